Context: an optimization exercise on an open-source flow, tuned for small area. The choices shown serve that exercise and are no tape-out recipe.
Only simulation tests tie the RTL to the original design; equivalence was not proved.
The runs stand in the order in which they began. Some may have run side by side, so a run need not build on the results above it, and the first need not be the original design.
Not every run is shown, and edits may drop behaviour that the tests do not exercise.
The flow treats the clock pin as an ideal source, which a real chip does not have.
No activity file was given, so power comes from the tool's default toggle rates.

`flow/config.mk`:
```
export PLATFORM = sky130hd
export DESIGN_NAME = regfile_mp
export DESIGN_NICKNAME = regfile_mp
export VERILOG_FILES = /design/flow/design.v
export SDC_FILE = /design/flow/constraint.sdc
export NUM_CORES = 4
export LEC_CHECK = 0
export CAP_MARGIN = 20
export CELL_PAD_IN_SITES_DETAIL_PLACEMENT = 1
export CELL_PAD_IN_SITES_GLOBAL_PLACEMENT = 2
export CORE_MARGIN = 2
export CORE_UTILIZATION = 35
export PLACE_DENSITY = 0.55
export SLEW_MARGIN = 20
```
`flow/constraint.sdc`:
```
create_clock -name core_clock -period 8.0 [get_ports {clk}]
set_input_delay 1.6000 -clock core_clock [delete_from_list [all_inputs] [get_ports {clk}]]
set_output_delay 1.6000 -clock core_clock [all_outputs]
set_load 0.01 [all_outputs]
```
`flow/design.v`:
```
package regfile_pkg;
  typedef enum logic {
    ST_INIT = 1'b0,
    ST_RUN  = 1'b1
  } state_e;
  localparam int unsigned MIPS_DW = 32;
  localparam int unsigned MIPS_AW = 5;
endpackage
module regfile_rd_mux #(
  parameter int unsigned DW       = regfile_pkg::MIPS_DW,
  parameter int unsigned AW       = regfile_pkg::MIPS_AW,
  parameter int unsigned ZERO_REG = 1,
  parameter int unsigned BYPASS   = 1
) (
  input  logic                 run,
  input  logic [AW-1:0]        ra,
  input  logic [(2**AW)*DW-1:0] mem_flat,
  input  logic [(2**AW)-1:0]   busy,
  input  logic                 we0,
  input  logic [AW-1:0]        wa0,
  input  logic [DW-1:0]        wd0,
  input  logic                 we1,
  input  logic [AW-1:0]        wa1,
  input  logic [DW-1:0]        wd1,
  output logic [DW-1:0]        rd,
  output logic                 rbusy
);
  localparam bit ZR  = (ZERO_REG != 0);
  localparam bit BYP = (BYPASS != 0);
  logic suppress;
  always_comb begin
    suppress = ZR && (ra == '0);
    rd       = '0;
    rbusy    = 1'b0;
    if (run && !suppress) begin
      rd    = mem_flat[ra*DW +: DW];
      rbusy = busy[ra];
      if (BYP) begin
        if (we1 && (wa1 == ra)) begin
          rd = wd1;
        end else if (we0 && (wa0 == ra)) begin
          rd = wd0;
        end
      end
    end
  end
endmodule
module regfile_mp #(
  parameter int unsigned DW       = regfile_pkg::MIPS_DW,
  parameter int unsigned AW       = regfile_pkg::MIPS_AW,
  parameter int unsigned NUM_RD   = 2,
  parameter int unsigned ZERO_REG = 1,
  parameter int unsigned BYPASS   = 1
) (
  input  logic                 clk,
  input  logic                 reset,
  input  logic [NUM_RD*AW-1:0] ra,
  output logic [NUM_RD*DW-1:0] rd,
  output logic [NUM_RD-1:0]    rbusy,
  input  logic                 we0,
  input  logic [AW-1:0]        wa0,
  input  logic [DW-1:0]        wd0,
  input  logic                 we1,
  input  logic [AW-1:0]        wa1,
  input  logic [DW-1:0]        wd1,
  input  logic                 bset,
  input  logic [AW-1:0]        bset_a,
  output logic                 init_done
);
  localparam int unsigned DEPTH = 2**AW;
  localparam bit          ZR    = (ZERO_REG != 0);
  localparam logic [AW:0] LAST  = (AW+1)'(DEPTH - 1);
  regfile_pkg::state_e             state_q, state_d;
  logic [AW:0]        cnt_q, cnt_d;
  logic               init_done_q, init_done_d;
  logic [DW-1:0]      mem_q [DEPTH];
  logic [DW-1:0]      mem_d [DEPTH];
  logic [DEPTH-1:0]   busy_q, busy_d;
  logic               run;
  logic [DEPTH*DW-1:0] mem_flat;
  assign run       = (state_q == regfile_pkg::ST_RUN);
  assign init_done = init_done_q;
  always_comb begin
    state_d     = state_q;
    cnt_d       = cnt_q;
    init_done_d = init_done_q;
    for (int i = 0; i < DEPTH; i++) mem_d[i] = mem_q[i];
    busy_d      = busy_q;
    case (state_q)
      regfile_pkg::ST_INIT: begin
        mem_d[cnt_q[AW-1:0]] = '0;
        cnt_d                = cnt_q + 1'b1;
        if (cnt_q == LAST) begin
          state_d     = regfile_pkg::ST_RUN;
          init_done_d = 1'b1;
        end
      end
      regfile_pkg::ST_RUN: begin
        if (we0 && !(ZR && (wa0 == '0))) mem_d[wa0] = wd0;
        if (we1 && !(ZR && (wa1 == '0))) mem_d[wa1] = wd1;
        if (we0) busy_d[wa0] = 1'b0;
        if (we1) busy_d[wa1] = 1'b0;
        if (bset) busy_d[bset_a] = 1'b1;
        if (ZR) busy_d[0] = 1'b0;
      end
      default: state_d = regfile_pkg::ST_INIT;
    endcase
  end
  always_ff @(posedge clk) begin
    if (!reset) begin
      state_q     <= regfile_pkg::ST_INIT;
      cnt_q       <= '0;
      init_done_q <= 1'b0;
      busy_q      <= '0;
    end else begin
      state_q     <= state_d;
      cnt_q       <= cnt_d;
      init_done_q <= init_done_d;
      busy_q      <= busy_d;
    end
  end
  always_ff @(posedge clk) begin
    if (reset) begin
      for (int i = 0; i < DEPTH; i++) mem_q[i] <= mem_d[i];
    end
  end
  for (genvar j = 0; j < DEPTH; j++) begin : g_flat
    assign mem_flat[j*DW +: DW] = mem_q[j];
  end
  for (genvar k = 0; k < NUM_RD; k++) begin : g_rd
    regfile_rd_mux #(
      .DW       (DW),
      .AW       (AW),
      .ZERO_REG (ZERO_REG),
      .BYPASS   (BYPASS)
    ) u_rd_mux (
      .run   (run),
      .ra    (ra[k*AW +: AW]),
      .mem_flat (mem_flat),
      .busy  (busy_q),
      .we0   (we0),
      .wa0   (wa0),
      .wd0   (wd0),
      .we1   (we1),
      .wa1   (wa1),
      .wd1   (wd1),
      .rd    (rd[k*DW +: DW]),
      .rbusy (rbusy[k])
    );
  end
endmodule
```
`flow/run.sh`:
```
#!/bin/bash
# synth_recipe.tcl (not shown) runs the flow's synth.tcl, then flattens the netlist and writes it again
# the make line also repeats each setting of config.mk as NAME=value (left out here)
make -C /OpenROAD-flow-scripts/flow DESIGN_CONFIG=/design/flow/config.mk WORK_HOME=/design/flow/orfs CLKGATE_MAP_FILE= SYNTH_SCRIPT=/design/flow/synth_recipe.tcl finish
```
==> impl_metrics.py, run 1 <==
metrics = {
    "placement": {
        "place_congestion": 0.994,
        "placed_cell_area_um2": 83300,
        "io_buffers": 160,
        "dp_hpwl_um": 332000,
    },
    "clocking": {
        "htreeDepth": 4,
        "cts_tree": "built",
        "numCtsBuffers": 144,
        "clock-sinks": 1063,
        "holdBufCountCts": 0,
        "insertion_delay_ns": 0.84,
        "max-clock-path-buffers": 3,
        "postCtsSetupBuffers": 0,
        "post_cts_resized": 0,
        "path_clk_slew_ns": 0.05,
        "cts_root_buffer": "clkbuf_16",
    },
    "die": {
        "die_w_um": 477,
        "die_h_um": 477,
        "rows": 173,
        "die-area_um2": 227000,
        "core_area_um2": 222000,
        "initial_core_util": 0.352,
        "pin_count": 161,
    },
    "global_route": {
        "antenna_found_initial": 48,
        "grt_use_total": 0.424,
        "grt_max_degree": 153,
        "grt_overflow_total": 0,
        "first_global_vias": 75700,
        "grt_pass1_wl_um": 675000,
    },
    "setup_path": {
        "critPathMaxFanout": 18,
        "crit_top_cell": "buf_4",
        "crit_chain": "clkdlybuf4s50_1 -> buf_4 -> xor2_1 -> nor4_1 -> nand3_2 -> buf_4 -> and2_2 -> buf_4 -> o21a_1 -> o31ai_1 -> buf_4 -> clkdlybuf4s50_1",
        "endpoint_kind": "output port",
        "crit_type": "in2out",
        "worst-path-buf-inv": 6,
        "max_stage_delay_ns": 0.72,
        "path_depth": 12,
        "slowest_stage": "o31ai_1",
        "cpLargestDelayFamily": "buffers and inverters",
        "crit_required_ns": 6.40,
        "r2r_cells": 5,
        "arrival_ns": 5.73,
        "critPathLaunchType": "primary input",
    },
    "yosys": {
        "yosysMostFrequentCell": "nand2_1",
        "synth-seq-cells": 1063,
        "synthFlopType": "edfxtp_1",
        "yosys.area.top_type_share": 0.393,
        "ys_warn_count": 4,
        "synth_edf_count": 1024,
        "netlist_instances": 8412,
        "synthArstFlopShare": 0,
        "synth_area_um2": 78200,
        "synth_area_leaders": "edfxtp_1 39%, mux4_2 12%, nand2_1 9.0%, mux2i_1 4.4%, o21ai_0 4.4%",
        "yosysSeqAreaShare": 0.403,
        "synth_commonest_cells": "1870 x nand2_1, 1024 x edfxtp_1, 876 x clkbuf_1, 681 x o21ai_0, 512 x a21oi_1",
        "syn_avg_cell_area_um2": 9.30,
        "synthesis.nets": 8527,
        "ys_types": 79,
        "yosysTopAreaCell": "edfxtp_1",
    },
    "detailed_routing": {
        "drc_errors": 0,
        "drt-initial-drc-count": 12700,
        "vias": 80500,
        "via_per_inst": 7.23,
        "totalWireLength_um": 499000,
        "antenna_left": 0,
        "first_pass_iters": 7,
        "routedWlPerCell_um": 44.8,
    },
    "worst_hold_path": {
        "min_path_type": "reg2reg",
        "worstHoldPathCells": 1,
    },
    "timing": {
        "finalCritPeriodShare": 0.916,
        "min_period_ns": 7.33,
        "finClkSkew_ns": 0.0326,
        "finalSetupViolCount": 0,
        "relSlewSlack": 0.132,
        "rsz0062_at_grt": "false",
        "hold_viol_final": 0,
        "fin_hold_ws_ns": 0.474,
        "drv_slew": 0,
        "fmaxAchievable_mhz": 136,
        "tns_ns": 0,
        "worstMarginPinSlew_ns": 1.30,
    },
    "pwr": {
        "vdd_ir_drop_max_mv": 0.163,
        "p_per_area_nw_per_um2": 203,
        "power_leakage_nw": 29.2,
    },
    "cells_and_area": {
        "nets": 8168,
        "drive_gt1_frac": 0.161,
        "fillerInstances": 24900,
        "syn_to_final_growth_pct": 12.1,
        "postLayoutCellArea_um2": 87700,
    },
    "run": {
        "cap_violations": 0,
    },
    "outcome": {
        "status": "finished clean",
    },
}
==> metal layers <==
metal	global-route usage	part of all wire	up-vias
li1	-	-	31400
met1	0.592	0.41	42500
met2	0.609	0.42	5617
met3	0.146	0.13	907
met4	0.141	0.037	30
met5	0	0.00039	-
==> where the power goes <==
part | switching (mW) | total [mW] | internal [mW]
Clock | 2.89 | 6.49 | 3.60
Sequential | 0.250 | 6.67 | 6.42
Combinational | 3.56 | 4.68 | 1.12
==> cell usage in the layout (no fill, tap or decap), types with 141 or more instances in the layout <==
| cell | instances |
|---|---|
| nand2_1 | 1867 |
| edfxtp_1 | 1024 |
| o21ai_0 | 679 |
| a21oi_1 | 510 |
| a31oi_1 | 465 |
| mux4_2 | 418 |
| buf_4 | 413 |
| mux2i_1 | 341 |
| a311oi_1 | 283 |
| nor2_1 | 273 |
| nor3_1 | 173 |
| clkbuf_16 | 147 |
| o22ai_1 | 141 |
==> sequential cells by signal (all words and copies together) (netlist names) <==
register     flops
mem_q         1024
busy_q          31
cnt_q            6
init_done_q      1
state_q          1
==> final cells by class <==
class | instances | area (um^2) | share of cell area
diodes | 6 | 15.0 | 0.000171
clock buffers | 191 | 3880 | 0.0443
clock inverters | 59 | 531 | 0.00605
inverters | 27 | 109 | 0.00124
multi-input cells | 6225 | 42900 | 0.490
flip-flops and latches | 1063 | 31500 | 0.359
well taps | 2975 | 3720 | 0.0424
repair buffers | 592 | 4990 | 0.0569
==> logic make-up after synthesis <==
group	share of synthesized area
adder cells (fa/ha/maj)	0.00336
flip-flops	0.403
buffers and inverters	0.0559
AND/OR/NAND/NOR	0.142
multiplexers	0.176
XOR/XNOR	0.00358
AO/OA/AOI/OAI	0.216
==> metrics by stage <==
stage	setup slack [ns]	total power, mW	util	std cells
after floorplan	2.51	8.92	-	8412
after global placement	0.291	11.2	0.375	10900
after detailed placement	0.615	11.2	0.375	10900
after CTS	0.605	17.6	0.395	11100
after global routing	0.610	18.1	0.395	11100
final	0.669	17.8	0.395	11100
==> worst paths after layout <==
kind	startpoint	endpoint	slack [ns]
worst min register to register	init_done_q	init_done_q	0.47
worst max-delay path	ra[8]	rd[34]	0.67
worst min-delay path	init_done_q	init_done_q	0.47
worst max register to register	state_q	mem_q[0][30]	3.54
==> inputs of run 2 (changes only) <==
==> flow/design.v (replaced) <==
package regfile_pkg;
  typedef enum logic {
    ST_INIT = 1'b0,
    ST_RUN  = 1'b1
  } state_e;
  localparam int unsigned MIPS_DW = 32;
  localparam int unsigned MIPS_AW = 5;
endpackage
module regfile_rd_mux #(
  parameter int unsigned DW = regfile_pkg::MIPS_DW,
  parameter int unsigned AW = regfile_pkg::MIPS_AW
) (
  input  logic                        run,
  input  logic [AW-1:0]               ra,
  input  logic [((2**AW)-1)*DW-1:0]   mem_flat,
  input  logic [(2**AW)-1:1]          busy,
  input  logic                        we0,
  input  logic [AW-1:0]               wa0,
  input  logic [DW-1:0]               wd0,
  input  logic                        we1,
  input  logic [AW-1:0]               wa1,
  input  logic [DW-1:0]               wd1,
  output logic [DW-1:0]               rd,
  output logic                        rbusy
);
  localparam int unsigned DEPTH = 2**AW;
  localparam int unsigned NSRC  = DEPTH + 1;       
  localparam int unsigned NGRP  = NSRC / 3;
  logic nz, b0, b1;
  logic [NSRC-1:0]    sel;
  logic [NSRC*DW-1:0] src;
  logic [DW-1:0]      grp_n [NGRP];
  always_comb begin
    nz  = run & (ra != '0);
    b1  = we1 & (wa1 == ra);
    b0  = we0 & (wa0 == ra);
    sel[0] = nz & b1;
    sel[1] = nz & b0 & ~b1;
    rbusy  = 1'b0;
    for (int r = 1; r < DEPTH; r++) begin
      sel[r+1] = run & ~b0 & ~b1 & (ra == AW'(r));
      rbusy    = rbusy | (run & (ra == AW'(r)) & busy[r]);
    end
  end
  assign src = {mem_flat, wd0, wd1};
  for (genvar g = 0; g < NGRP; g++) begin : g_grp
    regfile_aoi222 #(.DW(DW)) u_aoi (
      .s0 (sel[3*g]),   .d0 (src[(3*g)*DW +: DW]),
      .s1 (sel[3*g+1]), .d1 (src[(3*g+1)*DW +: DW]),
      .s2 (sel[3*g+2]), .d2 (src[(3*g+2)*DW +: DW]),
      .y  (grp_n[g])
    );
  end
  always_comb begin
    rd = '0;
    for (int g = 0; g < NGRP; g++) rd = rd | ~grp_n[g];
  end
endmodule
module regfile_aoi222 #(
  parameter int unsigned DW = regfile_pkg::MIPS_DW
) (
  input  logic          s0,
  input  logic [DW-1:0] d0,
  input  logic          s1,
  input  logic [DW-1:0] d1,
  input  logic          s2,
  input  logic [DW-1:0] d2,
  output logic [DW-1:0] y
);
  assign y = ~(({DW{s0}} & d0) | ({DW{s1}} & d1) | ({DW{s2}} & d2));
endmodule
module regfile_mp #(
  parameter int unsigned DW       = regfile_pkg::MIPS_DW,
  parameter int unsigned AW       = regfile_pkg::MIPS_AW,
  parameter int unsigned NUM_RD   = 2,
  parameter int unsigned ZERO_REG = 1,
  parameter int unsigned BYPASS   = 1
) (
  input  logic                 clk,
  input  logic                 reset,
  input  logic [NUM_RD*AW-1:0] ra,
  output logic [NUM_RD*DW-1:0] rd,
  output logic [NUM_RD-1:0]    rbusy,
  input  logic                 we0,
  input  logic [AW-1:0]        wa0,
  input  logic [DW-1:0]        wd0,
  input  logic                 we1,
  input  logic [AW-1:0]        wa1,
  input  logic [DW-1:0]        wd1,
  input  logic                 bset,
  input  logic [AW-1:0]        bset_a,
  output logic                 init_done
);
  localparam int unsigned DEPTH = 2**AW;
  logic               run_q;       
  logic [AW-1:0]      cnt_q;
  logic [DW-1:0]      mem_n [1:DEPTH-1];   
  logic [DW-1:0]      mem_v [1:DEPTH-1];   
  logic [DW-1:0]      mem_d [1:DEPTH-1];
  logic [DEPTH-1:1]   busy_q;
  logic               active;
  logic [DEPTH-1:1]   hit0, hit1, sel0, sel1, hold;
  logic [DEPTH-1:1]   bhit;
  logic [(DEPTH-1)*DW-1:0] mem_flat;
  assign init_done = run_q;
  assign active    = run_q & reset;
  always_ff @(posedge clk) begin
    if (!reset) begin
      run_q <= 1'b0;
      cnt_q <= '0;
    end else if (!run_q) begin
      cnt_q <= cnt_q + 1'b1;
      if (&cnt_q) run_q <= 1'b1;
    end
  end
  always_comb begin
    for (int r = 1; r < DEPTH; r++) begin
      hit0[r] = we0 & (wa0 == AW'(r));
      hit1[r] = we1 & (wa1 == AW'(r));
      bhit[r] = bset & (bset_a == AW'(r));
      sel1[r] = active & hit1[r];
      sel0[r] = active & hit0[r] & ~hit1[r];
      hold[r] = active & ~hit0[r] & ~hit1[r];
    end
  end
  for (genvar r = 1; r < DEPTH; r++) begin : g_w
    assign mem_v[r] = ~mem_n[r];
    regfile_aoi222 #(.DW(DW)) u_wr (
      .s0 (sel1[r]), .d0 (wd1),
      .s1 (sel0[r]), .d1 (wd0),
      .s2 (hold[r]), .d2 (mem_v[r]),
      .y  (mem_d[r])
    );
  end
  always_ff @(posedge clk) begin
    for (int r = 1; r < DEPTH; r++) begin
      mem_n[r]  <= mem_d[r];
      busy_q[r] <= active & (bhit[r] | (busy_q[r] & ~hit0[r] & ~hit1[r]));
    end
  end
  for (genvar j = 1; j < DEPTH; j++) begin : g_flat
    assign mem_flat[(j-1)*DW +: DW] = mem_v[j];
  end
  for (genvar k = 0; k < NUM_RD; k++) begin : g_rd
    regfile_rd_mux #(
      .DW (DW),
      .AW (AW)
    ) u_rd_mux (
      .run      (run_q),
      .ra       (ra[k*AW +: AW]),
      .mem_flat (mem_flat),
      .busy     (busy_q),
      .we0      (we0),
      .wa0      (wa0),
      .wd0      (wd0),
      .we1      (we1),
      .wa1      (wa1),
      .wd1      (wd1),
      .rd       (rd[k*DW +: DW]),
      .rbusy    (rbusy[k])
    );
  end
endmodule
--- a/flow/config.mk
+++ b/flow/config.mk
@@ -12,3 +12,4 @@
 export CORE_UTILIZATION = 35
 export PLACE_DENSITY = 0.55
 export SLEW_MARGIN = 20
+export SYNTH_HIERARCHICAL = 1
==> impl_metrics.py, run 2 <==
metrics = {
    "outcome": {
        "status": "finished clean",
    },
    "setup_path": {
        "crit_required_ns": 6.40,
        "worst-path-buf-inv": 3,
        "max_stage_delay_ns": 0.73,
        "cpLargestDelayFamily": "simple AND/OR/NAND/NOR gates",
        "slowest_stage": "clkdlybuf4s50_1",
        "endpoint_kind": "output port",
        "critPathLaunchType": "primary input",
        "arrival_ns": 6.24,
        "crit_chain": "clkdlybuf4s50_1 -> xor2_1 -> nor4_4 -> nand3_4 -> nand4_4 -> nor2_4 -> buf_4 -> a222oi_1 -> nand4_1 -> nor2_1 -> nand4_1 -> clkdlybuf4s50_1",
        "critPathMaxFanout": 12,
        "crit_type": "in2out",
    },
    "yosys": {
        "syn_avg_cell_area_um2": 10.1,
        "synthArstFlopShare": 0,
        "yosysMostFrequentCell": "a222oi_1",
        "synth-seq-cells": 1029,
        "synth_edf_count": 0,
        "yosysSeqAreaShare": 0.406,
        "synth_commonest_cells": "1696 x a222oi_1, 1029 x dfxtp_1, 1002 x inv_1, 319 x buf_6, 199 x nand4_1",
        "ys_warn_count": 14,
        "ys_types": 65,
        "synth_area_leaders": "dfxtp_1 41%, a222oi_1 33%, inv_1 7.4%, buf_6 7.1%, nand4_1 2.5%",
        "synthesis.nets": 5111,
        "netlist_instances": 5015,
        "synthFlopType": "dfxtp_1",
        "synth_area_um2": 50800,
        "yosys.area.top_type_share": 0.406,
        "yosysTopAreaCell": "dfxtp_1",
    },
    "detailed_routing": {
        "totalWireLength_um": 322000,
        "via_per_inst": 7.79,
        "drt-initial-drc-count": 15400,
        "first_pass_iters": 17,
        "antenna_left": 0,
        "drc_errors": 0,
        "routed.top_layer": "met5",
        "wl_met3_um": 43900,
        "wl_met2_um": 136000,
        "m1WireLength_um": 123000,
        "routedWlPerCell_um": 45.3,
        "vias": 55300,
    },
    "clocking": {
        "cts_root_buffer": "clkbuf_16",
        "path_clk_slew_ns": 0.06,
        "insertion_delay_ns": 0.76,
        "htreeDepth": 3,
        "cts_tree": "built",
        "postCtsSetupBuffers": 0,
        "numCtsBuffers": 121,
        "post_cts_resized": 0,
        "max-clock-path-buffers": 3,
        "clock-sinks": 1029,
        "holdBufCountCts": 0,
    },
    "cells_and_area": {
        "reg.largest.list": "mem_n (992), busy_q (31), cnt_q (5)",
        "syn_to_final_growth_pct": 15.0,
        "utilization": 0.406,
        "largest_reg_flops": 992,
        "nets": 5196,
        "final_common_cell": "a222oi_1",
        "drive_gt1_frac": 0.138,
        "largest-register": "mem_n",
        "final_cell_mix": "1696 x a222oi_1, 1029 x dfxtp_1, 1001 x inv_1",
    },
    "timing": {
        "drv_slew": 0,
        "rsz0062_at_grt": "false",
        "worstMarginPinSlew_ns": 1.39,
        "tns_ns": 0,
        "min_period_ns": 7.84,
        "hold_viol_final": 0,
        "finClkSkew_ns": 0.0196,
        "finalCritPeriodShare": 0.980,
        "finalSetupViolCount": 0,
        "fmaxAchievable_mhz": 128,
        "relSlewSlack": 0.0657,
    },
    "die": {
        "core_area_um2": 144000,
        "rows": 139,
        "die_w_um": 385,
        "die_h_um": 385,
        "initial_core_util": 0.353,
        "die-area_um2": 148000,
        "pin_count": 161,
    },
    "global_route": {
        "grt_max_degree": 34,
        "grt_use_total": 0.417,
        "antenna_found_initial": 17,
        "grt_pass1_wl_um": 438000,
        "grt_overflow_total": 0,
        "first_global_vias": 53200,
    },
    "worst_hold_path": {
        "min_path_type": "reg2reg",
    },
    "pwr": {
        "p_per_area_nw_per_um2": 196,
        "vdd_ir_drop_max_mv": 0.164,
        "power_leakage_nw": 26.5,
    },
    "run": {
        "cap_violations": 0,
    },
    "placement": {
        "place_congestion": 0.903,
        "dp_hpwl_um": 197000,
        "io_buffers": 160,
    },
}
==> run 2: cell types whose count changed in the layout (fill, tap and decap cells not counted), moves of 188 or more <==
cell,previous run,this run
a222oi_1,0,1696
nand2_1,1867,30
a21oi_1,510,6
dfxtp_1,38,1029
o21ai_0,679,42
inv_1,23,1001
mux2i_1,341,12
a311oi_1,283,2
a31oi_1,465,4
edfxtp_1,1024,0
nor2_1,273,85
mux4_2,418,2
==> run 2: metrics by stage <==
step / hold WS [ns] / setup slack (ns) / total power, mW / cell area, um^2 / std cells
final: 0.487 / 0.158 / 11.5 / 58400 / 7107
after global routing: 0.508 / 0.112 / 11.7 / 58300 / 7099
after CTS: 0.488 / 0.266 / 11.5 / 58300 / 7099
after detailed placement: 0.479 / 0.264 / 5.72 / 54300 / 6880
after global placement: 0.472 / 0.322 / 5.72 / 54300 / 6880
after floorplan: 0.438 / 2.88 / 5.33 / 50800 / 5015
==> run 2: final cells by class <==
cell class / instances / area (um^2)
fillers: 15800 / 85500
multi-input cells: 2451 / 23000
flip-flops and latches: 1029 / 20600
repair buffers: 495 / 4540
inverters: 1002 / 3760
clock buffers: 186 / 3690
well taps: 1903 / 2380
clock inverters: 33 / 400
diodes: 8 / 20.0
==> run 2: tightest hold or removal path: cells and delay by family (launching register included) <==
kind	cells	cell delay (ns)
AO/OA/AOI/OAI	1	0.06
flip-flops	1	0.33
AND/OR/NAND/NOR	1	0.06
==> run 2: routing by layer <==
| layer | vias to the layer above | track usage |
|---|---|---|
| met5 | - | 0.00227 |
| met3 | 988 | 0.128 |
| met4 | 12 | 0.224 |
| li1 | 21500 | - |
| met1 | 28200 | 0.536 |
| met2 | 4622 | 0.622 |
==> run 2: cells by family after synthesis <==
logic type,after synthesis,synth area share
buffers and inverters,1535,0.166
AO/OA/AOI/OAI,1827,0.353
XOR/XNOR,23,0.00397
adder cells (fa/ha/maj),2,0.000493
AND/OR/NAND/NOR,585,0.0680
multiplexers,14,0.00325
flip-flops,1029,0.406
==> run 2: power by group <==
group / internal, mW / leakage [nW] / switching, mW / total, mW
sequential: 5.12 / 8.33 / 0.00107 / 5.13
clock: 3.40 / 2.02 / 2.44 / 5.84
combinational: 0.104 / 16.2 / 0.397 / 0.501
total: 8.63 / 26.5 / 2.84 / 11.5
==> run 2: path summary, 6_finish.rpt <==
kind	end	startpoint	slack, ns	depth (start not counted)
setup reg to reg	mem_n[21][15]	run_q	4.46	6
hold / removal	busy_q[10]	busy_q[10]	0.49	2
hold reg to reg	busy_q[10]	busy_q[10]	0.49	2
setup / recovery	rd[63]	wa0[3]	0.16	12
==> inputs of run 3 (changes only) <==
==> flow/flow/run.sh (new file) <==
#!/bin/bash
# Standard ORFS layout (standard.sh, unchanged synthesis, floorplan,
# power grid and tap cells), with two placement/CTS options changed through
# ORFS's own variables:
#  - port buffers use the smallest buffer cell instead of the default pick;
#  - clock tree synthesis without dummy loads, with larger sink clusters.
# Each step's full log stays in orfs/logs/; make's own output goes to make.log.
set -euo pipefail
export BUFFER_PORTS_ARGS="-buffer_cell sky130_fd_sc_hd__buf_1"
export CTS_ARGS="-sink_clustering_enable -repair_clock_nets -dont_use_dummy_load -sink_clustering_size 24 -sink_clustering_max_diameter 60 -buf_list sky130_fd_sc_hd__clkbuf_8"
bash standard.sh finish > make.log 2>&1
==> flow/standard.sh (new file) <==
#!/bin/bash
# synth_recipe.tcl (not shown) runs the flow's synth.tcl, then flattens the netlist and writes it again
# the make line also repeats each setting of config.mk as NAME=value (left out here)
make -C /OpenROAD-flow-scripts/flow DESIGN_CONFIG=/design/flow/config.mk WORK_HOME=/design/flow/orfs CLKGATE_MAP_FILE= SYNTH_SCRIPT=/design/flow/synth_recipe.tcl "${@:-finish}"
==> flow/config.mk (replaced) <==
export PLATFORM = sky130hd
export DESIGN_NAME = regfile_mp
export DESIGN_NICKNAME = regfile_mp
export VERILOG_FILES = /design/flow/design.v
export SDC_FILE = /design/flow/constraint.sdc
export NUM_CORES = 4
export LEC_CHECK = 0
export CAP_MARGIN = 5
export CELL_PAD_IN_SITES_DETAIL_PLACEMENT = 0
export CELL_PAD_IN_SITES_GLOBAL_PLACEMENT = 1
export CORE_MARGIN = 2
export CORE_UTILIZATION = 30
export PLACE_DENSITY = 0.5
export SLEW_MARGIN = 5
export SYNTH_HIERARCHICAL = 1
removed: flow/run.sh
==> impl_metrics.py, run 3 <==
metrics = {
    "placement": {
        "dp_cells": 7120,
        "dp_hpwl_um": 190000,
        "placed_cell_area_um2": 52900,
        "place_congestion": 0.915,
        "io_buffers": 160,
    },
    "cells_and_area": {
        "largest_reg_flops": 992,
        "final_cell_mix": "1696 x a222oi_1, 1029 x dfxtp_1, 1001 x inv_1",
        "drive_gt1_frac": 0.125,
        "fin_cells": 7238,
        "largest-register": "mem_n",
        "reg.largest.list": "mem_n (992), busy_q (31), cnt_q (5)",
        "syn_to_final_growth_pct": 7.34,
        "final_common_cell": "a222oi_1",
        "postLayoutCellArea_um2": 54500,
        "utilization": 0.325,
        "nets": 5128,
    },
    "timing": {
        "rsz0062_at_grt": "false",
        "fmaxAchievable_mhz": 135,
        "finClkSkew_ns": 0.0997,
        "finalSetupViolCount": 0,
        "hold_viol_final": 0,
        "finalCritPeriodShare": 0.923,
        "tns_ns": 0,
        "min_period_ns": 7.38,
        "relSlewSlack": 0.0807,
        "worstMarginPinSlew_ns": 1.37,
        "drv_slew": 0,
    },
    "yosys": {
        "synth_commonest_cells": "1696 x a222oi_1, 1029 x dfxtp_1, 1002 x inv_1, 319 x buf_6, 199 x nand4_1",
        "yosys.area.top_type_share": 0.406,
        "netlist_instances": 5015,
        "synthArstFlopShare": 0,
        "synth_area_um2": 50800,
        "synth_area_leaders": "dfxtp_1 41%, a222oi_1 33%, inv_1 7.4%, buf_6 7.1%, nand4_1 2.5%",
        "synthFlopType": "dfxtp_1",
        "synthesis.nets": 5111,
        "ys_types": 65,
        "yosysSeqAreaShare": 0.406,
        "syn_avg_cell_area_um2": 10.1,
        "ys_warn_count": 14,
        "synth_edf_count": 0,
        "yosysMostFrequentCell": "a222oi_1",
        "yosysTopAreaCell": "dfxtp_1",
        "synth-seq-cells": 1029,
    },
    "die": {
        "pin_count": 161,
        "core_area_um2": 168000,
        "initial_core_util": 0.303,
        "die_h_um": 415,
        "rows": 150,
        "die-area_um2": 172000,
        "die_w_um": 415,
    },
    "setup_path": {
        "max_stage_delay_ns": 0.68,
        "r2r_cells": 7,
        "crit_required_ns": 6.40,
        "arrival_ns": 5.78,
        "endpoint_kind": "output port",
        "critPathLaunchType": "primary input",
        "critPathMaxFanout": 22,
        "slowest_stage": "buf_1",
        "crit_chain": "buf_1 -> xor2_1 -> nor4_4 -> nand3_4 -> nand4_4 -> nor2_4 -> buf_4 -> a222oi_1 -> nand4_1 -> nor2_1 -> nand4_1 -> buf_1",
        "crit_type": "in2out",
    },
    "pwr": {
        "p_total_mw": 8.83,
        "p_per_area_nw_per_um2": 162,
        "power_leakage_nw": 24.7,
        "vdd_ir_drop_max_mv": 0.115,
    },
    "clocking": {
        "insertion_delay_ns": 0.94,
        "cts_tree": "built",
        "htreeDepth": 3,
        "postCtsSetupBuffers": 0,
        "max-clock-path-buffers": 3,
        "clock-sinks": 1029,
        "holdBufCountCts": 0,
        "cts_root_buffer": "clkbuf_8",
        "path_clk_slew_ns": 0.04,
        "numCtsBuffers": 114,
        "post_cts_resized": 0,
    },
    "worst_hold_path": {
        "min_path_type": "reg2reg",
        "worstHoldPathCells": 1,
    },
    "detailed_routing": {
        "routedWlPerCell_um": 43.7,
        "totalWireLength_um": 316000,
        "antenna_left": 0,
        "drt-initial-drc-count": 18700,
        "drc_errors": 0,
        "first_pass_iters": 17,
        "via_per_inst": 7.49,
        "vias": 54200,
    },
    "global_route": {
        "grt_overflow_total": 0,
        "first_global_vias": 50500,
        "grt_pass1_wl_um": 427000,
        "grt_use_total": 0.347,
        "antenna_found_initial": 14,
        "grt_max_degree": 34,
    },
    "run": {
        "cap_violations": 0,
    },
    "outcome": {
        "status": "finished clean",
    },
}
run 3: changes by cell type in the layout (fill, tap and decap cells not counted), moves of 4 or more:
cell             before  now
buf_1                 0  104
buf_12               35    7
buf_4               300  267
bufinv_16             8    0
clkbuf_1             27    0
clkbuf_16           124    0
clkbuf_2              0   56
clkbuf_8             35  114
clkdlybuf4s50_1     157    0
clkinv_2             17    0
diode_2               8    4
run 3: area by class of cell:
| class | instances | area [um^2] |
|---|---|---|
| fill | 17400 | 113000 |
| multi-input combinational | 2451 | 23000 |
| sequential | 1029 | 20600 |
| inverter | 1002 | 3760 |
| timing repair buffer | 434 | 2820 |
| tap | 2204 | 2760 |
| clock buffer | 114 | 1570 |
| antenna | 4 | 10.0 |
run 3: worst max-delay path: cells and delay by family:
kind	cells	cell delay [ns]
buf+inv	3	1.18
xor+xnor	1	0.21
compound gates	1	0.34
simple gates	7	2.41
run 3: cells by family after synthesis:
| kind of cell | after synthesis | synth area share |
|---|---|---|
| muxes | 14 | 0.00325 |
| and+or+nand+nor | 585 | 0.0680 |
| AOI/OAI and AO/OA | 1827 | 0.353 |
| adders and majority gates | 2 | 0.000493 |
| xor gates and xnor gates | 23 | 0.00397 |
| DFF | 1029 | 0.406 |
| buffers and inverters | 1535 | 0.166 |
run 3: path summary, 6_finish.rpt:
check | startpoint | endpoint | slack, ns
min reg2reg | busy_q[3] | busy_q[3] | 0.49
min | busy_q[3] | busy_q[3] | 0.49
max reg2reg | run_q | mem_n[25][30] | 4.30
max | wa1[4] | rd[36] | 0.62
run 3: stage by stage:
step                      hold slack, ns  setup slack [ns]
final                              0.490             0.616
after CTS                          0.489             0.744
after global routing               0.499             0.491
after global placement             0.462             0.895
after detailed placement           0.478             0.755
after floorplan                    0.438              2.88
run 3: power by group:
group	total, mW	leakage (nW)	internal, mW	switching (mW)
combinational	0.462	15.5	0.0705	0.392
clock	3.25	0.820	1.25	2.00
sequential	5.12	8.33	5.12	0.00106
run 3: metal layers:
| metal | up-vias | routed length [um] | GRT usage |
|---|---|---|---|
| li1 | 21200 | - | - |
| met1 | 27300 | 123000 | 0.461 |
| met2 | 4762 | 133000 | 0.516 |
| met3 | 905 | 42400 | 0.0872 |
| met4 | 4 | 18500 | 0.178 |
| met5 | - | 23 | 0 |
==> inputs of run 4 (changes only) <==
==> flow/config.mk (replaced) <==
export PLATFORM = sky130hd
export DESIGN_NAME = regfile_mp
export DESIGN_NICKNAME = regfile_mp
export VERILOG_FILES = /design/flow/design.v
export SDC_FILE = /design/flow/constraint.sdc
export NUM_CORES = 4
export LEC_CHECK = 0
export CAP_MARGIN = 0
export CELL_PAD_IN_SITES_DETAIL_PLACEMENT = 1
export CELL_PAD_IN_SITES_GLOBAL_PLACEMENT = 2
export CORE_MARGIN = 2
export CORE_UTILIZATION = 30
export PLACE_DENSITY = 0.45
export SLEW_MARGIN = 0
export SYNTH_HIERARCHICAL = 1
==> impl_metrics.py, run 4 <==
metrics = {
    "timing": {
        "drv_slew": 0,
        "rsz0062_at_grt": "false",
        "min_period_ns": 7.49,
        "worstMarginPinSlew_ns": 1.48,
        "relSlewSlack": 0.0144,
        "fmaxAchievable_mhz": 134,
        "tns_ns": 0,
        "finalSetupViolCount": 0,
        "finalCritPeriodShare": 0.936,
        "finClkSkew_ns": 0.0706,
        "hold_viol_final": 0,
    },
    "yosys": {
        "ys_types": 65,
        "synthArstFlopShare": 0,
        "syn_avg_cell_area_um2": 10.1,
        "netlist_instances": 5015,
        "synth_area_um2": 50800,
        "synthFlopType": "dfxtp_1",
        "synthesis.nets": 5111,
        "ys_warn_count": 14,
        "synth_commonest_cells": "1696 x a222oi_1, 1029 x dfxtp_1, 1002 x inv_1, 319 x buf_6, 199 x nand4_1",
        "yosysMostFrequentCell": "a222oi_1",
        "synth-seq-cells": 1029,
        "synth_area_leaders": "dfxtp_1 41%, a222oi_1 33%, inv_1 7.4%, buf_6 7.1%, nand4_1 2.5%",
        "yosys.area.top_type_share": 0.406,
        "yosysTopAreaCell": "dfxtp_1",
        "synth_edf_count": 0,
        "yosysSeqAreaShare": 0.406,
    },
    "clocking": {
        "insertion_delay_ns": 0.97,
        "holdBufCountCts": 0,
        "path_clk_slew_ns": 0.08,
        "numCtsBuffers": 136,
        "cts_root_buffer": "clkbuf_8",
        "clock-sinks": 1029,
        "cts_tree": "built",
        "post_cts_resized": 0,
        "max-clock-path-buffers": 3,
        "postCtsSetupBuffers": 0,
        "htreeDepth": 4,
    },
    "cells_and_area": {
        "fillerInstances": 18800,
        "drive_gt1_frac": 0.134,
        "nets": 5168,
        "final_cell_mix": "1696 x a222oi_1, 1029 x dfxtp_1, 1001 x inv_1",
        "largest_reg_flops": 992,
        "reg.largest.list": "mem_n (992), busy_q (31), cnt_q (5)",
        "final_common_cell": "a222oi_1",
        "largest-register": "mem_n",
        "syn_to_final_growth_pct": 8.39,
    },
    "pwr": {
        "power_leakage_nw": 25.0,
        "power_frac_seq": 0.553,
        "internal_power_mw": 6.70,
        "p_total_mw": 9.26,
        "power_switching_mw": 2.55,
        "p_per_area_nw_per_um2": 168,
        "pwr-share-comb": 0.052,
        "swShare": 0.276,
        "vdd_ir_drop_max_mv": 0.194,
        "pwr-share-clk": 0.394,
    },
    "setup_path": {
        "critPathLaunch": "wa1[3]",
        "r2r_start": "run_q",
        "r2r_end": "mem_n[23][17]",
        "critPathMaxFanout": 19,
        "cp-endpoint": "rd[50]",
        "regToRegSetupSlack_ns": 3.30,
        "critPathLaunchType": "primary input",
        "crit_type": "in2out",
        "crit_required_ns": 6.40,
        "arrival_ns": 5.89,
        "r2r_cells": 6,
        "endpoint_kind": "output port",
    },
    "die": {
        "die_w_um": 415,
        "die-area_um2": 172000,
        "die_h_um": 415,
        "rows": 150,
        "core_area_um2": 168000,
        "pin_count": 161,
        "initial_core_util": 0.303,
    },
    "detailed_routing": {
        "totalWireLength_um": 342000,
        "first_pass_iters": 14,
        "drc_errors": 0,
        "drt-initial-drc-count": 16000,
        "vias": 54600,
        "antenna_left": 0,
        "via_per_inst": 7.49,
        "routedWlPerCell_um": 46.9,
    },
    "worst_hold_path": {
        "min_from": "busy_q[11]",
        "min_path_type": "reg2reg",
    },
    "run": {
        "cap_violations": 0,
    },
    "global_route": {
        "grt_overflow_total": 0,
        "antenna_found_initial": 23,
        "first_global_vias": 51900,
        "grt_max_degree": 34,
        "grt_pass1_wl_um": 458000,
        "grt_use_total": 0.378,
    },
    "outcome": {
        "status": "finished clean",
    },
    "placement": {
        "dp_hpwl_um": 214000,
        "place_congestion": 0.883,
        "io_buffers": 160,
    },
}
run 4: area by class of cell:
class,count,area (um^2),share of cell area
diodes,13,32.5,0.000591
clock buffers,136,1870,0.0340
inverters,1002,3760,0.0684
multi-input cells,2451,23000,0.418
flip-flops and latches,1029,20600,0.374
well taps,2204,2760,0.0501
repair buffers,452,3010,0.0547
run 4: kinds of logic (layout without fill, tap and decap cells):
group           after synthesis  after routing  share of synthesized area
compound gates             1827           1827                      0.353
flops                      1029           1029                      0.406
mux                          14             14                    0.00325
xor+xnor                     23             23                    0.00397
other cells                   0             13                          0
buf+inv                    1535           1590                      0.166
fa+ha+maj                     2              2                   0.000493
simple gates                585            585                     0.0680
run 4: worst min path at each step:
stage	cells past startpoint	to
finish	2	busy_q[11]
global route	1	busy_q[5]
CTS	2	busy_q[11]
detailed placement	1	busy_q[12]
global placement	2	mem_n[20][9]
floorplan	1	busy_q[2]
run 4: power by group through the flow:
stage	Clock [mW]	Sequential [mW]	Combinational (mW)
after floorplan	0	5.24	0.0892
final	3.65	5.12	0.483
after global routing	3.91	5.12	0.490
after global placement	0	5.24	0.467
after detailed placement	0	5.24	0.464
after CTS	3.72	5.12	0.464
run 4: critical path, cell delays in order:
cell	delay [ns]
buf_1	0.58
xor2_1	0.21
nor4_4	0.30
nand3_4	0.23
nand4_2	0.31
nor2_4	0.20
buf_4	0.30
a222oi_1	0.59
nand4_1	0.63
nor2_1	0.52
nand4_1	0.18
buf_1	0.18
run 4: per-stage QoR:
stage | util | cells | hold WS [ns] | setup slack (ns) | instance area [um^2]
after global placement | 0.317 | 7138 | 0.470 | 0.877 | 53100
after detailed placement | 0.317 | 7138 | 0.472 | 0.850 | 53100
final | 0.328 | 7287 | 0.484 | 0.512 | 55000
after global routing | 0.328 | 7278 | 0.507 | 0.507 | 55000
after CTS | 0.328 | 7274 | 0.488 | 0.848 | 55000
after floorplan | - | 5015 | 0.438 | 2.88 | 50800
run 4: metal layers:
layer / track usage / part of all wire
met1: 0.500 / 0.40
met2: 0.565 / 0.43
met3: 0.0980 / 0.12
met4: 0.191 / 0.055
met5: 0 / 0.00038
==> inputs of run 5 (changes only) <==
--- a/flow/design.v
+++ b/flow/design.v
@@ -14,6 +14,7 @@
   input  logic [AW-1:0]               ra,
   input  logic [((2**AW)-1)*DW-1:0]   mem_flat,
   input  logic [(2**AW)-1:1]          busy,
+  input  logic                        pol,
   input  logic                        we0,
   input  logic [AW-1:0]               wa0,
   input  logic [DW-1:0]               wd0,
@@ -26,22 +27,24 @@
   localparam int unsigned DEPTH = 2**AW;
   localparam int unsigned NSRC  = DEPTH + 1;       
   localparam int unsigned NGRP  = NSRC / 3;
-  logic nz, b0, b1;
-  logic [NSRC-1:0]    sel;
+  logic nz, b0, b1, flip_n, flip;
+  logic [NSRC-1:0]    sel, sel_n;
   logic [NSRC*DW-1:0] src;
   logic [DW-1:0]      grp_n [NGRP];
   always_comb begin
     nz  = run & (ra != '0);
     b1  = we1 & (wa1 == ra);
     b0  = we0 & (wa0 == ra);
-    sel[0] = nz & b1;
-    sel[1] = nz & b0 & ~b1;
+    sel_n[0] = ~(nz & b1);
+    sel_n[1] = ~(nz & b0 & ~b1);
+    flip_n   = ~(pol & nz);
     rbusy  = 1'b0;
     for (int r = 1; r < DEPTH; r++) begin
-      sel[r+1] = run & ~b0 & ~b1 & (ra == AW'(r));
+      sel_n[r+1] = ~(run & ~b0 & ~b1 & (ra == AW'(r)));
       rbusy    = rbusy | (run & (ra == AW'(r)) & busy[r]);
     end
   end
+  regfile_inv #(.N(NSRC+1)) u_sel_drv (.a({flip_n, sel_n}), .y({flip, sel}));
   assign src = {mem_flat, wd0, wd1};
   for (genvar g = 0; g < NGRP; g++) begin : g_grp
     regfile_aoi222 #(.DW(DW)) u_aoi (
@@ -54,6 +57,7 @@
   always_comb begin
     rd = '0;
     for (int g = 0; g < NGRP; g++) rd = rd | ~grp_n[g];
+    rd = rd ^ {DW{flip}};
   end
 endmodule
 module regfile_aoi222 #(
@@ -68,6 +72,14 @@
   output logic [DW-1:0] y
 );
   assign y = ~(({DW{s0}} & d0) | ({DW{s1}} & d1) | ({DW{s2}} & d2));
+endmodule
+module regfile_inv #(
+  parameter int unsigned N = 1
+) (
+  input  logic [N-1:0] a,
+  output logic [N-1:0] y
+);
+  assign y = ~a;
 endmodule
 module regfile_mp #(
   parameter int unsigned DW       = regfile_pkg::MIPS_DW,
@@ -94,9 +106,12 @@
   localparam int unsigned DEPTH = 2**AW;
   logic               run_q;       
   logic [AW-1:0]      cnt_q;
-  logic [DW-1:0]      mem_n [1:DEPTH-1];   
-  logic [DW-1:0]      mem_v [1:DEPTH-1];   
+  logic [DW-1:0]      mem_q [1:DEPTH-1];   
   logic [DW-1:0]      mem_d [1:DEPTH-1];
+  logic               pol_q;
+  logic [DW-1:0]      wdx0, wdx1;          
+  logic [DEPTH-1:1]   sel0_n, sel1_n, hold_n;
+  logic [DW-1:0]      wdx0_n, wdx1_n;
   logic [DEPTH-1:1]   busy_q;
   logic               active;
   logic [DEPTH-1:1]   hit0, hit1, sel0, sel1, hold;
@@ -104,6 +119,10 @@
   logic [(DEPTH-1)*DW-1:0] mem_flat;
   assign init_done = run_q;
   assign active    = run_q & reset;
+  assign wdx0_n    = ~(wd0 ^ {DW{pol_q}});
+  assign wdx1_n    = ~(wd1 ^ {DW{pol_q}});
+  regfile_inv #(.N(2*DW)) u_wd_drv (.a({wdx1_n, wdx0_n}), .y({wdx1, wdx0}));
+  always_ff @(posedge clk) pol_q <= ~(active & pol_q);
   always_ff @(posedge clk) begin
     if (!reset) begin
       run_q <= 1'b0;
@@ -118,28 +137,31 @@
       hit0[r] = we0 & (wa0 == AW'(r));
       hit1[r] = we1 & (wa1 == AW'(r));
       bhit[r] = bset & (bset_a == AW'(r));
-      sel1[r] = active & hit1[r];
-      sel0[r] = active & hit0[r] & ~hit1[r];
-      hold[r] = active & ~hit0[r] & ~hit1[r];
+      sel1_n[r] = ~(active & hit1[r]);
+      sel0_n[r] = ~(active & hit0[r] & ~hit1[r]);
+      hold_n[r] = ~(active & ~hit0[r] & ~hit1[r]);
     end
   end
+  regfile_inv #(.N(3*(DEPTH-1))) u_sel_drv (
+    .a ({hold_n, sel0_n, sel1_n}),
+    .y ({hold,   sel0,   sel1})
+  );
   for (genvar r = 1; r < DEPTH; r++) begin : g_w
-    assign mem_v[r] = ~mem_n[r];
     regfile_aoi222 #(.DW(DW)) u_wr (
-      .s0 (sel1[r]), .d0 (wd1),
-      .s1 (sel0[r]), .d1 (wd0),
-      .s2 (hold[r]), .d2 (mem_v[r]),
+      .s0 (sel1[r]), .d0 (wdx1),
+      .s1 (sel0[r]), .d1 (wdx0),
+      .s2 (hold[r]), .d2 (mem_q[r]),
       .y  (mem_d[r])
     );
   end
   always_ff @(posedge clk) begin
     for (int r = 1; r < DEPTH; r++) begin
-      mem_n[r]  <= mem_d[r];
+      mem_q[r]  <= mem_d[r];
       busy_q[r] <= active & (bhit[r] | (busy_q[r] & ~hit0[r] & ~hit1[r]));
     end
   end
   for (genvar j = 1; j < DEPTH; j++) begin : g_flat
-    assign mem_flat[(j-1)*DW +: DW] = mem_v[j];
+    assign mem_flat[(j-1)*DW +: DW] = mem_q[j];
   end
   for (genvar k = 0; k < NUM_RD; k++) begin : g_rd
     regfile_rd_mux #(
@@ -150,12 +172,13 @@
       .ra       (ra[k*AW +: AW]),
       .mem_flat (mem_flat),
       .busy     (busy_q),
+      .pol      (pol_q),
       .we0      (we0),
       .wa0      (wa0),
-      .wd0      (wd0),
+      .wd0      (wdx0),
       .we1      (we1),
       .wa1      (wa1),
-      .wd1      (wd1),
+      .wd1      (wdx1),
       .rd       (rd[k*DW +: DW]),
       .rbusy    (rbusy[k])
     );
==> flow/flow/run.sh (replaced) <==
#!/bin/bash
# Standard ORFS layout (standard.sh, unchanged synthesis, floorplan,
# power grid and tap cells), with options changed through ORFS's own
# variables and hooks:
#  - before global placement, inv_1 cells become inv_2 (same area, stronger),
#    see swap_inv.tcl;
#  - port buffers use the smallest buffer cell instead of the default pick;
#  - clock tree synthesis without dummy loads, with clkbuf_4 sink clusters of
#    up to 14 flip-flops; after it, clock buffers whose flip-flops would see a
#    slow clock edge are swapped for stronger ones (clk_upsize.tcl).
# Each step's full log stays in orfs/logs/; make's own output goes to make.log.
set -euo pipefail
export PRE_GLOBAL_PLACE_TCL="$(pwd)/flow/swap_inv.tcl"
export BUFFER_PORTS_ARGS="-buffer_cell sky130_fd_sc_hd__buf_1"
export CTS_ARGS="-sink_clustering_enable -repair_clock_nets -dont_use_dummy_load -sink_clustering_size 14 -sink_clustering_max_diameter 100 -buf_list sky130_fd_sc_hd__clkbuf_4"
export POST_CTS_TCL="$(pwd)/flow/clk_upsize.tcl"
bash standard.sh finish > make.log 2>&1
==> flow/flow/clk_upsize.tcl (new file) <==
# Sourced by ORFS after clock tree synthesis (POST_CTS_TCL): a clock buffer
# whose loads see a slew over the target is swapped for the next stronger
# clkbuf, until no clock pin is over the target; then the placement is
# legalized again.
set target 0.105
set next [dict create sky130_fd_sc_hd__clkbuf_2 sky130_fd_sc_hd__clkbuf_4 \
  sky130_fd_sc_hd__clkbuf_4 sky130_fd_sc_hd__clkbuf_8 \
  sky130_fd_sc_hd__clkbuf_8 sky130_fd_sc_hd__clkbuf_16]
set db [ord::get_db]
estimate_parasitics -placement
for {set iter 0} {$iter < 6} {incr iter} {
  set ups 0
  foreach inst [[ord::get_db_block] getInsts] {
    set m [[$inst getMaster] getName]
    if {![dict exists $next $m]} continue
    set onet ""
    foreach it [$inst getITerms] { if {[$it isOutputSignal]} { set onet [$it getNet] } }
    if {$onet eq "" || [$onet getSigType] ne "CLOCK"} continue
    set worst 0
    foreach it [$onet getITerms] {
      if {[$it isInputSignal]} {
        set pin [get_pins [[$it getInst] getName]/[[$it getMTerm] getName]]
        set s [get_property $pin slew_max]
        if {$s > $worst} { set worst $s }
      }
    }
    if {$worst > $target} {
      $inst swapMaster [$db findMaster [dict get $next $m]]
      incr ups
    }
  }
  puts "clk_upsize: pass $iter upsized $ups clock buffers"
  if {$ups == 0} break
  estimate_parasitics -placement
}
detailed_placement
check_placement -verbose
==> flow/flow/swap_inv.tcl (new file) <==
# Sourced by ORFS before global placement (PRE_GLOBAL_PLACE_TCL): every
# inverter synthesis mapped to inv_1 becomes inv_2, the same function and area
# with twice the drive, so that the lines the RTL drives through an inverter
# need no buffer tree.
set inv2 [[ord::get_db] findMaster sky130_fd_sc_hd__inv_2]
set n 0
foreach inst [[ord::get_db_block] getInsts] {
  if {[[$inst getMaster] getName] eq "sky130_fd_sc_hd__inv_1"} {
    $inst swapMaster $inv2
    incr n
  }
}
puts "swap_inv: $n inv_1 -> inv_2"
==> flow/config.mk (replaced) <==
export PLATFORM = sky130hd
export DESIGN_NAME = regfile_mp
export DESIGN_NICKNAME = regfile_mp
export VERILOG_FILES = /design/flow/design.v
export SDC_FILE = /design/flow/constraint.sdc
export NUM_CORES = 4
export LEC_CHECK = 0
export CAP_MARGIN = 5
export CELL_PAD_IN_SITES_DETAIL_PLACEMENT = 0
export CELL_PAD_IN_SITES_GLOBAL_PLACEMENT = 1
export CORE_MARGIN = 2
export CORE_UTILIZATION = 30
export PLACE_DENSITY = 0.5
export SLEW_MARGIN = 5
export SYNTH_HIERARCHICAL = 1
==> impl_metrics.py, run 5 <==
metrics = {
    "cells_and_area": {
        "reg.largest.list": "mem_q (992), busy_q (31), cnt_q (5)",
        "nets": 4264,
        "syn_to_final_growth_pct": 1.47,
        "final_cell_mix": "1696 x a222oi_1, 1029 x dfxtp_1, 235 x inv_2",
        "largest-register": "mem_q",
        "drive_gt1_frac": 0.116,
        "multi_input_area_um2": 22500,
        "utilization": 0.306,
        "largest_reg_flops": 992,
        "fillerInstances": 16900,
        "ff_latch_area_um2": 20600,
        "final_common_cell": "a222oi_1",
    },
    "die": {
        "rows": 148,
        "die_h_um": 408,
        "die-area_um2": 166000,
        "initial_core_util": 0.301,
        "die_w_um": 408,
        "pin_count": 161,
        "core_area_um2": 162000,
    },
    "yosys": {
        "yosysTopAreaCell": "dfxtp_1",
        "ys_types": 62,
        "ys_warn_count": 12,
        "synth_area_um2": 48800,
        "synth_edf_count": 0,
        "yosysMostFrequentCell": "a222oi_1",
        "synthFlopType": "dfxtp_1",
        "netlist_instances": 4359,
        "yosysSeqAreaShare": 0.422,
        "syn_avg_cell_area_um2": 11.2,
        "synth_commonest_cells": "1696 x a222oi_1, 1030 x dfxtp_1, 329 x buf_6, 235 x inv_1, 199 x buf_2",
        "yosys.area.top_type_share": 0.422,
        "synth-seq-cells": 1030,
        "synthesis.nets": 4455,
        "synth_area_leaders": "dfxtp_1 42%, a222oi_1 35%, buf_6 7.6%, xnor2_1 2.5%, buf_2 2.0%",
        "synthArstFlopShare": 0,
    },
    "outcome": {
        "status": "finished clean",
    },
    "pwr": {
        "internal_power_mw": 6.28,
        "swShare": 0.270,
        "vdd_ir_drop_max_mv": 0.180,
        "pwr-share-comb": 0.052,
        "power_leakage_nw": 16.8,
        "p_per_area_nw_per_um2": 174,
        "power_frac_seq": 0.596,
        "pwr-share-clk": 0.352,
        "power_switching_mw": 2.32,
    },
    "setup_path": {
        "slowest_stage": "a222oi_1",
        "cpLargestDelayFamily": "simple AND/OR/NAND/NOR gates",
        "regToRegSetupSlack_ns": 4.25,
        "crit_required_ns": 6.40,
        "worst-path-buf-inv": 4,
        "r2r_end": "mem_q[22][30]",
        "max_stage_delay_ns": 0.64,
        "critPathLaunchType": "primary input",
        "r2r_start": "run_q",
        "endpoint_kind": "output port",
        "crit_type": "in2out",
        "crit_top_cell": "buf_1",
        "arrival_ns": 5.97,
        "r2r_cells": 7,
        "path_depth": 13,
        "crit_chain": "buf_1 -> xor2_1 -> nor4_1 -> and3_4 -> nor3b_4 -> nand3_1 -> inv_2 -> buf_4 -> a222oi_1 -> nand4_1 -> nor3_1 -> xnor2_1 -> buf_1",
        "critPathMaxFanout": 22,
    },
    "timing": {
        "hold_viol_final": 0,
        "finClkSkew_ns": 0.0439,
        "finalCritPeriodShare": 0.946,
        "fmaxAchievable_mhz": 132,
        "worstMarginPinSlew_ns": 1.32,
        "drv_slew": 0,
        "tns_ns": 0,
        "rsz0062_at_grt": "false",
        "min_period_ns": 7.57,
        "finalSetupViolCount": 0,
        "relSlewSlack": 0.122,
    },
    "detailed_routing": {
        "antenna_left": 0,
        "drc_errors": 0,
        "routedWlPerCell_um": 46.9,
        "totalWireLength_um": 297000,
        "drt-initial-drc-count": 18800,
        "first_pass_iters": 17,
        "vias": 51000,
        "via_per_inst": 8.03,
    },
    "global_route": {
        "first_global_vias": 47900,
        "grt_max_degree": 40,
        "grt_overflow_total": 0,
        "grt_pass1_wl_um": 402000,
        "grt_use_total": 0.337,
        "antenna_found_initial": 28,
    },
    "worst_hold_path": {
        "whs_endpoint": "mem_q[12][13]",
        "min_from": "mem_q[12][13]",
        "min_path_type": "reg2reg",
        "worstHoldPathCells": 1,
    },
    "clocking": {
        "insertion_delay_ns": 0.71,
        "path_clk_slew_ns": 0.10,
        "cts_tree": "built",
        "clock-sinks": 1030,
    },
    "placement": {
        "io_buffers": 160,
        "dp_hpwl_um": 175000,
        "place_congestion": 0.884,
    },
    "run": {
        "cap_violations": 0,
    },
}
==> run 5: per-layer routing <==
layer  track usage  vias to the layer above  share of wire
met5             0                        -        0.00063
met3         0.111                      888           0.14
met1         0.436                    25800           0.38
met2         0.498                     4660           0.43
met4         0.168                       28          0.055
li1              -                    19600              -
==> run 5: how the worst max path moves through the flow <==
stage / startpoint / to
after floorplan: ra[0] / rd[10]
after global placement: ra[1] / rd[9]
after detailed placement: ra[1] / rd[9]
after global routing: ra[6] / rd[56]
final: ra[1] / rd[9]
==> run 5: layout make-up <==
cell class / count / share of cell area
flip-flops and latches: 1030 / 0.416
repair buffers: 283 / 0.0310
multi-input cells: 2533 / 0.454
diodes: 4 / 0.000202
well taps: 2175 / 0.0549
inverters: 235 / 0.0178
clock buffers: 85 / 0.0261
==> run 5: kinds of logic (layout without fill, tap and decap cells) <==
family,count (synthesis),in the layout,synth area share
AOI/OAI and AO/OA,1793,1793,0.363
xor gates and xnor gates,151,151,0.0274
adders and majority gates,2,2,0.000512
buffers and inverters,796,603,0.117
DFF,1030,1030,0.422
muxes,20,20,0.00466
other,0,4,0
and+or+nand+nor,567,567,0.0648
==> run 5: per-stage QoR <==
step | setup WS (ns) | cells | hold WS [ns] | total power, mW | instance area [um^2]
floorplan | 2.60 | 4359 | 0.435 | 5.43 | 48800
global route | 0.421 | 6341 | 0.483 | 8.78 | 49600
finish | 0.431 | 6345 | 0.474 | 8.60 | 49600
global placement | 0.586 | 6256 | 0.450 | 5.67 | 48300
detailed placement | 0.622 | 6256 | 0.456 | 5.67 | 48300
==> run 5: worst register-to-register path: cells and delay by family, from the launching register on <==
| kind | cells | cell delay (ns) |
|---|---|---|
| AOI/OAI and AO/OA | 1 | 0.30 |
| and+or+nand+nor | 3 | 1.00 |
| buffers and inverters | 3 | 1.39 |
| DFF | 1 | 0.87 |
==> run 5: power by group through the flow <==
stage                     logic, mW  clock network [mW]  registers (mW)
final                         0.446                3.03            5.12
after global routing          0.450                3.21            5.13
after detailed placement      0.422                   0            5.24
after global placement        0.426                   0            5.24
after floorplan               0.191                   0            5.24
==> inputs of run 6 (changes only) <==
==> flow/config.mk (replaced) <==
export PLATFORM = sky130hd
export DESIGN_NAME = regfile_mp
export DESIGN_NICKNAME = regfile_mp
export VERILOG_FILES = /design/flow/design.v
export SDC_FILE = /design/flow/constraint.sdc
export NUM_CORES = 4
export LEC_CHECK = 0
export CAP_MARGIN = 5
export CELL_PAD_IN_SITES_DETAIL_PLACEMENT = 1
export CELL_PAD_IN_SITES_GLOBAL_PLACEMENT = 2
export CORE_MARGIN = 2
export CORE_UTILIZATION = 35
export PLACE_DENSITY = 0.6
export SLEW_MARGIN = 5
export SYNTH_HIERARCHICAL = 1
==> impl_metrics.py, run 6 <==
metrics = {
    "outcome": {
        "status": "finished clean",
    },
    "yosys": {
        "syn_avg_cell_area_um2": 11.2,
        "yosysMostFrequentCell": "a222oi_1",
        "synth-seq-cells": 1030,
        "synthArstFlopShare": 0,
        "synth_edf_count": 0,
        "synth_commonest_cells": "1696 x a222oi_1, 1030 x dfxtp_1, 329 x buf_6, 235 x inv_1, 199 x buf_2",
        "synth_area_leaders": "dfxtp_1 42%, a222oi_1 35%, buf_6 7.6%, xnor2_1 2.5%, buf_2 2.0%",
        "yosysTopAreaCell": "dfxtp_1",
        "synth_area_um2": 48800,
        "yosysSeqAreaShare": 0.422,
        "ys_types": 62,
        "synthFlopType": "dfxtp_1",
        "ys_warn_count": 12,
        "yosys.area.top_type_share": 0.422,
        "netlist_instances": 4359,
        "synthesis.nets": 4455,
    },
    "cells_and_area": {
        "nets": 4272,
        "final_common_cell": "a222oi_1",
        "utilization": 0.356,
        "largest-register": "mem_q",
        "final_cell_mix": "1696 x a222oi_1, 1029 x dfxtp_1, 235 x inv_2",
        "largest_reg_flops": 992,
        "drive_gt1_frac": 0.118,
        "syn_to_final_growth_pct": 1.19,
        "reg.largest.list": "mem_q (992), busy_q (31), cnt_q (5)",
    },
    "setup_path": {
        "endpoint_kind": "output port",
        "crit_required_ns": 6.40,
        "arrival_ns": 5.87,
        "r2r_end": "mem_q[26][11]",
        "regToRegSetupSlack_ns": 4.25,
        "r2r_start": "run_q",
        "critPathLaunchType": "primary input",
        "r2r_cells": 8,
        "crit_type": "in2out",
        "critPathMaxFanout": 32,
    },
    "placement": {
        "place_congestion": 0.897,
        "io_buffers": 160,
        "dp_hpwl_um": 174000,
    },
    "die": {
        "die-area_um2": 143000,
        "pin_count": 161,
        "die_h_um": 378,
        "die_w_um": 378,
        "rows": 137,
        "initial_core_util": 0.351,
        "core_area_um2": 139000,
    },
    "timing": {
        "finClkSkew_ns": 0.0385,
        "rsz0062_at_grt": "false",
        "worstMarginPinSlew_ns": 1.35,
        "fmaxAchievable_mhz": 134,
        "drv_slew": 0,
        "min_period_ns": 7.47,
        "hold_viol_final": 0,
        "relSlewSlack": 0.0971,
        "tns_ns": 0,
        "finalCritPeriodShare": 0.934,
        "finalSetupViolCount": 0,
    },
    "global_route": {
        "first_global_vias": 49700,
        "grt_pass1_wl_um": 414000,
        "grt_overflow_total": 0,
        "antenna_found_initial": 7,
        "grt_use_total": 0.409,
        "grt_max_degree": 40,
    },
    "worst_hold_path": {
        "whs_endpoint": "busy_q[18]",
        "min_from": "busy_q[18]",
        "min_path_type": "reg2reg",
        "worstHoldPathCells": 2,
    },
    "detailed_routing": {
        "totalWireLength_um": 307000,
        "routedWlPerCell_um": 50.7,
        "drc_errors": 0,
        "first_pass_iters": 17,
        "antenna_left": 0,
        "via_per_inst": 8.61,
        "drt-initial-drc-count": 17300,
        "vias": 52100,
    },
    "run": {
        "cap_violations": 0,
    },
    "clocking": {
        "cts_tree": "built",
        "insertion_delay_ns": 0.71,
        "clock-sinks": 1030,
        "path_clk_slew_ns": 0.10,
    },
    "pwr": {
        "power_leakage_nw": 16.9,
        "vdd_ir_drop_max_mv": 0.117,
        "p_per_area_nw_per_um2": 173,
    },
}
-- run 6: worst max-delay path by stage --
stage | from | to | cells past startpoint
global route | ra[1] | rd[30] | 12
global placement | ra[1] | rd[30] | 12
finish | ra[1] | rd[30] | 12
floorplan | ra[0] | rd[10] | 13
detailed placement | ra[1] | rd[30] | 12
-- run 6: worst max-delay path, cell delays in order --
cell      delay [ns]
buf_1           0.65
xnor2_2         0.19
nand4_2         0.20
o31ai_4         0.47
nor3_4          0.17
nand3_1         0.14
inv_2           0.38
a222oi_1        0.80
nand4_1         0.16
nor3_1          0.69
xnor2_1         0.21
buf_1           0.19
-- run 6: power by group --
group	internal (mW)	switching [mW]	total (mW)
logic	0.0635	0.323	0.387
clock network	1.09	1.95	3.04
registers	5.12	0.00106	5.12
total	6.28	2.27	8.56
-- run 6: layout make-up --
type / instances / area [um^2]
sequential: 1030 / 20600
tap: 1876 / 2350
multi-input combinational: 2533 / 22500
inverter: 235 / 882
antenna: 3 / 7.51
timing repair buffer: 293 / 1760
fill: 15200 / 89600
clock buffer: 83 / 1300
-- run 6: kinds of logic (layout without fill, tap and decap cells) --
family / Yosys count / in the layout / share of synthesized area
xor+xnor: 151 / 151 / 0.0274
other cells: 0 / 3 / 0
mux: 20 / 20 / 0.00466
compound gates: 1793 / 1793 / 0.363
simple gates: 567 / 567 / 0.0648
flops: 1030 / 1030 / 0.422
buf+inv: 796 / 611 / 0.117
fa+ha+maj: 2 / 2 / 0.000512
-- run 6: metrics by stage --
step                power (mW)  setup slack (ns)  hold slack (ns)  instance area (um^2)  cells
floorplan                 5.43              2.60            0.435                 48800   4359
global placement          5.61             0.799            0.449                 48100   5967
detailed placement        5.61             0.780            0.455                 48100   5967
global route              8.75             0.540            0.485                 49400   6050
finish                    8.56             0.529            0.475                 49400   6053
-- run 6: metal layers --
layer	wire, um	global-route usage	vias up
met2	128000	0.596	4922
met3	45200	0.142	1009
li1	-	-	19600
met1	114000	0.517	26600
met4	20000	0.246	4
met5	174	0.0103	-
==> inputs of run 7 (changes only) <==
--- a/flow/design.v
+++ b/flow/design.v
@@ -14,6 +14,7 @@
   input  logic [AW-1:0]               ra,
   input  logic [((2**AW)-1)*DW-1:0]   mem_flat,
   input  logic [(2**AW)-1:1]          busy,
+  input  logic [(2**AW)-1:1]          nohit,
   input  logic                        pol,
   input  logic                        we0,
   input  logic [AW-1:0]               wa0,
@@ -31,18 +32,26 @@
   logic [NSRC-1:0]    sel, sel_n;
   logic [NSRC*DW-1:0] src;
   logic [DW-1:0]      grp_n [NGRP];
+  logic [3:0]         lo;                  
+  logic [7:0]         hi;                  
+  logic [7:0]         bgrp;                
   always_comb begin
+    for (int j = 0; j < 4; j++) lo[j] = (ra[1:0] == 2'(j));
+    for (int i = 0; i < 8; i++) hi[i] = run & (ra[AW-1:2] == 3'(i));
     nz  = run & (ra != '0);
     b1  = we1 & (wa1 == ra);
     b0  = we0 & (wa0 == ra);
     sel_n[0] = ~(nz & b1);
     sel_n[1] = ~(nz & b0 & ~b1);
-    flip_n   = ~(pol & nz);
-    rbusy  = 1'b0;
-    for (int r = 1; r < DEPTH; r++) begin
-      sel_n[r+1] = ~(run & ~b0 & ~b1 & (ra == AW'(r)));
-      rbusy    = rbusy | (run & (ra == AW'(r)) & busy[r]);
+    flip_n   = ~(pol & nz & ~b0 & ~b1);
+    for (int r = 1; r < DEPTH; r++)
+      sel_n[r+1] = ~(hi[r/4] & lo[r%4] & nohit[r]);
+    for (int i = 0; i < 8; i++) begin
+      bgrp[i] = 1'b0;
+      for (int j = 0; j < 4; j++)
+        if (4*i + j != 0) bgrp[i] = bgrp[i] | (lo[j] & busy[(4*i + j) % DEPTH]);
     end
+    rbusy = |(hi & bgrp);
   end
   regfile_inv #(.N(NSRC+1)) u_sel_drv (.a({flip_n, sel_n}), .y({flip, sel}));
   assign src = {mem_flat, wd0, wd1};
@@ -114,7 +123,7 @@
   logic [DW-1:0]      wdx0_n, wdx1_n;
   logic [DEPTH-1:1]   busy_q;
   logic               active;
-  logic [DEPTH-1:1]   hit0, hit1, sel0, sel1, hold;
+  logic [DEPTH-1:1]   hit0, hit1, sel0, sel1, hold, nohit;
   logic [DEPTH-1:1]   bhit;
   logic [(DEPTH-1)*DW-1:0] mem_flat;
   assign init_done = run_q;
@@ -139,7 +148,8 @@
       bhit[r] = bset & (bset_a == AW'(r));
       sel1_n[r] = ~(active & hit1[r]);
       sel0_n[r] = ~(active & hit0[r] & ~hit1[r]);
-      hold_n[r] = ~(active & ~hit0[r] & ~hit1[r]);
+      nohit[r]  = ~hit0[r] & ~hit1[r];
+      hold_n[r] = ~(active & nohit[r]);
     end
   end
   regfile_inv #(.N(3*(DEPTH-1))) u_sel_drv (
@@ -157,7 +167,7 @@
   always_ff @(posedge clk) begin
     for (int r = 1; r < DEPTH; r++) begin
       mem_q[r]  <= mem_d[r];
-      busy_q[r] <= active & (bhit[r] | (busy_q[r] & ~hit0[r] & ~hit1[r]));
+      busy_q[r] <= active & (bhit[r] | (busy_q[r] & nohit[r]));
     end
   end
   for (genvar j = 1; j < DEPTH; j++) begin : g_flat
@@ -172,13 +182,14 @@
       .ra       (ra[k*AW +: AW]),
       .mem_flat (mem_flat),
       .busy     (busy_q),
+      .nohit    (nohit),
       .pol      (pol_q),
       .we0      (we0),
       .wa0      (wa0),
-      .wd0      (wdx0),
+      .wd0      (wd0),
       .we1      (we1),
       .wa1      (wa1),
-      .wd1      (wdx1),
+      .wd1      (wd1),
       .rd       (rd[k*DW +: DW]),
       .rbusy    (rbusy[k])
     );
--- a/flow/flow/run.sh
+++ b/flow/flow/run.sh
@@ -2,6 +2,9 @@
 # Standard ORFS layout (standard.sh, unchanged synthesis, floorplan,
 # power grid and tap cells), with options changed through ORFS's own
 # variables and hooks:
+#  - timing-driven global placement does not keep the buffers its internal
+#    repair inserts (-keep_resize_below_overflow 0); the repair_design step
+#    after placement and the later timing repairs still run as usual;
 #  - before global placement, inv_1 cells become inv_2 (same area, stronger),
 #    see swap_inv.tcl;
 #  - port buffers use the smallest buffer cell instead of the default pick;
@@ -10,6 +13,7 @@
 #    slow clock edge are swapped for stronger ones (clk_upsize.tcl).
 # Each step's full log stays in orfs/logs/; make's own output goes to make.log.
 set -euo pipefail
+export GLOBAL_PLACEMENT_ARGS="-keep_resize_below_overflow 0"
 export PRE_GLOBAL_PLACE_TCL="$(pwd)/flow/swap_inv.tcl"
 export BUFFER_PORTS_ARGS="-buffer_cell sky130_fd_sc_hd__buf_1"
 export CTS_ARGS="-sink_clustering_enable -repair_clock_nets -dont_use_dummy_load -sink_clustering_size 14 -sink_clustering_max_diameter 100 -buf_list sky130_fd_sc_hd__clkbuf_4"
==> flow/config.mk (replaced) <==
export PLATFORM = sky130hd
export DESIGN_NAME = regfile_mp
export DESIGN_NICKNAME = regfile_mp
export VERILOG_FILES = /design/flow/design.v
export SDC_FILE = /design/flow/constraint.sdc
export NUM_CORES = 4
export LEC_CHECK = 0
export CAP_MARGIN = 5
export CELL_PAD_IN_SITES_DETAIL_PLACEMENT = 0
export CELL_PAD_IN_SITES_GLOBAL_PLACEMENT = 1
export CORE_MARGIN = 2
export CORE_UTILIZATION = 30
export PLACE_DENSITY = 0.5
export SLEW_MARGIN = 5
export SYNTH_HIERARCHICAL = 1
==> impl_metrics.py, run 7 <==
metrics = {
    "pwr": {
        "p_total_mw": 8.50,
        "power_frac_seq": 0.603,
        "power_leakage_nw": 16.2,
        "power_switching_mw": 2.26,
        "p_per_area_nw_per_um2": 174,
        "pwr-share-comb": 0.042,
        "swShare": 0.266,
        "vdd_ir_drop_max_mv": 0.143,
        "internal_power_mw": 6.24,
        "pwr-share-clk": 0.354,
    },
    "die": {
        "die-area_um2": 166000,
        "die_h_um": 407,
        "pin_count": 161,
        "initial_core_util": 0.303,
        "die_w_um": 407,
        "rows": 147,
        "core_area_um2": 161000,
    },
    "setup_path": {
        "crit_required_ns": 6.40,
        "critPathLaunchType": "primary input",
        "r2r_end": "mem_q[12][13]",
        "endpoint_kind": "output port",
        "arrival_ns": 5.89,
        "regToRegSetupSlack_ns": 4.58,
        "cp-endpoint": "rd[50]",
        "crit_type": "in2out",
        "r2r_start": "run_q",
        "r2r_cells": 5,
        "critPathLaunch": "wa1[0]",
        "critPathMaxFanout": 32,
    },
    "global_route": {
        "antenna_found_initial": 6,
        "grt_max_degree": 83,
        "grt_overflow_total": 0,
        "first_global_vias": 48300,
        "grt_use_total": 0.347,
        "grt_pass1_wl_um": 410000,
    },
    "yosys": {
        "synth-seq-cells": 1030,
        "synth_area_leaders": "dfxtp_1 42%, a222oi_1 35%, buf_6 7.5%, xnor2_1 2.4%, nand3_1 2.0%",
        "synthArstFlopShare": 0,
        "syn_avg_cell_area_um2": 11.3,
        "synth_area_um2": 48800,
        "synthFlopType": "dfxtp_1",
        "yosys.area.top_type_share": 0.423,
        "synthesis.nets": 4411,
        "synth_commonest_cells": "1696 x a222oi_1, 1030 x dfxtp_1, 323 x buf_6, 225 x inv_1, 196 x nand3_1",
        "ys_types": 48,
        "yosysSeqAreaShare": 0.423,
        "yosysTopAreaCell": "dfxtp_1",
        "yosysMostFrequentCell": "a222oi_1",
        "netlist_instances": 4315,
        "synth_edf_count": 0,
        "ys_warn_count": 12,
    },
    "clocking": {
        "cts_tree": "built",
        "insertion_delay_ns": 0.73,
        "clock-sinks": 1030,
        "path_clk_slew_ns": 0.09,
    },
    "cells_and_area": {
        "utilization": 0.304,
        "reg.largest.list": "mem_q (992), busy_q (31), cnt_q (5)",
        "final_common_cell": "a222oi_1",
        "diodes": 0,
        "syn_to_final_growth_pct": 0.131,
        "drive_gt1_frac": 0.0886,
        "final_cell_mix": "1696 x a222oi_1, 1029 x dfxtp_1, 218 x inv_2",
        "largest_reg_flops": 992,
        "fin_cells": 6179,
        "largest-register": "mem_q",
        "nets": 4117,
    },
    "timing": {
        "hold_viol_final": 0,
        "finClkSkew_ns": 0.0829,
        "finalSetupViolCount": 0,
        "rsz0062_at_grt": "false",
        "drv_slew": 153,
        "relSlewSlack": -0.0245,
        "worstMarginPinSlew_ns": 1.54,
        "finalCritPeriodShare": 0.936,
        "tns_ns": 0,
        "fmaxAchievable_mhz": 134,
        "layout_setup_ws_ns": 0.511,
        "min_period_ns": 7.49,
    },
    "placement": {
        "dp_cells": 6093,
        "io_buffers": 160,
        "place_congestion": 0.880,
        "place_ws_ns": 0.678,
        "dp_hpwl_um": 161000,
    },
    "detailed_routing": {
        "drc_errors": 0,
        "routedWlPerCell_um": 49.8,
        "via_per_inst": 8.31,
        "first_pass_iters": 17,
        "vias": 51300,
        "totalWireLength_um": 308000,
        "drt-initial-drc-count": 19500,
        "antenna_left": 0,
    },
    "worst_hold_path": {
        "min_from": "mem_q[11][23]",
        "min_path_type": "reg2reg",
    },
    "run": {
        "cap_violations": 6,
    },
    "outcome": {
        "status": "finished with violations",
        "failed_checks": "capacitance limit, slew limit",
    },
}
-- run 7: changes by cell type in the layout (fill, tap and decap cells not counted), moves of 17 or more --
cell and delta:
a21oi_1 -27, buf_4 -120, inv_2 -17, nand3_1 +32, a22oi_1 +19, nand2_1 -35
-- run 7: worst max-delay path, cell delays in order --
cell and delay [ns]:
buf_1 0.27, and2_1 0.89, a22oi_1 0.46, nand3_1 0.19, inv_2 0.49, a222oi_1 0.65
nand4_1 0.44, nor3_1 0.49, xnor2_1 0.17, buf_1 0.16
-- run 7: kinds of logic (layout without fill, tap and decap cells) --
| kind of cell | Yosys count | count (layout) | synth area share |
|---|---|---|---|
| adders and majority gates | 2 | 2 | 0.000513 |
| and+or+nand+nor | 566 | 566 | 0.0634 |
| xor gates and xnor gates | 151 | 151 | 0.0271 |
| buffers and inverters | 775 | 479 | 0.115 |
| muxes | 18 | 18 | 0.00811 |
| DFF | 1030 | 1030 | 0.423 |
| AOI/OAI and AO/OA | 1773 | 1773 | 0.363 |
-- run 7: cell type report --
cell class	count	area [um^2]
Timing Repair Buffer	170	833
Fill cell	16500	112000
Inverter	225	856
Sequential cell	1030	20600
Multi-Input combinational cell	2510	22600
Tap cell	2160	2700
Clock buffer	84	1270
-- run 7: metrics by stage --
step	hold slack, ns	instance area (um^2)
2_1_floorplan	0.439	48800
6_report	0.471	48800
3_5_place_dp	0.456	47500
5_1_grt	0.486	48800
3_3_place_gp	0.450	47300
-- run 7: worst min path at each step --
stage                                to  slack, ns  depth (start not counted)
after floorplan           mem_q[12][31]       0.44                          1
after global placement     mem_q[3][15]       0.45                          1
after detailed placement   mem_q[17][5]       0.46                          1
after global routing      mem_q[11][20]       0.49                          1
final                     mem_q[11][23]       0.47                          1
-- run 7: per-layer routing --
| metal | global-route usage | part of all wire | vias up |
|---|---|---|---|
| li1 | - | - | 19300 |
| met4 | 0.202 | 0.064 | 13 |
| met2 | 0.507 | 0.41 | 5345 |
| met5 | 0.00891 | 0.00072 | - |
| met1 | 0.435 | 0.37 | 25500 |
| met3 | 0.127 | 0.15 | 1152 |
-- run 7: power by group through the flow --
stage | Sequential (mW) | Combinational (mW) | Clock [mW]
finish | 5.13 | 0.361 | 3.01
global route | 5.13 | 0.368 | 3.20
detailed placement | 5.24 | 0.342 | 0
global placement | 5.24 | 0.343 | 0
floorplan | 5.24 | 0.181 | 0
==> inputs of run 8 (changes only) <==
--- a/flow/config.mk
+++ b/flow/config.mk
@@ -5,11 +5,12 @@
 export SDC_FILE = /design/flow/constraint.sdc
 export NUM_CORES = 4
 export LEC_CHECK = 0
-export CAP_MARGIN = 5
+export CAP_MARGIN = 20
 export CELL_PAD_IN_SITES_DETAIL_PLACEMENT = 0
 export CELL_PAD_IN_SITES_GLOBAL_PLACEMENT = 1
 export CORE_MARGIN = 2
 export CORE_UTILIZATION = 30
 export PLACE_DENSITY = 0.5
-export SLEW_MARGIN = 5
+export SETUP_SLACK_MARGIN = 0.3
+export SLEW_MARGIN = 20
 export SYNTH_HIERARCHICAL = 1
==> impl_metrics.py, run 8 <==
metrics = {
    "placement": {
        "place_congestion": 0.880,
        "dp_hpwl_um": 164000,
        "io_buffers": 160,
        "place_ws_ns": 0.686,
    },
    "pwr": {
        "power_switching_mw": 2.23,
        "pwr-share-comb": 0.042,
        "pwr-share-clk": 0.353,
        "p_per_area_nw_per_um2": 172,
        "vdd_ir_drop_max_mv": 0.153,
        "power_frac_seq": 0.605,
        "swShare": 0.264,
        "internal_power_mw": 6.24,
        "power_leakage_nw": 16.3,
    },
    "cells_and_area": {
        "multi_input_area_um2": 22600,
        "largest-register": "mem_q",
        "final_cell_mix": "1696 x a222oi_1, 1029 x dfxtp_1, 196 x nand3_1",
        "fillerInstances": 16500,
        "drive_gt1_frac": 0.0927,
        "syn_to_final_growth_pct": 1.07,
        "reg.largest.list": "mem_q (992), busy_q (31), cnt_q (5)",
        "largest_reg_flops": 992,
        "ff_latch_area_um2": 20600,
        "final_common_cell": "a222oi_1",
        "nets": 4133,
    },
    "yosys": {
        "ys_types": 48,
        "synthFlopType": "dfxtp_1",
        "synthArstFlopShare": 0,
        "yosysSeqAreaShare": 0.423,
        "synthesis.nets": 4411,
        "yosys.area.top_type_share": 0.423,
        "ys_warn_count": 12,
        "synth_commonest_cells": "1696 x a222oi_1, 1030 x dfxtp_1, 323 x buf_6, 225 x inv_1, 196 x nand3_1",
        "synth-seq-cells": 1030,
        "synth_area_um2": 48800,
        "yosysTopAreaCell": "dfxtp_1",
        "synth_edf_count": 0,
        "netlist_instances": 4315,
        "synth_area_leaders": "dfxtp_1 42%, a222oi_1 35%, buf_6 7.5%, xnor2_1 2.4%, nand3_1 2.0%",
        "yosysMostFrequentCell": "a222oi_1",
        "syn_avg_cell_area_um2": 11.3,
    },
    "global_route": {
        "use_met2": 0.507,
        "busiest_layer": "met2",
        "grt_overflow_total": 0,
        "grt_max_degree": 51,
        "grt_pass1_wl_um": 410000,
        "grtUsageMet1": 0.436,
        "antenna_found_initial": 11,
        "first_global_vias": 48200,
        "grt_use_total": 0.347,
        "use_met3": 0.126,
    },
    "timing": {
        "finClkSkew_ns": 0.0387,
        "drv_slew": 0,
        "finalSetupViolCount": 0,
        "layout_setup_ws_ns": 0.303,
        "hold_viol_final": 0,
        "relSlewSlack": 0.101,
        "min_period_ns": 7.70,
        "worstMarginPinSlew_ns": 1.35,
        "rsz0062_at_grt": "false",
        "finalCritPeriodShare": 0.962,
        "tns_ns": 0,
        "fmaxAchievable_mhz": 130,
    },
    "clocking": {
        "path_clk_slew_ns": 0.06,
        "cts_tree": "built",
        "insertion_delay_ns": 0.69,
        "clock-sinks": 1030,
    },
    "die": {
        "die_h_um": 407,
        "die-area_um2": 166000,
        "die_w_um": 407,
        "pin_count": 161,
        "rows": 147,
        "initial_core_util": 0.303,
        "core_area_um2": 161000,
    },
    "worst_hold_path": {
        "min_from": "mem_q[23][20]",
        "min_path_type": "reg2reg",
    },
    "detailed_routing": {
        "first_pass_iters": 17,
        "drc_errors": 0,
        "routedWlPerCell_um": 49.6,
        "totalWireLength_um": 308000,
        "vias": 51300,
        "drt-initial-drc-count": 19000,
        "antenna_left": 0,
        "via_per_inst": 8.27,
    },
    "setup_path": {
        "crit_required_ns": 6.40,
        "crit_type": "in2out",
        "endpoint_kind": "output port",
        "cpLargestDelayFamily": "buffers and inverters",
        "critPathMaxFanout": 32,
        "critPathLaunchType": "primary input",
        "crit_chain": "buf_1 -> nor2b_1 -> a22oi_2 -> nand3_1 -> clkinv_2 -> a222oi_1 -> nand4_1 -> nor3_1 -> xnor2_1 -> buf_1",
        "slowest_stage": "a222oi_1",
        "worst-path-buf-inv": 3,
        "max_stage_delay_ns": 0.99,
        "crit_top_cell": "buf_1",
        "r2r_start": "run_q",
        "arrival_ns": 6.10,
        "critPathLaunch": "wa0[3]",
    },
    "outcome": {
        "status": "finished clean",
    },
    "run": {
        "cap_violations": 0,
    },
}
-- run 8: cell counts after synthesis --
Identical to the previous run, type by type.
-- run 8: path summary, 6_finish.rpt --
| check | to | slack, ns | cells after the start |
|---|---|---|---|
| min reg2reg | mem_q[23][20] | 0.47 | 1 |
| max | rd[7] | 0.30 | 10 |
| min | mem_q[23][20] | 0.47 | 1 |
| max reg2reg | mem_q[30][11] | 4.52 | 5 |
-- run 8: worst reg2reg max path, cell delays in order, from the launching register on --
cell,delay (ns)
dfxtp_1,0.87
and2_4,0.69
buf_12,0.31
nand3_1,0.16
inv_2,0.92
a222oi_1,0.35
-- run 8: kinds of logic (layout without fill, tap and decap cells) --
logic type / Yosys count / count (layout) / synth area share
other: 0 / 3 / 0
adder cells (fa/ha/maj): 2 / 2 / 0.000513
flip-flops: 1030 / 1030 / 0.423
XOR/XNOR: 151 / 151 / 0.0271
multiplexers: 18 / 18 / 0.00811
AND/OR/NAND/NOR: 566 / 566 / 0.0634
AO/OA/AOI/OAI: 1773 / 1773 / 0.363
buffers and inverters: 775 / 495 / 0.115
-- run 8: power by group through the flow --
| stage | Sequential [mW] | Combinational, mW | Clock (mW) |
|---|---|---|---|
| finish | 5.12 | 0.358 | 2.99 |
| global route | 5.13 | 0.367 | 3.17 |
| detailed placement | 5.24 | 0.340 | 0 |
| global placement | 5.24 | 0.343 | 0 |
| floorplan | 5.24 | 0.181 | 0 |
-- run 8: cell type report --
type / count / share of cell area
multi-input cells: 2510 / 0.458
flip-flops and latches: 1030 / 0.418
well taps: 2160 / 0.0548
clock buffers: 84 / 0.0257
repair buffers: 186 / 0.0231
inverters: 225 / 0.0203
diodes: 3 / 0.000152
-- run 8: per-stage QoR --
stage / util / power [mW] / hold WS (ns) / cell area [um^2] / std cells
2_1_floorplan: - / 5.43 / 0.439 / 48800 / 4315
3_3_place_gp: 0.294 / 5.59 / 0.450 / 47300 / 6085
3_5_place_dp: 0.297 / 5.58 / 0.456 / 47800 / 6104
5_1_grt: 0.306 / 8.66 / 0.487 / 49300 / 6196
6_report: 0.306 / 8.47 / 0.473 / 49300 / 6198
-- run 8: layer usage --
metal | wire, um | vias up
met2 | 128000 | 5188
li1 | - | 19300
met4 | 20800 | 14
met1 | 113000 | 25600
met3 | 46300 | 1074
met5 | 199 | -
==> inputs of run 9 (changes only) <==
--- a/flow/config.mk
+++ b/flow/config.mk
@@ -9,8 +9,8 @@
 export CELL_PAD_IN_SITES_DETAIL_PLACEMENT = 0
 export CELL_PAD_IN_SITES_GLOBAL_PLACEMENT = 1
 export CORE_MARGIN = 2
-export CORE_UTILIZATION = 30
-export PLACE_DENSITY = 0.5
+export CORE_UTILIZATION = 40
+export PLACE_DENSITY = 0.6
 export SETUP_SLACK_MARGIN = 0.3
 export SLEW_MARGIN = 20
 export SYNTH_HIERARCHICAL = 1
==> impl_metrics.py, run 9 <==
metrics = {
    "yosys": {
        "synth_area_um2": 48800,
        "yosysTopAreaCell": "dfxtp_1",
        "synth-seq-cells": 1030,
        "yosysMostFrequentCell": "a222oi_1",
        "synth_commonest_cells": "1696 x a222oi_1, 1030 x dfxtp_1, 323 x buf_6, 225 x inv_1, 196 x nand3_1",
        "ys_warn_count": 12,
        "yosys.area.top_type_share": 0.423,
        "synth_area_leaders": "dfxtp_1 42%, a222oi_1 35%, buf_6 7.5%, xnor2_1 2.4%, nand3_1 2.0%",
        "ys_types": 48,
        "synth_edf_count": 0,
        "synthesis.nets": 4411,
        "syn_avg_cell_area_um2": 11.3,
        "synthArstFlopShare": 0,
        "synthFlopType": "dfxtp_1",
        "netlist_instances": 4315,
        "yosysSeqAreaShare": 0.423,
    },
    "detailed_routing": {
        "drc_errors": 0,
        "via_per_inst": 8.97,
        "vias": 50800,
        "first_pass_iters": 17,
        "antenna_left": 0,
        "totalWireLength_um": 276000,
        "routedWlPerCell_um": 48.8,
        "drt-initial-drc-count": 18200,
    },
    "pwr": {
        "pwr-share-clk": 0.348,
        "power_leakage_nw": 16.3,
        "power_switching_mw": 2.17,
        "p_per_area_nw_per_um2": 173,
        "internal_power_mw": 6.22,
        "pwr-share-comb": 0.041,
        "power_frac_seq": 0.611,
        "vdd_ir_drop_max_mv": 0.154,
        "swShare": 0.259,
        "p_total_mw": 8.39,
    },
    "timing": {
        "fin_hold_ws_ns": 0.472,
        "worstMarginPinSlew_ns": 1.35,
        "drv_slew": 0,
        "min_period_ns": 7.77,
        "finalCritPeriodShare": 0.971,
        "fmaxAchievable_mhz": 129,
        "rsz0062_at_grt": "true",
        "relSlewSlack": 0.102,
        "finClkSkew_ns": 0.0482,
        "finalSetupViolCount": 0,
        "hold_viol_final": 0,
    },
    "global_route": {
        "grt_pass1_wl_um": 375000,
        "grt_use_total": 0.415,
        "antenna_found_initial": 10,
        "grt_max_degree": 53,
        "first_global_vias": 47900,
        "grt_overflow_total": 0,
    },
    "clocking": {
        "insertion_delay_ns": 0.70,
        "path_clk_slew_ns": 0.10,
        "cts_tree": "built",
        "clock-sinks": 1030,
    },
    "cells_and_area": {
        "nets": 4126,
        "largest-register": "mem_q",
        "largest_reg_flops": 992,
        "fillerInstances": 12000,
        "drive_gt1_frac": 0.0914,
        "final_cell_mix": "1696 x a222oi_1, 1029 x dfxtp_1, 196 x nand3_1",
        "multi_input_area_um2": 22600,
        "postLayoutCellArea_um2": 48400,
        "final_common_cell": "a222oi_1",
        "ff_latch_area_um2": 20600,
        "syn_to_final_growth_pct": -0.751,
        "reg.largest.list": "mem_q (992), busy_q (31), cnt_q (5)",
        "fin_cells": 5660,
    },
    "die": {
        "pin_count": 161,
        "die_h_um": 353,
        "rows": 128,
        "initial_core_util": 0.402,
        "die_w_um": 353,
        "die-area_um2": 125000,
        "core_area_um2": 121000,
    },
    "setup_path": {
        "crit_top_cell": "buf_1",
        "crit_type": "in2out",
        "critPathLaunchType": "primary input",
        "max_stage_delay_ns": 0.87,
        "arrival_ns": 6.17,
        "critPathMaxFanout": 32,
        "crit_chain": "buf_1 -> and4b_1 -> a22oi_1 -> nand3_1 -> clkinv_2 -> a222oi_1 -> nand4_1 -> nor3_1 -> xnor2_1 -> buf_1",
        "slowest_stage": "nor3_1",
        "crit_required_ns": 6.40,
        "endpoint_kind": "output port",
    },
    "placement": {
        "dp_hpwl_um": 149000,
        "place_congestion": 0.902,
        "placed_cell_area_um2": 47000,
        "io_buffers": 160,
        "dp_cells": 5565,
    },
    "run": {
        "cap_violations": 0,
    },
    "outcome": {
        "status": "finished clean",
    },
    "worst_hold_path": {
        "min_path_type": "reg2reg",
    },
}
-- run 9: cell counts after synthesis --
Identical to the previous run, type by type.
-- run 9: stage by stage --
step,TNS [ns],utilization,worst slack [ns]
2_1_floorplan,0,-,2.81
3_3_place_gp,-0.301,0.384,-0.161
3_5_place_dp,0,0.387,0.449
5_1_grt,0,0.399,0.254
6_report,0,0.399,0.235
-- run 9: path summary, 6_finish.rpt --
kind | start | end | slack, ns | cells after the start
worst max-delay path | wa0[3] | rd[10] | 0.23 | 10
worst min-delay path | mem_q[23][10] | mem_q[23][10] | 0.47 | 1
worst max register to register | run_q | mem_q[4][21] | 4.56 | 5
worst min register to register | mem_q[23][10] | mem_q[23][10] | 0.47 | 1
-- run 9: cell type report --
class	count	share of cell area
multi-input cells	2510	0.466
flip-flops and latches	1030	0.426
well taps	1625	0.0420
clock buffers	83	0.0257
repair buffers	180	0.0208
inverters	225	0.0190
diodes	7	0.000362
-- run 9: kinds of logic after synthesis --
logic type,synth area share
AO/OA/AOI/OAI,0.363
XOR/XNOR,0.0271
adder cells (fa/ha/maj),0.000513
buffers and inverters,0.115
flip-flops,0.423
multiplexers,0.00811
AND/OR/NAND/NOR,0.0634
-- run 9: worst max-delay path, delay by kind of cell --
kind	cells	cell delay, ns
xor gates and xnor gates	1	0.20
buffers and inverters	3	1.66
and+or+nand+nor	4	1.63
AOI/OAI and AO/OA	2	0.99
-- run 9: power by group through the flow --
stage | clock (mW) | sequential [mW] | combinational [mW]
floorplan | 0 | 5.24 | 0.181
global placement | 0 | 5.24 | 0.326
finish | 2.92 | 5.12 | 0.346
global route | 3.07 | 5.13 | 0.354
detailed placement | 0 | 5.24 | 0.325
-- run 9: routing by layer --
metal	track usage	share of wire	up-vias
li1	-	-	19300
met1	0.513	0.35	24800
met2	0.580	0.40	5437
met3	0.171	0.17	1245
met4	0.295	0.080	6
met5	0.00943	0.00051	-

[re-timing with driven ports]
Ports are ideal in the flow. The routed layouts listed here were re-timed in OpenROAD. Step 1, drivers: a clkbuf_16 drives clk and a buf_2 each remaining input, both assumed. Step 2, shift: input delay + t, output delay - t, t = (earliest + latest rising clock arrival at the registers) / 2. This alone moves slack from input paths to output paths. Slacks: ideal / step 1 / step 2; pairs: ideal / step 1.
run | t (ns) | setup slack, ns | worst hold slack (ns)
run 1 | 0.913 | 0.669 / 0.647 / 0.647 | 0.474 / 0.474 / 0.474
run 2 | 0.840 | 0.158 / 0.133 / 0.133 | 0.487 / 0.487 / 0.487
run 3 | 0.945 | 0.616 / 0.577 / 0.577 | 0.490 / 0.490 / 0.490
run 4 | 1.014 | 0.512 / 0.478 / 0.478 | 0.484 / 0.484 / 0.484
run 5 | 0.778 | 0.431 / 0.359 / 0.359 | 0.474 / 0.474 / 0.474
run 6 | 0.768 | 0.529 / 0.503 / 0.503 | 0.475 / 0.475 / 0.475
run 7 | 0.773 | 0.511 / 0.484 / 0.484 | 0.471 / 0.471 / 0.471
run 8 | 0.768 | 0.303 / 0.274 / 0.274 | 0.473 / 0.473 / 0.473
run 9 | 0.746 | 0.235 / 0.203 / 0.203 | 0.472 / 0.472 / 0.472
The setup slack of run 5, which loses most, moves by -0.072 ns with the drivers and by -0.072 ns with both steps.
